From an optimization exercise on the open Yosys and OpenROAD flow, aimed at small area; shortcuts taken in it are not production practice.
The RTL was checked by simulation tests, not by an equivalence proof against the original design.
The runs stand in the order in which they began. Some may have run side by side, so a run need not build on the results above it, and the first need not be the original design.
Some runs may be left out. An edit can pass the tests and still lose a function that they never use.
No activity file was given, so power comes from the tool's default toggle rates.

`design/flow/config.mk`:
```
export PLATFORM = sky130hd
export DESIGN_NAME = operand_fetch
export DESIGN_NICKNAME = operand_fetch
export VERILOG_FILES = /design/flow/design.v
export SDC_FILE = /design/flow/constraint.sdc
export NUM_CORES = 4
export LEC_CHECK = 0
export CAP_MARGIN = 20
export CORE_MARGIN = 2
export CORE_UTILIZATION = 40
export SLEW_MARGIN = 20
```
`design/flow/constraint.sdc`:
```
create_clock -name core_clock -period 5.0 [get_ports {clk}]
set_input_delay 1.0000 -clock core_clock [delete_from_list [all_inputs] [get_ports {clk}]]
set_output_delay 1.0000 -clock core_clock [all_outputs]
set_load 0.01 [all_outputs]
```
`design/flow/design.v`:
```
module operand_fetch (
    input  logic        clk,
    input  logic        rst,
    input  logic        in_valid_i,
    output logic        in_ready_o,
    input  logic [3:0]  in_op_i,
    input  logic [4:0]  in_rs1_addr_i,
    input  logic [4:0]  in_rs2_addr_i,
    input  logic [4:0]  in_rd_addr_i,
    input  logic [31:0] in_imm_i,
    input  logic        in_use_imm_i,
    input  logic        ex_fwd_en_i,
    input  logic [4:0]  ex_fwd_addr_i,
    input  logic [31:0] ex_fwd_data_i,
    input  logic        wb_en_i,
    input  logic [4:0]  wb_addr_i,
    input  logic [31:0] wb_data_i,
    output logic        out_valid_o,
    input  logic        out_ready_i,
    output logic [3:0]  ALU_OP_o,
    output logic [31:0] ALU_RS1_o,
    output logic [31:0] ALU_RS2_o,
    output logic [4:0]  out_rd_addr_o
);
    typedef enum logic {EMPTY = 1'b0, FULL = 1'b1} state_t;
    state_t      state;
    logic [31:0] regs [32];
    logic [31:0] rs1_val;
    logic [31:0] rs2_val;
    logic [31:0] op2_val;
    logic        accept;
    function automatic logic [31:0] resolve(input logic [4:0] addr, input logic [31:0] rf_data);
        logic [31:0] val;
        if (addr == 5'd0)
            val = 32'd0;
        else if (ex_fwd_en_i && (ex_fwd_addr_i == addr))
            val = ex_fwd_data_i;
        else if (wb_en_i && (wb_addr_i == addr))
            val = wb_data_i;
        else
            val = rf_data;
        resolve = val;
    endfunction
    always_comb begin
        rs1_val = resolve(in_rs1_addr_i, regs[in_rs1_addr_i]);
        rs2_val = resolve(in_rs2_addr_i, regs[in_rs2_addr_i]);
        op2_val = in_use_imm_i ? in_imm_i : rs2_val;
    end
    assign out_valid_o = (state == FULL);
    assign in_ready_o  = !rst && (!out_valid_o || out_ready_i);
    assign accept      = in_valid_i && in_ready_o;
    always_ff @(posedge clk) begin
        if (rst) begin
            for (int i = 0; i < 32; i++)
                regs[i] <= 32'd0;
        end else if (wb_en_i && (wb_addr_i != 5'd0)) begin
            regs[wb_addr_i] <= wb_data_i;
        end
    end
    always_ff @(posedge clk) begin
        if (rst) begin
            state         <= EMPTY;
            ALU_OP_o      <= 4'd0;
            ALU_RS1_o     <= 32'd0;
            ALU_RS2_o     <= 32'd0;
            out_rd_addr_o <= 5'd0;
        end else begin
            case (state)
                EMPTY: begin
                    if (accept)
                        state <= FULL;
                end
                FULL: begin
                    if (!accept && out_ready_i)
                        state <= EMPTY;
                end
                default: state <= EMPTY;
            endcase
            if (accept) begin
                ALU_OP_o      <= in_op_i;
                ALU_RS1_o     <= rs1_val;
                ALU_RS2_o     <= op2_val;
                out_rd_addr_o <= in_rd_addr_i;
            end
        end
    end
endmodule
```
`design/flow/run.sh`:
```
#!/bin/bash
# synth_recipe.tcl (not shown) runs the flow's synth.tcl, then flattens the netlist and writes it again
# the make line also repeats each setting of config.mk as NAME=value (left out here)
make -C /OpenROAD-flow-scripts/flow DESIGN_CONFIG=/design/flow/config.mk WORK_HOME=/design/flow/orfs CLKGATE_MAP_FILE= SYNTH_SCRIPT=/design/flow/synth_recipe.tcl finish
```
==> results of run 1 <==
-- through the flow --
stage / worst slack, ns / hold WS, ns
final: 1.31 / 0.479
after global routing: 1.26 / 0.501
after CTS: 1.31 / 0.478
after detailed placement: 0.964 / 0.465
after global placement: 0.942 / 0.459
after floorplan: 2.16 / 0.493
-- how the worst max path moves through the flow --
stage | startpoint | to | slack [ns] | cells after the start
2_1_floorplan | wb_addr_i[2] | regs[12][0] | 2.16 | 6
3_3_place_gp | in_rs2_addr_i[2] | ALU_RS2_o[17] | 0.94 | 8
3_5_place_dp | in_rs2_addr_i[2] | ALU_RS2_o[17] | 0.96 | 8
4_1_cts | rst | in_ready_o | 1.31 | 4
5_1_grt | rst | in_ready_o | 1.26 | 4
6_report | rst | in_ready_o | 1.31 | 4
-- Yosys cell counts, types with 2 or more instances --
| master | number |
|---|---|
| o22ai_1 | 127 |
| buf_2 | 93 |
| a2111oi_0 | 9 |
| a221oi_1 | 33 |
| buf_4 | 41 |
| o21ai_1 | 36 |
| xor2_1 | 16 |
| o211ai_1 | 8 |
| a21oi_1 | 32 |
| nand3b_1 | 8 |
| a211oi_1 | 23 |
| nor2_1 | 101 |
| mux4_2 | 321 |
| buf_6 | 4 |
| nor2b_1 | 36 |
| o221ai_1 | 63 |
| nor3_1 | 35 |
| nand2b_1 | 12 |
| a22oi_1 | 141 |
| nor3b_2 | 2 |
| nor4_1 | 34 |
| a22o_1 | 9 |
| clkbuf_1 | 308 |
| or3b_2 | 3 |
| nor4bb_1 | 2 |
| a222oi_1 | 8 |
| or2_2 | 33 |
| and2_1 | 994 |
| nand2_1 | 186 |
| o2111ai_1 | 24 |
| nand3_1 | 29 |
| mux2i_1 | 384 |
| xnor2_1 | 4 |
| buf_1 | 17 |
| dfxtp_1 | 74 |
| o21ai_0 | 78 |
| edfxtp_1 | 1024 |
| and3_1 | 2 |
-- worst max-delay path: stages --
cell	delay, ns
buf_4	0.46
buf_4	0.61
nor2_1	0.10
clkdlybuf4s50_1	0.50
-- kinds of logic (layout without fill, tap and decap cells) --
kind of cell | Yosys count | in the layout | synth area share
other | 1 | 39 | 0.0000644
buffers and inverters | 465 | 618 | 0.0352
XOR/XNOR | 20 | 20 | 0.00301
AO/OA/AOI/OAI | 592 | 592 | 0.0707
AND/OR/NAND/NOR | 1486 | 1486 | 0.147
flip-flops | 1098 | 1098 | 0.554
multiplexers | 705 | 705 | 0.190
-- final cells by class --
| type | count | area, um2 | share of cell area |
|---|---|---|---|
| sequential | 1098 | 32200 | 0.482 |
| multi-input combinational | 2835 | 24400 | 0.365 |
| timing repair buffer | 394 | 3880 | 0.0581 |
| clock buffer | 149 | 3190 | 0.0477 |
| tap | 1903 | 2380 | 0.0356 |
| clock inverter | 74 | 766 | 0.0114 |
| antenna | 7 | 17.5 | 0.000262 |
| inverter | 1 | 3.75 | 0.0000561 |
-- flip-flops by register name (all words and copies together) (netlist names) --
| name | flops |
|---|---|
| out_rd_addr_o | 5 |
| ALU_RS2_o | 32 |
| regs | 1024 |
| ALU_OP_o | 4 |
| state | 1 |
| ALU_RS1_o | 32 |
-- power by group --
part / switching, uW / internal (uW)
Sequential: 338 / 10600
Clock: 3890 / 5230
Combinational: 1720 / 1170
-- routing by layer --
layer,share of wire,vias to the layer above,track usage
li1,-,16700,-
met5,0.00018,-,0
met2,0.44,3064,0.455
met3,0.12,502,0.0735
met4,0.048,6,0.132
met1,0.39,21200,0.420
==> results_dict.tcl, run 1 <==
set metrics [dict create \
    status "complete, no violations" \
    grt_pass1_wl_mm 314 \
    fillers 12500 \
    drcViolationCount 0 \
    total_power_uw 22900 \
    netlist_area_um2 58200 \
    startpoint_type "input port" \
    synth_edf_count 1024 \
    leakage_uw 0.0237 \
    drt-initial-drc-count 6608 \
    insertion_delay_ns 0.78 \
    peakVddDrop_mv 0.293 \
    fin_crit_sh 0.738 \
    final_hold_viol_count 0 \
    cts_setup_buffers 0 \
    rsz0062_at_grt "no" \
    finalMaxSlewViolations 0 \
    placed_area_um2 63000 \
    cp_max_fo 41 \
    ys_ff_latch 1098 \
    clk_pin_slew_ns 0.06 \
    cap_viol_max_count 0 \
    final_cell_mix "edfxtp_1 (1,024), and2_1 (993), mux2i_1 (384), mux4_2 (321), nand2_1 (184)" \
    grt-ovfl-total 0 \
    min_period_ns 3.69 \
    port_buffers 206 \
    ios 207 \
    synth_top_cell_area_share 0.528 \
    vias 41400 \
    die_w_um 386 \
    async_flop_share 0 \
    root_buffer "clkbuf_16" \
    area_delta_synth_final_pct 14.9 \
    nets 4580 \
    tns_ns 0 \
    hold_path.class "reg -> reg" \
    reg2reg_to "ALU_RS1_o[11]" \
    htree_levels 3 \
    antenna_found_initial 24 \
    synth_seq_area_share 0.554 \
    dr.pass1.iters 6 \
    slew_headroom 0.235 \
    rows 139 \
    yosysWarnings 1 \
    start_util 0.404 \
    ff2ff_path_depth 7 \
    post_cts_resized 0 \
    p_per_area_nw_per_um2 343 \
    critPathArrivalTime_ns 2.69 \
    wl_per_cell_um 35.3 \
    dieArea_um2 149000 \
    core_area_um2 144000 \
    fin_worst_skew_ns 0.0361 \
    worst_pin_slew_ns 1.14 \
    synthFlopType "edfxtp_1" \
    synth_cell_types 51 \
    critPathKind "in -> out" \
    rr_startpoint "state" \
    track_usage 0.304 \
    grt_max_degree 115 \
    drt-total-wl_mm 228 \
    cts_buffer_depth 3 \
    stdcell_count 6461 \
    critPathCaptureType "output port" \
    vias_per_cell 6.41 \
    syn_avg_cell_area_um2 13.3 \
    grt_pass1_vias 39700 \
    cts_hold_buf 0 \
    drive_gt1_frac 0.178 \
    holdPathStages 2 \
    min_to "ALU_OP_o[0]" \
    synth_area_leader_cell "edfxtp_1" \
    dp.cells 6231 \
    worstHoldStart "ALU_OP_o[0]" \
    setup_viol 0 \
    utilization 0.464 \
    cts_sinks 1098 \
    gp_congestion 0.898 \
    timing.reg2reg.setup_slack_ns 2.53 \
    cts_tree "built" \
    cts_buffers 118 \
    synth_cells 4367 \
    layout_commonest_cell "edfxtp_1" \
    fmax_mhz 271 \
    antenna_left 0 \
    worstPathRequired_ns 4.00 \
    post-route-cell-area_um2 66900 \
    yosys-top-cells-area "edfxtp_1 (53%), mux4_2 (12%), and2_1 (11%)" \
    dp_hpwl_mm 138 \
    die_y_um 386 \
]
==> run 2: changes to the inputs <==
==> design/flow/design.v (replaced) <==
module operand_fetch (
    input  logic        clk,
    input  logic        rst,
    input  logic        in_valid_i,
    output logic        in_ready_o,
    input  logic [3:0]  in_op_i,
    input  logic [4:0]  in_rs1_addr_i,
    input  logic [4:0]  in_rs2_addr_i,
    input  logic [4:0]  in_rd_addr_i,
    input  logic [31:0] in_imm_i,
    input  logic        in_use_imm_i,
    input  logic        ex_fwd_en_i,
    input  logic [4:0]  ex_fwd_addr_i,
    input  logic [31:0] ex_fwd_data_i,
    input  logic        wb_en_i,
    input  logic [4:0]  wb_addr_i,
    input  logic [31:0] wb_data_i,
    output logic        out_valid_o,
    input  logic        out_ready_i,
    output logic [3:0]  ALU_OP_o,
    output logic [31:0] ALU_RS1_o,
    output logic [31:0] ALU_RS2_o,
    output logic [4:0]  out_rd_addr_o
);
    logic        ph;
    logic        full;
    logic        accept;
    logic        hold;
    logic [31:0] st [1:31];
    logic [31:0] st_d [1:31];
    logic [31:0] wx;
    assign out_valid_o = full;
    assign in_ready_o  = !rst && (!full || out_ready_i);
    assign accept      = in_valid_i && in_ready_o;
    assign hold        = !accept;
    always_ff @(posedge clk) begin
        ph   <= !rst && !ph;
        full <= !rst && (accept || (full && !out_ready_i));
    end
    assign wx = wb_data_i ^ {32{ph}};
    for (genvar i = 1; i < 32; i++) begin : g_rf
        logic we, ws, hs;
        assign we = wb_en_i && (wb_addr_i == 5'(i));
        assign ws = rst || we;
        assign hs = rst || !we;
        for (genvar b = 0; b < 32; b++) begin : g_b
            of_oai22 u_d (.a1(st[i][b]), .a2(ws), .b1(wx[b]), .b2(hs), .y(st_d[i][b]));
        end
        always_ff @(posedge clk)
            st[i] <= st_d[i];
    end
    logic        nz1, ex1, wb1, rf1, pe1;
    logic        nz2, ex2, wb2, rf2, im2, pe2;
    logic [31:1] sel1, sel2;
    assign nz1 = (in_rs1_addr_i != 5'd0);
    assign ex1 = accept && nz1 && ex_fwd_en_i && (ex_fwd_addr_i == in_rs1_addr_i);
    assign wb1 = accept && nz1 && !ex1 && wb_en_i && (wb_addr_i == in_rs1_addr_i);
    assign rf1 = accept && nz1 && !ex1 && !wb1;
    assign pe1 = ph && rf1;
    assign im2 = accept && in_use_imm_i;
    assign nz2 = (in_rs2_addr_i != 5'd0);
    assign ex2 = accept && !in_use_imm_i && nz2 && ex_fwd_en_i && (ex_fwd_addr_i == in_rs2_addr_i);
    assign wb2 = accept && !in_use_imm_i && nz2 && !ex2 && wb_en_i && (wb_addr_i == in_rs2_addr_i);
    assign rf2 = accept && !in_use_imm_i && nz2 && !ex2 && !wb2;
    assign pe2 = ph && rf2;
    for (genvar i = 1; i < 32; i++) begin : g_sel
        assign sel1[i] = rf1 && (in_rs1_addr_i == 5'(i));
        assign sel2[i] = rf2 && (in_rs2_addr_i == 5'(i));
    end
    logic [31:0] rs1_d, rs2_d;
    for (genvar b = 0; b < 32; b++) begin : g_out
        logic [11:0] l1, l2;
        logic [2:0]  h1, h2;
        logic        nr1, nr2;
        for (genvar k = 0; k < 10; k++) begin : g_k
            of_aoi222 u_a1 (.a1(st[3*k+1][b]), .a2(sel1[3*k+1]),
                            .b1(st[3*k+2][b]), .b2(sel1[3*k+2]),
                            .c1(st[3*k+3][b]), .c2(sel1[3*k+3]), .y(l1[k]));
            of_aoi222 u_a2 (.a1(st[3*k+1][b]), .a2(sel2[3*k+1]),
                            .b1(st[3*k+2][b]), .b2(sel2[3*k+2]),
                            .c1(st[3*k+3][b]), .c2(sel2[3*k+3]), .y(l2[k]));
        end
        of_aoi222 u_b1 (.a1(st[31][b]), .a2(sel1[31]),
                        .b1(ex_fwd_data_i[b]), .b2(ex1),
                        .c1(wb_data_i[b]), .c2(wb1), .y(l1[10]));
        of_nand2  u_c1 (.a(ALU_RS1_o[b]), .b(hold), .y(l1[11]));
        of_aoi222 u_b2 (.a1(st[31][b]), .a2(sel2[31]),
                        .b1(ex_fwd_data_i[b]), .b2(ex2),
                        .c1(wb_data_i[b]), .c2(wb2), .y(l2[10]));
        of_aoi22  u_c2 (.a1(ALU_RS2_o[b]), .a2(hold),
                        .b1(in_imm_i[b]), .b2(im2), .y(l2[11]));
        for (genvar g = 0; g < 3; g++) begin : g_g
            of_nand4 u_n1 (.a(l1[4*g]), .b(l1[4*g+1]), .c(l1[4*g+2]), .d(l1[4*g+3]), .y(h1[g]));
            of_nand4 u_n2 (.a(l2[4*g]), .b(l2[4*g+1]), .c(l2[4*g+2]), .d(l2[4*g+3]), .y(h2[g]));
        end
        of_nor3  u_r1 (.a(h1[0]), .b(h1[1]), .c(h1[2]), .y(nr1));
        of_nor3  u_r2 (.a(h2[0]), .b(h2[1]), .c(h2[2]), .y(nr2));
        of_xnor2 u_x1 (.a(nr1), .b(pe1), .y(rs1_d[b]));
        of_xnor2 u_x2 (.a(nr2), .b(pe2), .y(rs2_d[b]));
    end
    always_ff @(posedge clk) begin
        ALU_RS1_o <= rs1_d;
        ALU_RS2_o <= rs2_d;
        if (accept) begin
            ALU_OP_o      <= in_op_i;
            out_rd_addr_o <= in_rd_addr_i;
        end
    end
endmodule
module of_oai22 (input logic a1, a2, b1, b2, output logic y);
    assign y = ~((a1 | a2) & (b1 | b2));
endmodule
module of_aoi222 (input logic a1, a2, b1, b2, c1, c2, output logic y);
    assign y = ~((a1 & a2) | (b1 & b2) | (c1 & c2));
endmodule
module of_aoi22 (input logic a1, a2, b1, b2, output logic y);
    assign y = ~((a1 & a2) | (b1 & b2));
endmodule
module of_nand2 (input logic a, b, output logic y);
    assign y = ~(a & b);
endmodule
module of_nand4 (input logic a, b, c, d, output logic y);
    assign y = ~(a & b & c & d);
endmodule
module of_nor3 (input logic a, b, c, output logic y);
    assign y = ~(a | b | c);
endmodule
module of_xnor2 (input logic a, b, output logic y);
    assign y = ~(a ^ b);
endmodule
--- a/design/flow/config.mk
+++ b/design/flow/config.mk
@@ -10,2 +10,3 @@
 export CORE_UTILIZATION = 40
 export SLEW_MARGIN = 20
+export SYNTH_HIERARCHICAL = 1
==> run 2 against run 1 <==
Against the previous run:
- register-to-register slack got worse by 1.4 ns
- first-iteration DRC count rose by 70%
- final area fell by 25%
- highest routed layer unchanged
- clock power fell by 7.7%
- clock skew rose by 0.0071 ns
- maximum frequency fell by 20%
- routed wire length fell by 7.9%
- synthesized cell count fell by 21%
- hold slack got worse by 0.0066 ns
==> results_dict.tcl, run 2 <==
set metrics [dict create \
    status "complete, no violations" \
    hold_path.class "reg -> reg" \
    fillers 8795 \
    cts_sinks 1067 \
    ys_ff_latch 1067 \
    peakVddDrop_mv 0.348 \
    root_buffer "clkbuf_16" \
    cts_buffers 107 \
    final_hold_viol_count 0 \
    fmax_mhz 216 \
    layout_setup_ws_ns 0.361 \
    async_flop_share 0 \
    fin_crit_sh 0.928 \
    synth_cell_types 40 \
    grt-ovfl-total 0 \
    whs_ns 0.472 \
    synthFlopType "dfxtp_1" \
    slowest_delay_ns 0.98 \
    startpoint_type "input port" \
    yosysWarnings 10 \
    vias_per_cell 8.16 \
    antenna_left 0 \
    post_cts_resized 0 \
    synth_seq_area_share 0.541 \
    final_cell_mix "dfxtp_1 (1,057), o22ai_1 (992), a222oi_1 (704), clkdlybuf4s50_1 (206), nand4_1 (200)" \
    start_util 0.403 \
    utilization 0.508 \
    drt-initial-drc-count 11300 \
    yosys-top-cells-area "dfxtp_1 (53%), a222oi_1 (18%), o22ai_1 (16%)" \
    top_regs "st x992, ALU_RS1_o x32, ALU_RS2_o x32" \
    dp_hpwl_mm 126 \
    finalMaxSlewViolations 0 \
    min_period_ns 4.64 \
    critPathKind "in -> reg" \
    syn_avg_cell_area_um2 11.5 \
    cap_viol_max_count 0 \
    critPathSlowestCell "clkdlybuf4s50_1" \
    leakage_uw 0.0173 \
    synth_edf_count 9 \
    preCtsSetupSlack_ns -0.115 \
    cts_tree "built" \
    grt_pass1_vias 40400 \
    insertion_delay_ns 0.72 \
    drive_gt1_frac 0.153 \
    rows 115 \
    critPathCaptureType "register" \
    port_buffers 206 \
    post-route-cell-area_um2 50000 \
    clk_pin_slew_ns 0.06 \
    wl_per_cell_um 39.4 \
    drt-total-wl_mm 210 \
    cts_setup_buffers 0 \
    nets 4097 \
    track_usage 0.393 \
    dieArea_um2 102000 \
    ios 207 \
    cts_buffer_depth 3 \
    cp_max_fo 21 \
    cts_hold_buf 0 \
    grt_max_degree 65 \
    worst_pin_slew_ns 1.20 \
    placed_area_um2 46400 \
    rsz0062_at_grt "no" \
    synth_cells 3461 \
    yosysMostFrequentCell "dfxtp_1" \
    regMostFlops "st" \
    die_w_um 319 \
    htree_levels 3 \
    area_delta_synth_final_pct 26.1 \
    worstPathRequired_ns 5.58 \
    gp_congestion 0.943 \
    netlist_area_um2 39700 \
    synth_common_cells "dfxtp_1 (1,058), o22ai_1 (992), a222oi_1 (704), nand4_1 (200), xnor2_1 (82)" \
    die_y_um 319 \
    drcViolationCount 0 \
    slew_headroom 0.196 \
    tns_ns 0 \
    synth_area_leader_cell "dfxtp_1" \
    path_cells "clkdlybuf4s50_1, or3_1, o21ba_1, o211ai_4, buf_12, nor4_4, buf_4, a222oi_1, nand4_1, nor3_2, xnor2_1" \
    dr.pass1.iters 14 \
    layout_commonest_cell "dfxtp_1" \
    fin_worst_skew_ns 0.0432 \
    antenna_found_initial 11 \
    synth_top_cell_area_share 0.534 \
    largest_reg_flops 992 \
    core_area_um2 98400 \
    setup_viol 0 \
    grt_pass1_wl_mm 295 \
    p_per_area_nw_per_um2 432 \
    vias 43600 \
    critPathArrivalTime_ns 5.22 \
]
run 2: cell count changes after synthesis, moves of 141 or more:
cell	change
a222oi_1	+696
a22oi_1	-141
and2_1	-991
clkbuf_1	-292
dfxtp_1	+984
edfxtp_1	-1015
mux2i_1	-384
mux4_2	-321
nand4_1	+200
o22ai_1	+865
run 2: final timing paths:
path	from	to	slack (ns)	cells past startpoint
max	in_rs2_addr_i[0]	ALU_RS2_o[1]	0.36	11
min	st[8][19]	st[8][19]	0.47	1
max reg2reg	full	ALU_RS2_o[1]	1.09	12
min reg2reg	st[8][19]	st[8][19]	0.47	1
run 2: cell type report:
cell class                 count  area [um2]  area share
multi-input combinational   2350       19000       0.380
tap                         1287        1610      0.0322
timing repair buffer         437        4270      0.0853
antenna                        4        10.0    0.000200
clock buffer                 145        2990      0.0598
clock inverter                50         661      0.0132
inverter                       2        11.3    0.000225
sequential                  1067       21500       0.429
run 2: worst max-delay path: cells and delay by family:
| family | cells | cell delay (ns) |
|---|---|---|
| AO/OA/AOI/OAI | 3 | 0.53 |
| XOR/XNOR | 1 | 0.14 |
| buffers and inverters | 3 | 1.71 |
| AND/OR/NAND/NOR | 4 | 1.78 |
run 2: cells by family after synthesis:
logic type,Yosys count,share of synthesized area
compound gates,1763,0.352
flops,1067,0.541
simple gates,471,0.0761
xor+xnor,116,0.0256
buf+inv,44,0.00596
run 2: metal layers:
layer / vias up / routed length, um / global-route usage
met5: - / 64 / 0
met4: 12 / 13100 / 0.196
met1: 21200 / 73500 / 0.474
met2: 4105 / 86500 / 0.573
met3: 1102 / 37100 / 0.201
li1: 17200 / - / -
run 2: stage by stage:
stage | instances | total power [uW]
after global routing | 5338 | 22100
after detailed placement | 5143 | 13200
after floorplan | 3461 | 11400
after global placement | 5139 | 13100
final | 5342 | 21600
after CTS | 5338 | 21400
run 2: report_power, final:
group          switching (uW)  total [uW]  internal [uW]
combinational            1720        2920           1200
sequential                896       10300           9350
clock                    3630        8420           4790
total                    6250       21600          15300
run 2: Yosys stat by module (local to each module, per instance):
module / area (um2) / flip-flops and latches / copies in the design / cells
of_nor3: 10.0 / 0 / 64 / 1
operand_fetch: 23500 / 1067 / 1 / 1381
of_nand2: 3.75 / 0 / 32 / 1
of_aoi22: 12.5 / 0 / 32 / 1
of_aoi222: 10.0 / 0 / 704 / 1
of_xnor2: 8.76 / 0 / 64 / 1
of_oai22: 6.26 / 0 / 992 / 1
of_nand4: 6.26 / 0 / 192 / 1
==> run 3: changes to the inputs <==
==> design/flow/flow/run.sh (new file) <==
#!/bin/bash
# The standard layout (standard.sh, unchanged synthesis, floorplan, power grid, placement,
# CTS and routing), with one difference: the port buffers that global placement inserts on every
# input and output use the smallest buffer cell instead of the one buffer_ports picks by default.
set -euo pipefail
export BUFFER_PORTS_ARGS="-buffer_cell sky130_fd_sc_hd__buf_1"
bash standard.sh > standard.log 2>&1
==> design/flow/standard.sh (new file) <==
#!/bin/bash
# synth_recipe.tcl (not shown) runs the flow's synth.tcl, then flattens the netlist and writes it again
# the make line also repeats each setting of config.mk as NAME=value (left out here)
make -C /OpenROAD-flow-scripts/flow DESIGN_CONFIG=/design/flow/config.mk WORK_HOME=/design/flow/orfs CLKGATE_MAP_FILE= SYNTH_SCRIPT=/design/flow/synth_recipe.tcl "${@:-finish}"
--- a/design/flow/config.mk
+++ b/design/flow/config.mk
@@ -9,4 +9,6 @@
 export CORE_MARGIN = 2
 export CORE_UTILIZATION = 40
+export CTS_CLUSTER_DIAMETER = 100
+export CTS_CLUSTER_SIZE = 25
 export SLEW_MARGIN = 20
 export SYNTH_HIERARCHICAL = 1
removed: design/flow/run.sh
==> run 3 against run 2 <==
Against the previous run:
- area after synthesis unchanged
- still clean on timing, DRC and antenna
- largest power group unchanged
- first-iteration DRC count decreased by 4.4%
- setup slack improved by 0.44 ns
- highest routed layer unchanged
==> results_dict.tcl, run 3 <==
set metrics [dict create \
    insertion_delay_ns 0.66 \
    regMostFlops "st" \
    power_frac_seq 0.586 \
    antenna_left 0 \
    status "complete, no violations" \
    dr.pass1.iters 14 \
    preCtsSetupSlack_ns 0.344 \
    port_buffers 206 \
    sw_frac_of_total 0.302 \
    rows 115 \
    finalMaxSlewViolations 0 \
    slew_headroom 0.186 \
    track_usage 0.387 \
    synthFlopType "dfxtp_1" \
    clkPwrFrac 0.267 \
    vias_per_cell 8.31 \
    clk_pin_slew_ns 0.10 \
    die_w_um 319 \
    grt-ovfl-total 0 \
    top_regs "st x992, ALU_RS1_o x32, ALU_RS2_o x32" \
    layout_setup_ws_ns 0.804 \
    vias 43000 \
    largest_reg_flops 992 \
    cts_hold_buf 0 \
    switchingPower_uw 5210 \
    tns_ns 0 \
    post_cts_resized 0 \
    drcViolationCount 0 \
    min_period_ns 4.20 \
    hold_path.class "reg -> reg" \
    whs_ns 0.478 \
    layout_commonest_cell "dfxtp_1" \
    start_util 0.403 \
    netlist_area_um2 39700 \
    fin_crit_sh 0.839 \
    ios 207 \
    peakVddDrop_mv 0.243 \
    pwr-share-comb 0.146 \
    leakage_uw 0.0155 \
    dp_hpwl_mm 118 \
    grt_pass1_wl_mm 290 \
    final_hold_viol_count 0 \
    cp_max_fo 32 \
    async_flop_share 0 \
    gp_congestion 0.956 \
    critPathCaptureType "register" \
    rsz0062_at_grt "no" \
    final_cell_mix "dfxtp_1 (1,057), o22ai_1 (992), a222oi_1 (704), buf_1 (205), nand4_1 (200)" \
    drive_gt1_frac 0.123 \
    cts_setup_buffers 0 \
    cts_sinks 1067 \
    die_y_um 319 \
    antenna_found_initial 8 \
    total_power_uw 17300 \
    nets 4014 \
    synth_cell_types 40 \
    dp.cells 5117 \
    wl_per_cell_um 39.9 \
    stdcell_count 5178 \
    yosys-top-cells-area "dfxtp_1 (53%), a222oi_1 (18%), o22ai_1 (16%)" \
    setup_viol 0 \
    cts_buffer_depth 3 \
    yosysMostFrequentCell "dfxtp_1" \
    cap_viol_max_count 0 \
    yosysWarnings 10 \
    fmax_mhz 238 \
    fin_worst_skew_ns 0.0230 \
    critPathArrivalTime_ns 4.79 \
    synth_edf_count 9 \
    cts_buffers 49 \
    synth_top_cell_area_share 0.534 \
    drt-initial-drc-count 10800 \
    cts_tree "built" \
    htree_levels 2 \
    critPathKind "in -> reg" \
    intPower_uw 12000 \
    drt-total-wl_mm 207 \
    synth_common_cells "dfxtp_1 (1,058), o22ai_1 (992), a222oi_1 (704), nand4_1 (200), xnor2_1 (82)" \
    grt_pass1_vias 40600 \
    dieArea_um2 102000 \
    worstPathRequired_ns 5.60 \
    ys_ff_latch 1067 \
    root_buffer "clkbuf_16" \
    synth_seq_area_share 0.541 \
    p_per_area_nw_per_um2 375 \
    synth_area_leader_cell "dfxtp_1" \
    syn_avg_cell_area_um2 11.5 \
    startpoint_type "input port" \
    core_area_um2 98400 \
    synth_cells 3461 \
    worst_pin_slew_ns 1.21 \
    grt_max_degree 40 \
    area_delta_synth_final_pct 16.0 \
]
[run 3: changes by cell type in the layout (fill, tap and decap cells not counted), sizes merged]
cell / before / now
inv: 7 / 4
clkdlybuf4s50: 206 / 0
clkinvlp: 6 / 1
buf: 231 / 411
clkinv: 28 / 2
bufinv: 11 / 0
diode: 4 / 2
clkbuf: 145 / 54
[run 3: worst max-delay path, cell delays in order]
cell	delay [ns]
buf_1	0.65
xnor2_1	0.19
nand2_1	0.14
nor2_4	0.44
buf_12	0.31
buf_4	0.25
nor4_4	0.06
buf_4	0.31
a222oi_1	0.40
nand4_1	0.46
nor3_2	0.30
xnor2_1	0.15
[run 3: kinds of logic after synthesis]
family	after synthesis	synth area share
buf+inv	44	0.00596
compound gates	1763	0.352
xor+xnor	116	0.0256
flops	1067	0.541
simple gates	471	0.0761
[run 3: layout make-up]
type                       instances  area (um2)
clock buffer                      53        1240
timing repair buffer             412        2640
tap                             1287        1610
sequential                      1067       21500
inverter                           2        11.3
multi-input combinational       2350       19000
clock inverter                     5        58.8
antenna                            2        5.00
fill                            9253       52400
[run 3: per-module statistics from Yosys (local to each module, per instance)]
module | cells inside | area, um2 | flops+latches
of_xnor2 | 1 | 8.76 | 0
of_oai22 | 1 | 6.26 | 0
operand_fetch | 1381 | 23500 | 1067
of_nor3 | 1 | 10.0 | 0
of_aoi22 | 1 | 12.5 | 0
of_aoi222 | 1 | 10.0 | 0
of_nand4 | 1 | 6.26 | 0
of_nand2 | 1 | 3.75 | 0
[run 3: path summary, 6_finish.rpt]
check | startpoint | to | slack, ns | cells after the start
setup reg to reg | full | ALU_RS1_o[15] | 1.33 | 10
hold reg to reg | st[2][11] | st[2][11] | 0.48 | 1
hold / removal | st[2][11] | st[2][11] | 0.48 | 1
setup / recovery | in_rs2_addr_i[4] | ALU_RS2_o[15] | 0.80 | 12
[run 3: through the flow]
step,utilization,cell area [um2]
2_1_floorplan,-,39900
3_3_place_gp,0.454,44700
3_5_place_dp,0.454,44700
4_1_cts,0.468,46000
5_1_grt,0.468,46000
6_report,0.468,46000
[run 3: routing by layer]
metal / vias up / track usage / wire [um]
met3: 1067 / 0.173 / 36300
met1: 20800 / 0.486 / 73000
met4: 12 / 0.236 / 15100
met2: 4218 / 0.539 / 82100
li1: 16900 / - / -
met5: - / 0.0128 / 211
[run 3: power groups by stage]
stage	Sequential (uW)	Clock (uW)	Combinational, uW
3_3_place_gp	10200	0	2380
2_1_floorplan	10100	0	1370
5_1_grt	10200	4890	2610
4_1_cts	10100	4580	2410
3_5_place_dp	10300	0	2410
6_report	10100	4610	2520
==> run 4: changes to the inputs <==
--- a/design/flow/design.v
+++ b/design/flow/design.v
@@ -51,6 +51,6 @@
     end
     logic        nz1, ex1, wb1, rf1, pe1;
-    logic        nz2, ex2, wb2, rf2, im2, pe2;
-    logic [31:1] sel1, sel2;
+    logic        nz2, ex2, wb2, rf2, im2, pe2, acc2;
+    logic [31:1] sel1, sel2, nbyp;
     assign nz1 = (in_rs1_addr_i != 5'd0);
     assign ex1 = accept && nz1 && ex_fwd_en_i && (ex_fwd_addr_i == in_rs1_addr_i);
@@ -58,13 +58,16 @@
     assign rf1 = accept && nz1 && !ex1 && !wb1;
     assign pe1 = ph && rf1;
-    assign im2 = accept && in_use_imm_i;
-    assign nz2 = (in_rs2_addr_i != 5'd0);
-    assign ex2 = accept && !in_use_imm_i && nz2 && ex_fwd_en_i && (ex_fwd_addr_i == in_rs2_addr_i);
-    assign wb2 = accept && !in_use_imm_i && nz2 && !ex2 && wb_en_i && (wb_addr_i == in_rs2_addr_i);
-    assign rf2 = accept && !in_use_imm_i && nz2 && !ex2 && !wb2;
-    assign pe2 = ph && rf2;
+    assign im2  = accept && in_use_imm_i;
+    assign acc2 = accept && !in_use_imm_i;
+    assign nz2  = (in_rs2_addr_i != 5'd0);
+    assign ex2  = acc2 && nz2 && ex_fwd_en_i && (ex_fwd_addr_i == in_rs2_addr_i);
+    assign wb2  = acc2 && nz2 && !ex2 && wb_en_i && (wb_addr_i == in_rs2_addr_i);
+    assign rf2  = acc2 && nz2 && !ex2 && !wb2;
+    assign pe2  = ph && rf2;
     for (genvar i = 1; i < 32; i++) begin : g_sel
-        assign sel1[i] = rf1 && (in_rs1_addr_i == 5'(i));
-        assign sel2[i] = rf2 && (in_rs2_addr_i == 5'(i));
+        assign nbyp[i] = !((ex_fwd_en_i && (ex_fwd_addr_i == 5'(i))) ||
+                           (wb_en_i && (wb_addr_i == 5'(i))));
+        assign sel1[i] = accept && nbyp[i] && (in_rs1_addr_i == 5'(i));
+        assign sel2[i] = acc2 && nbyp[i] && (in_rs2_addr_i == 5'(i));
     end
     logic [31:0] rs1_d, rs2_d;
==> design/flow/flow/run.sh (replaced) <==
#!/bin/bash
# The standard layout (standard.sh: unchanged synthesis, floorplan, power grid, placement,
# CTS and routing), with two differences:
# - the port buffers that global placement inserts on every input and output use the smallest
#   buffer cell instead of the one buffer_ports picks by default;
# - after global routing's timing repair, ORFS's power recovery downsizes gates that are not
#   timing-critical.
set -euo pipefail
export BUFFER_PORTS_ARGS="-buffer_cell sky130_fd_sc_hd__buf_1"
export RECOVER_POWER=100
bash standard.sh > standard.log 2>&1
==> run 4 against run 3 <==
Against the previous run:
- the layout now fails its checks (capacitance limit, slew limit)
- clock power about the same
- largest power group unchanged
- critical path type unchanged
- non-clock buffer count shrank 38
- first-iteration DRC count fell by 1.7%
- register-to-register slack got worse by 0.33 ns
- clock skew grew 0.0087 ns
- highest routed layer unchanged
- global-route usage shrank 1.7 points
==> results_dict.tcl, run 4 <==
set metrics [dict create \
    vias_per_cell 8.22 \
    synth_common_cells "dfxtp_1 (1,058), o22ai_1 (1,002), a222oi_1 (704), nand4_1 (195), xnor2_1 (72)" \
    synthFlopType "dfxtp_1" \
    cts_buffer_depth 3 \
    cts_sinks 1067 \
    fmax_mhz 230 \
    drt-initial-drc-count 10600 \
    synthAdderAreaFrac 0 \
    worstHoldStart "st[1][25]" \
    port_buffers 206 \
    grt_pass1_wl_mm 282 \
    root_buffer "clkbuf_16" \
    nets 4036 \
    ios 207 \
    ys_ff_latch 1067 \
    synth_comb_area_leader "compound AO/OA/AOI/OAI gates" \
    dieArea_um2 103000 \
    critPathArrivalTime_ns 4.88 \
    critPathSlowestCell "a222oi_1" \
    gp_congestion 0.969 \
    synth_cells 3516 \
    tns_ns 0 \
    synth_area_leader_cell "dfxtp_1" \
    critPathKind "in -> reg" \
    cap_viol_max_count 11 \
    grt_util_met1 0.473 \
    top_usage_layer "met2" \
    layout_commonest_cell "dfxtp_1" \
    status "complete, but fails checks" \
    reg2reg_to "ALU_RS2_o[23]" \
    yosysWarnings 10 \
    muxShareOfSynthArea 0 \
    path_cells "clkbuf_1, nand4b_1, or3_1, o21ai_0, nor3_2, clkbuf_2, a222oi_1, nand4_1, nor3_1, xnor2_1" \
    rows 116 \
    worstPathRequired_ns 5.53 \
    leakage_uw 0.0153 \
    utilization 0.456 \
    slowest_delay_ns 0.76 \
    grt-ovfl-total 0 \
    async_flop_share 0 \
    cts_setup_buffers 0 \
    synth_seq_area_share 0.536 \
    worst_pin_slew_ns 2.41 \
    preCtsSetupSlack_ns 0.709 \
    area_delta_synth_final_pct 13.4 \
    total_power_uw 17200 \
    drive_gt1_frac 0.106 \
    track_usage 0.370 \
    so_faults "capacitance limit, slew limit" \
    antenna_found_initial 4 \
    start_util 0.402 \
    dp_hpwl_mm 117 \
    p_per_area_nw_per_um2 379 \
    grt_use_met2 0.521 \
    netlist_area_um2 40000 \
    synth_compound_area_frac 0.348 \
    die_w_um 320 \
    slew_headroom -0.603 \
    drt-total-wl_mm 201 \
    drcViolationCount 0 \
    cts_buffers 49 \
    synth-xor-area-share 0.0254 \
    fin_worst_skew_ns 0.0316 \
    synth_cell_types 46 \
    regMostFlops "st" \
    rr_startpoint "full" \
    timing.reg2reg.setup_slack_ns 1.00 \
    clk_pin_slew_ns 0.10 \
    insertion_delay_ns 0.67 \
    synth_top_cell_area_share 0.529 \
    startpoint_type "input port" \
    yosysMostFrequentCell "dfxtp_1" \
    use_met3 0.141 \
    synth_edf_count 9 \
    htree_levels 2 \
    antenna_left 0 \
    syn_avg_cell_area_um2 11.4 \
    peakVddDrop_mv 0.279 \
    cts_hold_buf 0 \
    setup_viol 0 \
    ff2ff_path_depth 9 \
    largest_reg_flops 992 \
    hold_path.class "reg -> reg" \
    core_area_um2 99600 \
    critPathCaptureType "register" \
    min_period_ns 4.36 \
    synthSimpleGateAreaFrac 0.0848 \
    vias 42800 \
    yosys-top-cells-area "dfxtp_1 (53%), a222oi_1 (18%), o22ai_1 (16%)" \
    final_cell_mix "dfxtp_1 (1,057), o22ai_1 (1,002), a222oi_1 (704), buf_1 (204), nand4_1 (195)" \
    top_regs "st x992, ALU_RS1_o x32, ALU_RS2_o x32" \
    fin_crit_sh 0.871 \
    grt_pass1_vias 39500 \
    die_y_um 320 \
    final_hold_viol_count 0 \
    grt_max_degree 66 \
    whs_ns 0.476 \
    layout_setup_ws_ns 0.645 \
    rsz0062_at_grt "no" \
    dr.pass1.iters 17 \
    finalMaxSlewViolations 362 \
    cts_tree "built" \
    min_to "st[1][25]" \
    holdPathStages 1 \
    post_cts_resized 0 \
    cp_max_fo 32 \
    wl_per_cell_um 38.5 \
]
-- run 4: cell count changes in the layout (fill, tap and decap cells not counted), moves of 12 or more --
cell	previous run	this run
a21o_1	28	0
nor3_2	71	59
nor3_1	7	62
buf_12	25	12
buf_4	180	143
nand2_1	72	59
nor4_4	43	3
or2_2	1	14
o21ai_0	0	15
-- run 4: cells by family after synthesis --
family | count (synthesis)
AND/OR/NAND/NOR | 520
XOR/XNOR | 116
AO/OA/AOI/OAI | 1772
buffers and inverters | 41
flip-flops | 1067
-- run 4: per-layer routing --
metal  up-vias  routed length [um]
met5         -                 312
met2      4208               80700
met3       858               32400
li1      17000                   -
met1     20700               72500
met4        16               14800
-- run 4: report_power, final --
| part | internal, uW | switching, uW | total (uW) |
|---|---|---|---|
| clock network | 1820 | 2820 | 4640 |
| logic | 874 | 1550 | 2420 |
| registers | 9350 | 810 | 10200 |
| total | 12000 | 5170 | 17200 |
-- run 4: area by class of cell --
cell class / count / area, um2
fillers: 9469 / 54200
flip-flops and latches: 1067 / 21500
multi-input cells: 2408 / 18800
repair buffers: 374 / 2170
well taps: 1298 / 1620
clock buffers: 52 / 1260
clock inverters: 4 / 60.1
inverters: 4 / 16.3
diodes: 3 / 7.51
-- run 4: per-stage QoR --
| step | area [um2] | cells |
|---|---|---|
| after floorplan | 40000 | 3516 |
| after global placement | 44400 | 5149 |
| after detailed placement | 44400 | 5151 |
| after CTS | 45700 | 5207 |
| after global routing | 45400 | 5207 |
| final | 45400 | 5210 |
-- run 4: worst max-delay path by stage --
| stage | startpoint | end | cells past startpoint | slack, ns |
|---|---|---|---|---|
| after floorplan | wb_en_i | ALU_RS2_o[0] | 9 | 0.22 |
| after global placement | wb_addr_i[2] | ALU_RS1_o[13] | 10 | 0.84 |
| after detailed placement | wb_addr_i[2] | ALU_RS2_o[23] | 10 | 0.71 |
| after CTS | wb_addr_i[2] | ALU_RS2_o[23] | 10 | 1.44 |
| after global routing | rst | st[7][31] | 4 | 0.55 |
| final | wb_addr_i[2] | ALU_RS2_o[23] | 10 | 0.64 |
-- run 4: per-module statistics from Yosys, one instance, submodules excluded --
module	copies in the design	cells	area, um2	flops+latches
of_nand2	32	1	3.75	0
of_nor3	64	1	10.0	0
of_xnor2	64	1	8.76	0
of_oai22	992	1	6.26	0
of_nand4	192	1	6.26	0
of_aoi222	704	1	10.0	0
of_aoi22	32	1	12.5	0
operand_fetch	1	1436	23800	1067
-- run 4: critical path: cells and delay by family --
| family | cells | cell delay, ns |
|---|---|---|
| and+or+nand+nor | 5 | 1.60 |
| buffers and inverters | 2 | 1.19 |
| AOI/OAI and AO/OA | 2 | 0.94 |
| xor gates and xnor gates | 1 | 0.08 |
==> run 5: changes to the inputs <==
--- a/design/flow/design.v
+++ b/design/flow/design.v
@@ -53,4 +53,6 @@
     logic        nz2, ex2, wb2, rf2, im2, pe2, acc2;
     logic [31:1] sel1, sel2, nbyp;
+    logic [3:0]  lo1, lo2, loe, low;
+    logic [7:0]  hi1, hi2, hie, hiw;
     assign nz1 = (in_rs1_addr_i != 5'd0);
     assign ex1 = accept && nz1 && ex_fwd_en_i && (ex_fwd_addr_i == in_rs1_addr_i);
@@ -65,9 +67,20 @@
     assign rf2  = acc2 && nz2 && !ex2 && !wb2;
     assign pe2  = ph && rf2;
+    for (genvar j = 0; j < 4; j++) begin : g_lo
+        assign lo1[j] = (in_rs1_addr_i[1:0] == 2'(j));
+        assign lo2[j] = (in_rs2_addr_i[1:0] == 2'(j));
+        assign loe[j] = (ex_fwd_addr_i[1:0] == 2'(j));
+        assign low[j] = (wb_addr_i[1:0] == 2'(j));
+    end
+    for (genvar k = 0; k < 8; k++) begin : g_hi
+        assign hi1[k] = accept && (in_rs1_addr_i[4:2] == 3'(k));
+        assign hi2[k] = acc2 && (in_rs2_addr_i[4:2] == 3'(k));
+        assign hie[k] = ex_fwd_en_i && (ex_fwd_addr_i[4:2] == 3'(k));
+        assign hiw[k] = wb_en_i && (wb_addr_i[4:2] == 3'(k));
+    end
     for (genvar i = 1; i < 32; i++) begin : g_sel
-        assign nbyp[i] = !((ex_fwd_en_i && (ex_fwd_addr_i == 5'(i))) ||
-                           (wb_en_i && (wb_addr_i == 5'(i))));
-        assign sel1[i] = accept && nbyp[i] && (in_rs1_addr_i == 5'(i));
-        assign sel2[i] = acc2 && nbyp[i] && (in_rs2_addr_i == 5'(i));
+        assign nbyp[i] = !((loe[i%4] && hie[i/4]) || (low[i%4] && hiw[i/4]));
+        of_and3 u_s1 (.a(lo1[i%4]), .b(hi1[i/4]), .c(nbyp[i]), .y(sel1[i]));
+        of_and3 u_s2 (.a(lo2[i%4]), .b(hi2[i/4]), .c(nbyp[i]), .y(sel2[i]));
     end
     logic [31:0] rs1_d, rs2_d;
@@ -120,4 +133,7 @@
     assign y = ~((a1 & a2) | (b1 & b2));
 endmodule
+module of_and3 (input logic a, b, c, output logic y);
+    assign y = a & b & c;
+endmodule
 module of_nand2 (input logic a, b, output logic y);
     assign y = ~(a & b);
==> design/flow/flow/run.sh (replaced) <==
#!/bin/bash
# The standard layout (standard.sh, unchanged synthesis, floorplan, power grid, placement,
# CTS and routing), with one difference: the port buffers that global placement inserts on every
# input and output use the smallest buffer cell instead of the one buffer_ports picks by default.
set -euo pipefail
export BUFFER_PORTS_ARGS="-buffer_cell sky130_fd_sc_hd__buf_1"
bash standard.sh > standard.log 2>&1
==> run 5 against run 4 <==
Against the previous run:
- the run now finishes clean
- combinational power is 5% higher
- highest routed layer unchanged
- final area shrank 0.26%
- synthesized cell count stayed put
- clock-buffer cell count shrank 2
- first-iteration DRC count rose by 9.9%
- sequential power is essentially flat
- maximum frequency rose by 11%
- critical path depth grew 1
- non-clock buffer count rose by 8
- core utilization up 0.34 points
- area after synthesis shrank 0.53%
==> results_dict.tcl, run 5 <==
set metrics [dict create \
    crit_path_end "ALU_RS2_o[11]" \
    insertion_delay_ns 0.67 \
    leakage_uw 0.0156 \
    layout_commonest_cell "dfxtp_1" \
    post_cts_resized 0 \
    layout_setup_ws_ns 1.09 \
    worst_pin_slew_ns 1.28 \
    fin_worst_skew_ns 0.0348 \
    cts_sinks 1067 \
    critPathSlowestCell "nand4_1" \
    regMostFlops "st" \
    gp_congestion 0.985 \
    grt-ovfl-total 0 \
    wl_per_cell_um 39.8 \
    fin_crit_sh 0.782 \
    track_usage 0.385 \
    timing.reg2reg.setup_slack_ns 1.33 \
    cp-startpoint "wb_en_i" \
    yosysMostFrequentCell "dfxtp_1" \
    cts_buffer_depth 3 \
    antenna_found_initial 11 \
    dieArea_um2 102000 \
    ys_ff_latch 1067 \
    synth_seq_area_share 0.539 \
    preCtsSetupSlack_ns 0.542 \
    drt-total-wl_mm 208 \
    vias_per_cell 8.22 \
    vias 42800 \
    port_buffers 206 \
    grt_max_degree 64 \
    area_delta_synth_final_pct 13.7 \
    htree_levels 2 \
    critPathCaptureType "register" \
    status "complete, no violations" \
    cts_buffers 50 \
    nets 4050 \
    ff2ff_path_depth 9 \
    synth_cell_types 34 \
    synth_cells 3516 \
    path_cells "buf_1, nor2b_1, nand2_1, nor2_1, a21oi_1, and3_1, buf_4, a222oi_1, nand4_1, nor3_2, xnor2_1" \
    grt_pass1_vias 39200 \
    root_buffer "clkbuf_16" \
    antenna_left 0 \
    tns_ns 0 \
    drt-initial-drc-count 11600 \
    cts_setup_buffers 0 \
    top_regs "st x992, ALU_RS1_o x32, ALU_RS2_o x32" \
    finalMaxSlewViolations 0 \
    rr_startpoint "full" \
    peakVddDrop_mv 0.276 \
    cts_hold_buf 0 \
    die_w_um 319 \
    final_cell_mix "dfxtp_1 (1,057), o22ai_1 (992), a222oi_1 (704), buf_1 (205), nand4_1 (194)" \
    core_area_um2 98600 \
    netlist_area_um2 39800 \
    cp_max_fo 13 \
    critPathKind "in -> reg" \
    hold_path.class "reg -> reg" \
    startpoint_type "input port" \
    critPathArrivalTime_ns 4.44 \
    final_hold_viol_count 0 \
    cap_viol_max_count 0 \
    async_flop_share 0 \
    synth_top_cell_area_share 0.532 \
    worstPathRequired_ns 5.53 \
    ios 207 \
    setup_viol 0 \
    synthFlopType "dfxtp_1" \
    reg2reg_to "ALU_RS2_o[7]" \
    drive_gt1_frac 0.111 \
    grt_pass1_wl_mm 289 \
    dr.pass1.iters 17 \
    fmax_mhz 256 \
    min_period_ns 3.91 \
    p_per_area_nw_per_um2 385 \
    die_y_um 319 \
    largest_reg_flops 992 \
    cts_tree "built" \
    dp_hpwl_mm 131 \
    rsz0062_at_grt "no" \
    synth_edf_count 9 \
    yosysWarnings 10 \
    synth_area_leader_cell "dfxtp_1" \
    syn_avg_cell_area_um2 11.3 \
    rows 115 \
    yosys-top-cells-area "dfxtp_1 (53%), a222oi_1 (18%), o22ai_1 (16%)" \
    clk_pin_slew_ns 0.10 \
    slowest_delay_ns 0.62 \
    whs_ns 0.475 \
    start_util 0.404 \
    slew_headroom 0.144 \
    synth_common_cells "dfxtp_1 (1,058), o22ai_1 (992), a222oi_1 (704), nand4_1 (194), xnor2_1 (70)" \
    drcViolationCount 0 \
]
-- run 5: logic make-up after synthesis --
group                  share of synthesized area
flip-flops                                 0.539
AND/OR/NAND/NOR                           0.0841
XOR/XNOR                                  0.0255
AO/OA/AOI/OAI                              0.348
buffers and inverters                    0.00371
-- run 5: final cells by class --
type / count / area (um2)
sequential: 1067 / 21500
inverter: 3 / 11.3
clock inverter: 6 / 92.6
clock buffer: 50 / 1250
tap: 1287 / 1610
timing repair buffer: 382 / 2310
multi-input combinational: 2414 / 18500
fill: 9312 / 53300
antenna: 5 / 12.5
-- run 5: where the power goes --
part / switching (uW) / leakage [uW] / internal [uW] / total (uW)
logic: 1670 / 0.00600 / 879 / 2550
clock network: 2850 / 0.000657 / 1830 / 4680
registers: 870 / 0.00896 / 9340 / 10200
-- run 5: worst min-delay path by stage --
stage / startpoint / to / cells past startpoint
CTS: st[14][27] / st[14][27] / 1
finish: st[27][13] / st[27][13] / 1
detailed placement: st[10][16] / st[10][16] / 1
global route: st[29][15] / st[29][15] / 1
global placement: st[7][13] / st[7][13] / 1
floorplan: st[10][0] / st[10][0] / 1
-- run 5: per-module statistics from Yosys (local to each module, per instance), a selection --
module	cells	flops+latches	area, um2
of_nor3	1	0	10.0
of_and3	1	0	6.26
of_nand2	1	0	3.75
of_oai22	1	0	6.26
of_aoi222	1	0	10.0
operand_fetch	1374	1067	23200
of_xnor2	1	0	8.76
of_nand4	1	0	6.26
-- run 5: through the flow --
step	total power (uW)	area, um2	utilization	std cells
finish	17400	45300	0.459	5214
global route	17900	45300	0.459	5209
CTS	17200	45200	0.459	5209
detailed placement	12800	43900	0.445	5153
global placement	12700	43900	0.445	5153
floorplan	11400	39800	-	3516
-- run 5: per-layer routing --
| layer | vias up | share of wire | wire length (um) | global-route usage |
|---|---|---|---|---|
| li1 | 17000 | - | - | - |
| met5 | - | 0.00055 | 115 | 0.00567 |
| met2 | 4144 | 0.39 | 80900 | 0.523 |
| met4 | 12 | 0.070 | 14500 | 0.223 |
| met3 | 824 | 0.18 | 37200 | 0.183 |
| met1 | 20900 | 0.36 | 74800 | 0.492 |
-- run 5: critical path: cells and delay by family --
family                 cells  cell delay (ns)
AO/OA/AOI/OAI              2             0.49
XOR/XNOR                   1             0.09
AND/OR/NAND/NOR            6             2.16
buffers and inverters      2             0.67
==> run 6: changes to the inputs <==
--- a/design/flow/design.v
+++ b/design/flow/design.v
@@ -88,5 +88,5 @@
         logic [11:0] l1, l2;
         logic [2:0]  h1, h2;
-        logic        nr1, nr2;
+        logic        or1, or2;
         for (genvar k = 0; k < 10; k++) begin : g_k
             of_aoi222 u_a1 (.a1(st[3*k+1][b]), .a2(sel1[3*k+1]),
@@ -110,8 +110,8 @@
             of_nand4 u_n2 (.a(l2[4*g]), .b(l2[4*g+1]), .c(l2[4*g+2]), .d(l2[4*g+3]), .y(h2[g]));
         end
-        of_nor3  u_r1 (.a(h1[0]), .b(h1[1]), .c(h1[2]), .y(nr1));
-        of_nor3  u_r2 (.a(h2[0]), .b(h2[1]), .c(h2[2]), .y(nr2));
-        of_xnor2 u_x1 (.a(nr1), .b(pe1), .y(rs1_d[b]));
-        of_xnor2 u_x2 (.a(nr2), .b(pe2), .y(rs2_d[b]));
+        of_or3   u_r1 (.a(h1[0]), .b(h1[1]), .c(h1[2]), .y(or1));
+        of_or3   u_r2 (.a(h2[0]), .b(h2[1]), .c(h2[2]), .y(or2));
+        of_xor2  u_x1 (.a(or1), .b(pe1), .y(rs1_d[b]));
+        of_xor2  u_x2 (.a(or2), .b(pe2), .y(rs2_d[b]));
     end
     always_ff @(posedge clk) begin
@@ -142,8 +142,8 @@
     assign y = ~(a & b & c & d);
 endmodule
-module of_nor3 (input logic a, b, c, output logic y);
-    assign y = ~(a | b | c);
+module of_or3 (input logic a, b, c, output logic y);
+    assign y = a | b | c;
 endmodule
-module of_xnor2 (input logic a, b, output logic y);
-    assign y = ~(a ^ b);
+module of_xor2 (input logic a, b, output logic y);
+    assign y = a ^ b;
 endmodule
--- a/design/flow/config.mk
+++ b/design/flow/config.mk
@@ -9,6 +9,7 @@
 export CORE_MARGIN = 2
 export CORE_UTILIZATION = 40
-export CTS_CLUSTER_DIAMETER = 100
-export CTS_CLUSTER_SIZE = 25
+export CTS_BUF_LIST = sky130_fd_sc_hd__clkbuf_8
+export CTS_CLUSTER_DIAMETER = 80
+export CTS_CLUSTER_SIZE = 16
 export SLEW_MARGIN = 20
 export SYNTH_HIERARCHICAL = 1
==> run 6 against run 5 <==
Against the previous run:
- maximum frequency down 0.56%
- via count barely moved
- non-clock buffer count shrank 64
- global-route usage is 0.71 points lower
- combinational power decreased by 7%
- sequential cell count unchanged
- clock power fell by 4%
- setup slack got worse by 0.022 ns
- clock-buffer cell count increased by 32
- hold slack got worse by 0.069 ns
- first-iteration DRC count fell by 5.9%
- area after synthesis is 0.60% lower
- highest routed layer unchanged
==> results_dict.tcl, run 6 <==
set metrics [dict create \
    startpoint_type "input port" \
    cp-startpoint "wb_addr_i[0]" \
    path_cells "buf_1, nand2b_1, nor2_1, a21oi_1, and3_1, buf_4, a222oi_1, nand4_1, or3_1, xor2_1" \
    dp_hpwl_mm 120 \
    finalMaxSlewViolations 0 \
    dp.cells 5088 \
    antenna_found_initial 12 \
    async_flop_share 0 \
    reg2reg_to "ALU_RS2_o[28]" \
    critPathKind "in -> reg" \
    grt_pass1_vias 39800 \
    worstHoldStart "in_rd_addr_i[0]" \
    regMostFlops "st" \
    final_hold_viol_count 0 \
    ios 207 \
    die_w_um 318 \
    cap_viol_max_count 0 \
    rows 115 \
    synth-xor-area-share 0.0257 \
    post-route-cell-area_um2 44300 \
    yosysMostFrequentCell "dfxtp_1" \
    vias 42900 \
    vias_per_cell 8.26 \
    tns_ns 0 \
    muxShareOfSynthArea 0 \
    grt-ovfl-total 0 \
    area_delta_synth_final_pct 12.1 \
    synth_common_cells "dfxtp_1 (1,058), o22ai_1 (992), a222oi_1 (704), nand4_1 (194), xor2_1 (110)" \
    critPathCaptureType "register" \
    wl_met3_mm 33.9 \
    netlist_area_um2 39600 \
    synth_comb_area_leader "compound AO/OA/AOI/OAI gates" \
    cts_setup_buffers 0 \
    synth_compound_area_frac 0.350 \
    port_buffers 206 \
    top_regs "st x992, ALU_RS1_o x32, ALU_RS2_o x32" \
    rr_startpoint "full" \
    clk_pin_slew_ns 0.12 \
    drcViolationCount 0 \
    drt-initial-drc-count 10900 \
    core_area_um2 98100 \
    synth_cell_types 33 \
    rsz0062_at_grt "no" \
    cts_hold_buf 0 \
    layout_commonest_cell "dfxtp_1" \
    drive_gt1_frac 0.0973 \
    worst_pin_slew_ns 1.30 \
    top_layer "met5" \
    synthSimpleGateAreaFrac 0.0786 \
    largest_reg_flops 992 \
    fmax_mhz 254 \
    synth_seq_area_share 0.542 \
    dr.pass1.iters 17 \
    ys_ff_latch 1067 \
    synthFlopType "dfxtp_1" \
    status "complete, no violations" \
    antenna_left 0 \
    setup_viol 0 \
    dieArea_um2 101000 \
    drt-total-wl_mm 203 \
    critPathArrivalTime_ns 4.55 \
    die_y_um 318 \
    cts_sinks 1067 \
    crit_buf_inv 2 \
    peakVddDrop_mv 0.248 \
    insertion_delay_ns 0.79 \
    min_period_ns 3.93 \
    ff2ff_path_depth 9 \
    utilization 0.452 \
    gp_congestion 1.01 \
    cts_buffer_depth 3 \
    cp_max_fo 20 \
    critPathSlowestCell "and3_1" \
    wl_met2_mm 79.7 \
    post_cts_resized 0 \
    yosys-top-cells-area "dfxtp_1 (54%), a222oi_1 (18%), o22ai_1 (16%)" \
    root_buffer "clkbuf_8" \
    fin_worst_skew_ns 0.0592 \
    start_util 0.403 \
    cts_buffers 78 \
    hold_path.class "in -> reg" \
    met1Wirelength_mm 73.4 \
    synth_top_cell_area_share 0.535 \
    placed_area_um2 43000 \
    synth_edf_count 9 \
    stdcell_count 5190 \
    grt_pass1_wl_mm 284 \
    final_cell_mix "dfxtp_1 (1,057), o22ai_1 (992), a222oi_1 (704), buf_1 (205), nand4_1 (194)" \
    track_usage 0.378 \
    synth_area_leader_cell "dfxtp_1" \
    worstPathRequired_ns 5.62 \
    p_per_area_nw_per_um2 386 \
    synthAdderAreaFrac 0 \
    nets 4014 \
    critical_path_depth 10 \
    fin_crit_sh 0.786 \
    grt_max_degree 65 \
    yosysWarnings 10 \
    wl_per_cell_um 39.1 \
    htree_levels 3 \
    leakage_uw 0.0156 \
    cts_tree "built" \
    slew_headroom 0.134 \
    synth_cells 3516 \
    slowest_delay_ns 0.62 \
    crit_path_end "ALU_RS2_o[28]" \
    timing.reg2reg.setup_slack_ns 1.15 \
    cp_top_family "simple AND/OR/NAND/NOR gates" \
    syn_avg_cell_area_um2 11.2 \
]
==> run 6: per-module statistics from Yosys, one instance, submodules excluded <==
module | cells | copies in the design | flip-flops and latches
of_aoi22 | 1 | 32 | 0
of_oai22 | 1 | 992 | 0
of_or3 | 1 | 64 | 0
of_xor2 | 1 | 64 | 0
of_and3 | 1 | 62 | 0
of_nand2 | 1 | 32 | 0
of_nand4 | 1 | 192 | 0
operand_fetch | 1374 | 1 | 1067
of_aoi222 | 1 | 704 | 0
==> run 6: worst min path at each step <==
stage / cells after the start / slack, ns / to
floorplan: 1 / 0.44 / st[10][0]
global placement: 1 / 0.45 / st[28][0]
detailed placement: 1 / 0.46 / st[1][19]
CTS: 1 / 0.39 / out_rd_addr_o[0]
global route: 1 / 0.38 / out_rd_addr_o[3]
finish: 1 / 0.41 / out_rd_addr_o[0]
==> run 6: per-stage QoR <==
step                      power [uW]  hold slack [ns]  worst slack, ns
after CTS                      16900            0.393             1.34
after global placement         12600            0.451            0.556
final                          17100            0.406             1.07
after global routing           17500            0.383             1.06
after floorplan                11300            0.443            0.604
after detailed placement       12600            0.459            0.554
==> run 6: layout make-up <==
| cell class | count | area (um2) |
|---|---|---|
| multi-input cells | 2414 | 18300 |
| well taps | 1287 | 1610 |
| diodes | 6 | 15.0 |
| inverters | 3 | 11.3 |
| clock buffers | 82 | 1130 |
| clock inverters | 13 | 128 |
| flip-flops and latches | 1067 | 21500 |
| repair buffers | 318 | 1650 |
| fillers | 9464 | 53800 |
==> run 6: power breakdown <==
part	switching, uW	internal (uW)	total (uW)	leakage, uW
Sequential	873	9340	10200	0.00896
Combinational	1550	832	2380	0.00602
Clock	2930	1560	4500	0.000662
Total	5360	11700	17100	0.0156
==> run 6: cells by family (layout without fill, tap and decap cells) <==
logic type,after synthesis,in the layout
buf+inv,35,416
other cells,0,6
compound gates,1762,1762
simple gates,536,536
xor+xnor,116,116
flops,1067,1067
==> run 6: metal layers <==
metal | vias up | global-route usage
met3 | 959 | 0.145
li1 | 16900 | -
met4 | 16 | 0.248
met1 | 20700 | 0.488
met5 | - | 0
met2 | 4270 | 0.522
==> run 7: changes to the inputs <==
--- a/design/flow/config.mk
+++ b/design/flow/config.mk
@@ -9,7 +9,6 @@
 export CORE_MARGIN = 2
 export CORE_UTILIZATION = 40
-export CTS_BUF_LIST = sky130_fd_sc_hd__clkbuf_8
-export CTS_CLUSTER_DIAMETER = 80
-export CTS_CLUSTER_SIZE = 16
+export CTS_CLUSTER_DIAMETER = 100
+export CTS_CLUSTER_SIZE = 25
 export SLEW_MARGIN = 20
 export SYNTH_HIERARCHICAL = 1
==> run 7 against run 6 <==
Against the previous run:
- still clean
- setup slack got worse by 0.13 ns
- register-to-register slack barely moved
- core utilization rose by 0.12 points
- clock skew fell by 0.029 ns
- non-clock buffer count fell by 1
- critical path depth rose by 1
- sequential share of layout area fell by 0.13 points
- clock-buffer cell count fell by 27
- area after synthesis did not move
- cell count fell by 0.75%
- critical endpoint unchanged
==> results_dict.tcl, run 7 <==
set metrics [dict create \
    slew_headroom 0.117 \
    clkPwrFrac 0.277 \
    critPathArrivalTime_ns 4.59 \
    netlist_area_um2 39600 \
    cts_buffers 50 \
    cts_sinks 1067 \
    total_power_uw 17400 \
    core_area_um2 98100 \
    top_regs "st x992, ALU_RS1_o x32, ALU_RS2_o x32" \
    ios 207 \
    final_cell_mix "dfxtp_1 (1,057), o22ai_1 (992), a222oi_1 (704), buf_1 (205), nand4_1 (194)" \
    start_util 0.403 \
    drive_gt1_frac 0.0889 \
    register_area_um2 21500 \
    pwr-share-comb 0.136 \
    vias_per_cell 8.28 \
    cts_setup_buffers 0 \
    largest_reg_flops 992 \
    drt-initial-drc-count 11000 \
    min_period_ns 4.06 \
    area_delta_synth_final_pct 12.4 \
    grt_pass1_vias 39700 \
    synth_edf_count 9 \
    yosysMostFrequentCell "dfxtp_1" \
    cts_hold_buf 0 \
    gp_congestion 1.01 \
    intPower_uw 12100 \
    rows 115 \
    synth_seq_area_share 0.542 \
    sw_frac_of_total 0.304 \
    drt-total-wl_mm 202 \
    regMostFlops "st" \
    dr.pass1.iters 14 \
    post_cts_resized 0 \
    critPathKind "in -> reg" \
    nets 3985 \
    yosys-top-cells-area "dfxtp_1 (54%), a222oi_1 (18%), o22ai_1 (16%)" \
    worstPathRequired_ns 5.53 \
    synthFlopType "dfxtp_1" \
    async_flop_share 0 \
    cts_buffer_depth 3 \
    root_buffer "clkbuf_16" \
    drcViolationCount 0 \
    vias 42600 \
    insertion_delay_ns 0.67 \
    setup_viol 0 \
    yosysWarnings 10 \
    worst_pin_slew_ns 1.32 \
    leakage_uw 0.0157 \
    critPathCaptureType "register" \
    wl_per_cell_um 39.2 \
    power_frac_seq 0.587 \
    antenna_left 0 \
    grt_max_degree 65 \
    switchingPower_uw 5300 \
    fillers 9409 \
    ys_ff_latch 1067 \
    synth_cells 3516 \
    die_w_um 318 \
    fin_worst_skew_ns 0.0298 \
    track_usage 0.376 \
    startpoint_type "input port" \
    p_per_area_nw_per_um2 392 \
    hold_path.class "reg -> reg" \
    cp_max_fo 18 \
    synth_area_leader_cell "dfxtp_1" \
    final_hold_viol_count 0 \
    multi_input_area_um2 18300 \
    whs_ns 0.474 \
    dieArea_um2 101000 \
    die_y_um 318 \
    tns_ns 0 \
    htree_levels 2 \
    fmax_mhz 246 \
    layout_commonest_cell "dfxtp_1" \
    clk_pin_slew_ns 0.10 \
    synth_common_cells "dfxtp_1 (1,058), o22ai_1 (992), a222oi_1 (704), nand4_1 (194), xor2_1 (110)" \
    rsz0062_at_grt "no" \
    cap_viol_max_count 0 \
    fin_crit_sh 0.812 \
    peakVddDrop_mv 0.267 \
    syn_avg_cell_area_um2 11.2 \
    synth_cell_types 33 \
    cts_tree "built" \
    antenna_found_initial 16 \
    grt-ovfl-total 0 \
    dp_hpwl_mm 120 \
    grt_pass1_wl_mm 283 \
    port_buffers 206 \
    status "complete, no violations" \
    finalMaxSlewViolations 0 \
    synth_top_cell_area_share 0.535 \
]
[run 7: per-layer routing]
layer | vias up | wire, um | global-route usage
met1 | 20600 | 72600 | 0.483
li1 | 16800 | - | -
met5 | - | 251 | 0.00662
met3 | 963 | 34000 | 0.140
met2 | 4243 | 78700 | 0.516
met4 | 22 | 16500 | 0.264
[run 7: path summary, 6_finish.rpt]
kind / startpoint / end / cells past startpoint / slack [ns]
hold reg to reg: st[28][15] / st[28][15] / 1 / 0.47
hold / removal: st[28][15] / st[28][15] / 1 / 0.47
setup reg to reg: full / ALU_RS2_o[28] / 9 / 1.14
setup / recovery: wb_en_i / ALU_RS2_o[28] / 11 / 0.94
[run 7: through the flow]
step / area, um2 / utilization / setup WS, ns / std cells
finish: 44500 / 0.453 / 0.939 / 5151
global route: 44400 / 0.453 / 1.01 / 5149
CTS: 44400 / 0.453 / 1.24 / 5147
detailed placement: 43000 / 0.439 / 0.554 / 5088
global placement: 43000 / 0.439 / 0.556 / 5088
floorplan: 39600 / - / 0.604 / 3516
[run 7: layout make-up]
| class | count | share of cell area |
|---|---|---|
| flip-flops and latches | 1067 | 0.483 |
| repair buffers | 317 | 0.0367 |
| well taps | 1287 | 0.0362 |
| clock inverters | 4 | 0.00163 |
| multi-input cells | 2414 | 0.412 |
| diodes | 4 | 0.000225 |
| clock buffers | 55 | 0.0300 |
| inverters | 3 | 0.000253 |
[run 7: cells by family (layout without fill, tap and decap cells)]
group	Yosys count	count (layout)	synth area share
AOI/OAI and AO/OA	1762	1762	0.350
DFF	1067	1067	0.542
and+or+nand+nor	536	536	0.0786
xor gates and xnor gates	116	116	0.0257
buffers and inverters	35	379	0.00373
other	0	4	0
[run 7: power by group through the flow]
stage | Clock [uW] | Combinational [uW] | Sequential [uW]
floorplan | 0 | 1260 | 10100
global placement | 0 | 2230 | 10300
detailed placement | 0 | 2260 | 10300
CTS | 4820 | 2260 | 10100
global route | 5090 | 2450 | 10300
finish | 4810 | 2370 | 10200
[run 7: Yosys stat by module, one instance, submodules excluded]
| module | area [um2] | times used |
|---|---|---|
| of_nand2 | 3.75 | 32 |
| of_oai22 | 6.26 | 992 |
| of_and3 | 6.26 | 62 |
| of_xor2 | 8.76 | 64 |
| operand_fetch | 23200 | 1 |
| of_aoi222 | 10.0 | 704 |
| of_aoi22 | 12.5 | 32 |
| of_nand4 | 6.26 | 192 |
| of_or3 | 6.26 | 64 |
[run 7: critical path, stage by stage]
cell	delay (ns)
buf_1	0.25
nor2b_1	0.31
nand2_1	0.26
nor2_1	0.22
a21oi_1	0.08
and3_1	0.50
buf_4	0.41
a222oi_1	0.47
nand4_1	0.43
or3_1	0.49
xor2_1	0.14
==> run 8: changes to the inputs <==
--- a/design/flow/config.mk
+++ b/design/flow/config.mk
@@ -8,7 +8,8 @@
 export CAP_MARGIN = 20
 export CORE_MARGIN = 2
-export CORE_UTILIZATION = 40
-export CTS_CLUSTER_DIAMETER = 100
-export CTS_CLUSTER_SIZE = 25
+export CORE_UTILIZATION = 50
+export CTS_BUF_LIST = sky130_fd_sc_hd__clkbuf_8
+export CTS_CLUSTER_DIAMETER = 80
+export CTS_CLUSTER_SIZE = 16
 export SLEW_MARGIN = 20
 export SYNTH_HIERARCHICAL = 1
==> run 8 against run 7 <==
Against the previous run:
- register-to-register slack got worse by 0.04 ns
- clock power shrank about 10%
- cell count fell by 2.9%
- combinational power down 3%
- hold slack worse by 0.036 ns
- largest power group unchanged
- via count up 1.8%
- sequential share of layout area grew 0.10 points
==> results_dict.tcl, run 8 <==
set metrics [dict create \
    status "complete, no violations" \
    critPathKind "in -> reg" \
    fmax_mhz 238 \
    hold_path.class "in -> reg" \
    multi_input_area_um2 18300 \
    grt_max_degree 65 \
    largest_reg_flops 992 \
    vias_per_cell 8.68 \
    synth_area_leader_cell "dfxtp_1" \
    dr.pass1.iters 14 \
    synth_edf_count 9 \
    syn_avg_cell_area_um2 11.2 \
    htree_levels 3 \
    rr_startpoint "full" \
    drive_gt1_frac 0.0933 \
    worstPathRequired_ns 5.61 \
    post_cts_resized 0 \
    dp_hpwl_mm 120 \
    final_cell_mix "dfxtp_1 (1,057), o22ai_1 (992), a222oi_1 (704), buf_1 (205), nand4_1 (194)" \
    setup_viol 0 \
    fin_worst_skew_ns 0.0602 \
    grt_pass1_vias 42200 \
    top_regs "st x992, ALU_RS1_o x32, ALU_RS2_o x32" \
    yosys-top-cells-area "dfxtp_1 (54%), a222oi_1 (18%), o22ai_1 (16%)" \
    grt-ovfl-total 0 \
    wl_per_cell_um 40.8 \
    ios 207 \
    startpoint_type "input port" \
    cts_sinks 1067 \
    path_cells "buf_1, nand2b_1, nor2_1, a21oi_1, and3_1, buf_4, buf_4, a222oi_1, nand4_1, or3_1, xor2_1" \
    antenna_found_initial 13 \
    register_area_um2 21500 \
    cap_viol_max_count 0 \
    slew_headroom 0.141 \
    root_buffer "clkbuf_8" \
    dieArea_um2 81400 \
    critPathCaptureType "register" \
    fin_crit_sh 0.841 \
    port_buffers 206 \
    async_flop_share 0 \
    min_period_ns 4.21 \
    die_w_um 285 \
    synth_cell_types 33 \
    drcViolationCount 0 \
    drt-initial-drc-count 9661 \
    core_area_um2 78600 \
    p_per_area_nw_per_um2 376 \
    cts_setup_buffers 0 \
    cp-startpoint "ex_fwd_addr_i[4]" \
    slowest_delay_ns 0.61 \
    synth_cells 3516 \
    synth_seq_area_share 0.542 \
    cts_tree "built" \
    cts_hold_buf 0 \
    final_hold_viol_count 0 \
    ys_ff_latch 1067 \
    rows 103 \
    yosysMostFrequentCell "dfxtp_1" \
    cts_buffers 77 \
    regMostFlops "st" \
    tns_ns 0 \
    synth_common_cells "dfxtp_1 (1,058), o22ai_1 (992), a222oi_1 (704), nand4_1 (194), xor2_1 (110)" \
    drt-total-wl_mm 204 \
    whs_ns 0.438 \
    yosysWarnings 10 \
    layout_setup_ws_ns 0.794 \
    synth_top_cell_area_share 0.535 \
    track_usage 0.479 \
    area_delta_synth_final_pct 12.1 \
    vias 43400 \
    antenna_left 0 \
    critPathSlowestCell "and3_1" \
    synthFlopType "dfxtp_1" \
    cp_max_fo 18 \
    cts_buffer_depth 3 \
    critPathArrivalTime_ns 4.81 \
    leakage_uw 0.0159 \
    clk_pin_slew_ns 0.10 \
    start_util 0.503 \
    preCtsSetupSlack_ns 0.231 \
    peakVddDrop_mv 0.263 \
    netlist_area_um2 39600 \
    finalMaxSlewViolations 0 \
    insertion_delay_ns 0.75 \
    layout_commonest_cell "dfxtp_1" \
    worstHoldStart "in_rd_addr_i[2]" \
    worst_pin_slew_ns 1.29 \
    path_common_cell "buf_4" \
    rsz0062_at_grt "no" \
    fillers 6929 \
    gp_congestion 0.974 \
    die_y_um 285 \
    grt_pass1_wl_mm 289 \
    nets 4065 \
]
==> run 8: cell counts after synthesis <==
Identical to the previous run, type by type.
==> run 8: cell type report <==
cell class | count | area share
Sequential cell | 1067 | 0.484
Multi-Input combinational cell | 2414 | 0.412
Timing Repair Buffer | 370 | 0.0471
Tap cell | 1050 | 0.0296
Clock buffer | 81 | 0.0251
Clock inverter | 8 | 0.00138
Antenna cell | 7 | 0.000395
Inverter | 3 | 0.000254
==> run 8: report_power, final <==
| part | internal (uW) | switching, uW | leakage, uW |
|---|---|---|---|
| Clock | 1480 | 2830 | 0.000621 |
| Combinational | 835 | 1460 | 0.00634 |
| Sequential | 9340 | 744 | 0.00896 |
| Total | 11700 | 5030 | 0.0159 |
==> run 8: modules after synthesis (local to each module, per instance) <==
module         cells inside  area, um2  copies in the design
of_and3                   1       6.26                    62
of_aoi22                  1       12.5                    32
of_aoi222                 1       10.0                   704
of_nand2                  1       3.75                    32
of_nand4                  1       6.26                   192
of_oai22                  1       6.26                   992
of_or3                    1       6.26                    64
of_xor2                   1       8.76                    64
operand_fetch          1374      23200                     1
==> run 8: through the flow <==
stage / instances / utilization / instance area (um2) / power, uW
floorplan: 3516 / - / 39600 / 11300
global placement: 4903 / 0.549 / 43100 / 12300
detailed placement: 4903 / 0.549 / 43100 / 12400
CTS: 4992 / 0.563 / 44300 / 16500
global route: 4995 / 0.564 / 44300 / 17100
finish: 5000 / 0.564 / 44400 / 16700
==> run 8: kinds of logic (layout without fill, tap and decap cells) <==
group / count (synthesis) / in the layout / synth area share
compound gates: 1762 / 1762 / 0.350
simple gates: 536 / 536 / 0.0786
flops: 1067 / 1067 / 0.542
buf+inv: 35 / 462 / 0.00373
other cells: 0 / 7 / 0
xor+xnor: 116 / 116 / 0.0257
==> run 8: worst max-delay path, delay by kind of cell <==
kind,cells,cell delay (ns)
XOR/XNOR,1,0.18
AO/OA/AOI/OAI,2,0.54
AND/OR/NAND/NOR,5,2.15
buffers and inverters,3,0.93
==> run 8: routing by layer <==
layer | vias up | routed length (um) | GRT usage
met1 | 21000 | 69900 | 0.581
li1 | 17000 | - | -
met4 | 16 | 19100 | 0.372
met5 | - | 113 | 0.00465
met2 | 4386 | 82000 | 0.679
met3 | 1076 | 33100 | 0.187
==> run 8: worst paths after layout <==
| kind | endpoint | slack, ns | depth (start not counted) |
|---|---|---|---|
| min reg2reg | st[14][22] | 0.48 | 1 |
| max reg2reg | ALU_RS1_o[8] | 1.10 | 11 |
| max | ALU_RS2_o[4] | 0.79 | 11 |
| min | out_rd_addr_o[2] | 0.44 | 1 |

## static timing again, ports no longer ideal
In the flow no input, the clock included, has a driving cell. The finished layouts below were timed again as built, in two steps.
Step 1 assumes that a clkbuf_16 drives the clock port and a buf_2 every other input.
Step 2 adds t to the input delays and takes it off the output delays; t is the mean of the earliest and latest rising clock arrival at the registers after step 1. Input paths then give back, and output paths get back, about the clock's delay inside the block.
Three values: no drivers, after step 1, after step 2; two values: the first two.
run	t, ns	setup slack, ns	worst setup path after step 2	pins driven straight from the clock port
run 1	0.835	1.310 / 1.283 / 0.771	input to register	1
run 2	0.773	0.361 / 0.400 / -0.373	input to register	1
run 3	0.725	0.804 / 0.841 / 0.116	input to register	1
run 4	0.728	0.645 / 0.690 / -0.038	input to register	1
run 5	0.716	1.090 / 1.012 / 0.296	input to register	1
run 6	0.834	1.068 / 1.113 / 0.280	input to register	1
run 7	0.728	0.939 / 0.977 / 0.249	input to register	1
run 8	0.799	0.794 / 0.827 / 0.028	input to register	1
For run 5, which loses most, drivers alone change the setup slack by -0.078 ns; drivers and shift together by -0.794 ns.
